Context: an optimization exercise on an open-source flow, tuned for small area. The choices shown serve that exercise and are no tape-out recipe.
In this exercise RTL edits were held to simulation tests only and were not proved equivalent to the original.
The runs stand in the order in which they began. Some may have run side by side, so a run need not build on the results above it, and the first need not be the original design.
Not every run is shown, and edits may drop behaviour that the tests do not exercise.
The clock port is modelled as an ideal driver; clocking choices that lean on that would not hold on a real chip.
Power and IR drop assume default switching activity.

[design.v]
module mem_responder #(
    parameter int unsigned DEPTH_WORDS = 64,
    parameter logic [31:0] IO_BASE     = 32'hFFFF_FF00
) (
    input  logic        Clock,
    input  logic        Reset,
    input  logic [31:0] Address,
    input  logic        Wr,
    input  logic [31:0] DataIn,
    output logic [31:0] DataOut,
    output logic [31:0] PortOut,
    output logic        Irq,
    output logic        ErrFlag
);
    localparam int unsigned IDX_W     = (DEPTH_WORDS > 1) ? $clog2(DEPTH_WORDS) : 1;
    localparam logic [32:0] RAM_BYTES = 33'(4 * DEPTH_WORDS);
    typedef enum logic [1:0] {
        REG_PORT   = 2'd0,
        REG_COUNT  = 2'd1,
        REG_CMP    = 2'd2,
        REG_STATUS = 2'd3
    } ioReg_t;
    logic [31:0]      ram [DEPTH_WORDS];
    logic [31:0]      portReg;
    logic [31:0]      countReg;
    logic [31:0]      cmpReg;
    logic             matchReg;
    logic             irqEnReg;
    logic             errReg;
    logic [31:0]      ioOffset;
    logic             aligned;
    logic             inRam;
    logic             inIo;
    logic             accessErr;
    logic             ramWr;
    logic             ioWr;
    logic [IDX_W-1:0] wordIdx;
    ioReg_t           ioSel;
    logic [31:0]      readData;
    always_comb begin
        ioOffset  = Address - IO_BASE;
        aligned   = (Address[1:0] == 2'b00);
        inRam     = ({1'b0, Address} < RAM_BYTES);
        inIo      = (ioOffset < 32'd16);
        accessErr = !aligned || !(inRam || inIo);
        ramWr     = Wr && !accessErr && inRam;
        ioWr      = Wr && !accessErr && !inRam && inIo;
        wordIdx   = Address[IDX_W+1:2];
        ioSel     = ioReg_t'(ioOffset[3:2]);
    end
    always_comb begin
        readData = '0;
        if (!accessErr) begin
            if (inRam) begin
                readData = ram[wordIdx];
            end else begin
                unique case (ioSel)
                    REG_PORT:   readData = portReg;
                    REG_COUNT:  readData = countReg;
                    REG_CMP:    readData = cmpReg;
                    REG_STATUS: readData = {30'b0, irqEnReg, matchReg};
                    default:    readData = '0;
                endcase
            end
        end
    end
    always_ff @(posedge Clock) begin
        if (ramWr) begin
            ram[wordIdx] <= DataIn;
        end
    end
    always_ff @(posedge Clock) begin
        if (Reset) begin
            DataOut  <= '0;
            portReg  <= '0;
            countReg <= '0;
            cmpReg   <= '0;
            matchReg <= 1'b0;
            irqEnReg <= 1'b0;
            errReg   <= 1'b0;
        end else begin
            DataOut <= readData;
            if (ioWr && ioSel == REG_PORT) begin
                portReg <= DataIn;
            end
            if (ioWr && ioSel == REG_COUNT) begin
                countReg <= DataIn;
            end else begin
                countReg <= countReg + 32'd1;
            end
            if (ioWr && ioSel == REG_CMP) begin
                cmpReg <= DataIn;
            end
            if (countReg == cmpReg) begin
                matchReg <= 1'b1;
            end else if (ioWr && ioSel == REG_STATUS && DataIn[0]) begin
                matchReg <= 1'b0;
            end
            if (ioWr && ioSel == REG_STATUS) begin
                irqEnReg <= DataIn[1];
            end
            if (accessErr) begin
                errReg <= 1'b1;
            end
        end
    end
    assign PortOut = portReg;
    assign Irq     = matchReg & irqEnReg;
    assign ErrFlag = errReg;
endmodule
[run.sh]
#!/bin/bash
# synth_recipe.tcl (not shown) runs the flow's synth.tcl, then flattens the netlist and writes it again
# the make line also repeats each setting of config.mk as NAME=value (left out here)
make -C /OpenROAD-flow-scripts/flow DESIGN_CONFIG=/design/flow/config.mk WORK_HOME=/design/flow/orfs CLKGATE_MAP_FILE= SYNTH_SCRIPT=/design/flow/synth_recipe.tcl finish
[config.mk]
export PLATFORM = sky130hd
export DESIGN_NAME = mem_responder
export DESIGN_NICKNAME = mem_responder
export VERILOG_FILES = /design/flow/design.v
export SDC_FILE = /design/flow/constraint.sdc
export NUM_CORES = 4
export LEC_CHECK = 0
export CAP_MARGIN = 20
export CORE_MARGIN = 2
export CORE_UTILIZATION = 40
export SLEW_MARGIN = 20
[constraint.sdc]
create_clock -name core_clock -period 4.0 [get_ports {Clock}]
set_input_delay 0.8000 -clock core_clock [delete_from_list [all_inputs] [get_ports {Clock}]]
set_output_delay 0.8000 -clock core_clock [all_outputs]
set_load 0.01 [all_outputs]
==> results of run 1 <==
[cells by family (layout without fill, tap and decap cells)]
family                   Yosys count  count (layout)  share of synthesized area [%]
AO/OA/AOI/OAI                    264             264                           2.27
XOR/XNOR                          62              62                          0.643
adder cells (fa/ha/maj)            1               1                         0.0148
buffers and inverters            238             951                           1.27
flip-flops                      2179            2179                           75.9
multiplexers                     793             793                           17.6
other                              0               5                              0
AND/OR/NAND/NOR                  421             421                           2.30
[layer usage]
metal,routed length [um],GRT usage [%],up-vias
li1,-,-,17700
met1,101000,32.2,23500
met2,113000,34.4,2164
met3,22700,5.17,327
met4,7350,6.51,8
met5,55,0,-
[worst min-delay path by stage]
| stage | start | endpoint | cells after the start | slack (ps) |
|---|---|---|---|---|
| after CTS | DataIn[2] | ram[55][2] | 1 | 320 |
| final | DataIn[2] | ram[55][2] | 1 | 360 |
| after detailed placement | portReg[28] | portReg[28] | 2 | 530 |
| after global routing | DataIn[2] | ram[55][2] | 1 | 350 |
| after floorplan | matchReg | matchReg | 2 | 460 |
| after global placement | portReg[23] | portReg[23] | 2 | 510 |
[power by group]
part	switching, mW	internal [mW]
clock network	8.69	11.1
registers	0.00795	24.9
logic	1.56	0.898
[cell type report]
type                            count  share of cell area [%]
Sequential cell                  2179                    64.0
Multi-Input combinational cell   1541                    19.8
Timing Repair Buffer              543                    5.78
Clock buffer                      282                    5.72
Tap cell                         2805                    3.50
Clock inverter                    116                    1.15
Inverter                           10                  0.0450
Antenna cell                        5                  0.0125
[layout by cell type (no fill, tap or decap), drive strengths merged, types with 9 or more instances in the layout]
master / netlist / routed
o21ai: 29 / 29
a22o: 12 / 12
buf: 106 / 450
mux2i: 237 / 237
a221oi: 9 / 9
edfxtp: 2048 / 2048
a22oi: 46 / 46
clkbuf: 122 / 282
o221ai: 10 / 10
clkdlybuf4s50: 0 / 93
nor2: 223 / 223
o22ai: 34 / 34
nand4: 21 / 21
inv: 10 / 18
nand3: 19 / 19
nor3: 30 / 30
xnor2: 48 / 48
a21oi: 44 / 44
bufinv: 0 / 14
a211oi: 44 / 44
dfxtp: 131 / 131
clkinv: 0 / 83
nor4: 17 / 17
xor2: 14 / 14
nand2: 64 / 64
mux4: 552 / 552
clkinvlp: 0 / 11
[state kept, by name, summed over array words and instances, names as in the netlist]
register and count:
DataOut 32, cmpReg 32, countReg 32, errReg 1, irqEnReg 1, matchReg 1
portReg 32, ram 2048
[through the flow]
stage                     TNS, ps  instance area, um2
after global routing            0              100000
after CTS                       0              100000
after floorplan           -377010               84500
after global placement     -15020               93200
final                           0              100000
after detailed placement    -7850               93200
==> impl_metrics.toml, run 1 <==
[global_routing]
antenna_found_initial = 21
overflow = 0
grt_max_degree = 101
grt_first_pass_wirelength_um = 340000
first_global_vias = 43200
gr-usage-all-layers_pct = 22.5

[pwr]
ir_drop_uv = 371
p_per_area_nw_per_um2 = 470
power_mw = 47.1
cellLeakagePower_nw = 32.0

[cts]
cts_inserted_buffers = 214
tritoncts = "built"
cts_max_level = 4
cts-root-buf = "clkbuf_16"
clk_latency_ps = 860
clock_path_buffers = 3
postCtsHoldBufs = 0
cts_sinks = 2179
ctsResizeCount = 0
clk_pin_slew_worst_paths_ps = 60
cts_setup_buffers = 0

[worst_setup_path]
worstPathMaxFanout = 31
startpoint = "Address[3]"
rr_startpoint = "ram[3][1]"
worst_setup_path_start_kind = "input port"
crit_path_cell_trace = "buf_8, buf_4, buf_4, mux4_2, mux2i_1, o22ai_1, nor4_1, buf_4, a211oi_1"
cp_slowest_stage_delay_ps = 950
path_common_cell = "buf_4"
timing.rr.end = "DataOut[1]"
endpoint_kind = "flop"
crit_end = "DataOut[1]"
crit_type = "input port to flop"
cp.required_ps = 4690
cp.depth = 9
critical_path.top_delay_family = "buffers and inverters"
slowest_stage = "nor4_1"
path_buf_inv = 4
r2r_slack_ps = 890
crit_arrival_ps = 4230
worstRegToRegCells = 6

[sta]
tightest_slew_ps = 1160
max_freq_mhz = 282
hold_ws_ps = 356
final-setup-viol-count = 0
worst_slack_ps = 457
period_minus_slack_ps = 3540
clock_skew_ps = 66.4
slew_violations = 0
rsz0062_at_grt = "false"
hold_viol = 0
finalCritPeriodShare_pct = 88.6
slew-limit-headroom_pct = 22.4

[synthesis]
synth-seq-area-share_pct = 75.9
syn_area_per_cell_um2 = 21.3
yosys.area.top_type = "edfxtp_1"
synth-edff-count = 2048
synth_most_common_cell = "edfxtp_1"
ys.flop_type = "edfxtp_1"
synthTopCellsByCount = "edfxtp_1, mux4_2, mux2i_1"
syn_area_um2 = 84500
ys_seq_elements = 2179
syn-instance-count = 3958
synthArstFlopShare_pct = 0
synth_top_area_share_pct = 72.8
yosysWarnings = 1
synth_cell_types = 66
ys_top_cells_by_area = "edfxtp_1, mux4_2, dfxtp_1"

[drt]
num_vias = 43700
drtAntennaViolNets = 0
drc = 0
firstDrtPassIters = 7
via_per_inst = 5.84
wl_per_cell_um = 32.6
drt_iter0_markers = 6136
drt-total-wl_um = 244000

[place]
dpl.cell_count = 7077
dp_slack_ps = -297
port-buffer-count = 132
dp_hpwl_um = 158000
place.gp.congestion = 0.889

[worst_hold_path]
min-delay-path-class = "input port to flop"

[die]
die_area_um2 = 215000
io_pins = 133
die_w_um = 464
rows = 168
chipHeight_um = 464
core-area_um2 = 210000
floorplan.initialDensity_pct = 40.3

[finish]
drive_gt1_share_pct = 30.2
area_growth_pct = 18.6
fin_nets = 4557
multi_input_area_um2 = 19800
fillers = 17100
post-route-util_pct = 47.7
layout.cells.non_filler = 7481
seqCellArea_um2 = 64100

[outcome]
status = "timing/DRC/antenna clean"

[job]
maxCapViolCount = 0
==> inputs of run 2 (changes only) <==
==> design.v (replaced) <==
module mem_responder #(
    parameter int unsigned DEPTH_WORDS = 64,
    parameter logic [31:0] IO_BASE     = 32'hFFFF_FF00
) (
    input  logic        Clock,
    input  logic        Reset,
    input  logic [31:0] Address,
    input  logic        Wr,
    input  logic [31:0] DataIn,
    output logic [31:0] DataOut,
    output logic [31:0] PortOut,
    output logic        Irq,
    output logic        ErrFlag
);
    localparam int unsigned IDX_W = (DEPTH_WORDS > 1) ? $clog2(DEPTH_WORDS) : 1;
    logic [31:0]      ram [DEPTH_WORDS];
    logic [31:0]      portReg;
    logic [31:0]      countReg;
    logic [31:0]      cmpReg;
    logic             matchReg;
    logic             irqEnReg;
    logic             errReg;
    logic             aligned, inRam, inIo, accessErr;
    logic             ramOk, ioOk, ramRdOk, ioRdOk;
    logic [IDX_W-1:0] wordIdx;
    logic [DEPTH_WORDS-1:0] wordHit;
    logic [3:0]       ioHit;
    logic [31:0]      ramRd, ioRd;
    logic [31:0]      countInc;
    always_comb begin
        aligned   = (Address[1:0] == 2'b00);
        inRam     = (Address[31:IDX_W+2] == '0);
        inIo      = (Address[31:4] == IO_BASE[31:4]);
        accessErr = !aligned || !(inRam || inIo);
        ramOk     = aligned && inRam;
        ioOk      = aligned && inIo;
        ramRdOk   = ramOk && !Reset;
        ioRdOk    = ioOk && !Reset;
        wordIdx   = Address[IDX_W+1:2];
        for (int i = 0; i < 4; i++) ioHit[i] = (Address[3:2] == 2'(i));
        for (int w = 0; w < DEPTH_WORDS; w++) wordHit[w] = (wordIdx == IDX_W'(w));
    end
    always_comb begin
        ramRd = '0;
        for (int w = 0; w < DEPTH_WORDS; w++)
            ramRd = ramRd | ({32{wordHit[w] & ramRdOk}} & ram[w]);
    end
    always_comb begin
        ioRd = ({32{ioHit[0] & ioRdOk}} & portReg)
             | ({32{ioHit[1] & ioRdOk}} & countReg)
             | ({32{ioHit[2] & ioRdOk}} & cmpReg)
             | ({32{ioHit[3] & ioRdOk}} & {30'b0, irqEnReg, matchReg});
    end
    always_comb begin
        logic c;
        c = 1'b1;
        for (int i = 0; i < 32; i++) begin
            countInc[i] = countReg[i] ^ c;
            c = c & countReg[i];
        end
    end
    always_ff @(posedge Clock) begin
        for (int w = 0; w < DEPTH_WORDS; w++)
            if (Wr && ramOk && wordHit[w]) ram[w] <= DataIn;
    end
    always_ff @(posedge Clock) begin
        DataOut <= ramRd | ioRd;
        if (Reset) begin
            portReg  <= '0;
            countReg <= '0;
            cmpReg   <= '0;
            matchReg <= 1'b0;
            irqEnReg <= 1'b0;
            errReg   <= 1'b0;
        end else begin
            if (Wr && ioOk && ioHit[0]) portReg <= DataIn;
            if (Wr && ioOk && ioHit[1]) countReg <= DataIn;
            else                        countReg <= countInc;
            if (Wr && ioOk && ioHit[2]) cmpReg <= DataIn;
            if (countReg == cmpReg)                           matchReg <= 1'b1;
            else if (Wr && ioOk && ioHit[3] && DataIn[0])     matchReg <= 1'b0;
            if (Wr && ioOk && ioHit[3]) irqEnReg <= DataIn[1];
            if (accessErr) errReg <= 1'b1;
        end
    end
    assign PortOut = portReg;
    assign Irq     = matchReg & irqEnReg;
    assign ErrFlag = errReg;
endmodule
==> run 2 against run 1 <==
  * Now fails the layout checks on setup timing
  * Via count rose by 31%
  * Worst hold slack worse by 140 ps
  * First-iteration DRC count is 110% higher
  * Global-route usage grew 13 points
  * Clock skew is 21 ps lower
  * Combinational power shrank 64%
  * Clock power up 3%
  * Synthesized cell count is 16% higher
  * Critical endpoint is now countReg[31]
  * Highest routed layer unchanged
==> impl_metrics.toml, run 2 <==
[outcome]
status = "failed layout checks"
so_faults = "setup timing"

[finish]
largest_reg_flops = 2048
area_growth_pct = 26.1
regMostFlops = "ram"
final_cell_mix = "edfxtp_1, a22oi_1, buf_4"
layout.cells.non_filler = 8373
mostFrequentLayoutCell = "edfxtp_1"
fin_nets = 5624
drive_gt1_share_pct = 24.4

[die]
chipHeight_um = 453
floorplan.initialDensity_pct = 40.3
core-area_um2 = 200000
io_pins = 133
rows = 164
die_area_um2 = 206000
die_w_um = 453

[drt]
drtAntennaViolNets = 0
via_per_inst = 6.83
wl_per_cell_um = 44.2
drt_iter0_markers = 13100
drt-total-wl_um = 370000
num_vias = 57200
drc = 0
firstDrtPassIters = 11

[synthesis]
synth_compound_area_share_pct = 11.0
synth.area.mux_share_pct = 0.971
synth-adder-area-share_pct = 0.465
synth-edff-count = 2048
synthArstFlopShare_pct = 0
synth_xor_xnor_area_share_pct = 0.358
syn_area_um2 = 80800
yosys.area.top_type = "edfxtp_1"
synth_comb_area_leader = "compound AO/OA/AOI/OAI gates"
synth-seq-area-share_pct = 79.4
synth-simple-area-share_pct = 6.08
ys_top_cells_by_area = "edfxtp_1, a22oi_1, dfxtp_1"
syn_area_per_cell_um2 = 17.6
ys_seq_elements = 2179
yosysWarnings = 2
synthTopCellsByCount = "edfxtp_1, a22oi_1, nand2_1"
syn-instance-count = 4599
synth_cell_types = 69
synth_most_common_cell = "edfxtp_1"
ys.flop_type = "edfxtp_1"
synth_top_area_share_pct = 76.1

[pwr]
ir_drop_uv = 424
cellLeakagePower_nw = 34.5
p_per_area_nw_per_um2 = 452

[worst_setup_path]
cp.required_ps = 4790
cp_slowest_stage_delay_ps = 340
crit_arrival_ps = 6220
critical_path.top_delay_family = "adder cells"
crit_type = "flop to flop"
timing.rr.end = "countReg[31]"
worstRegToRegCells = 32
path_buf_inv = 0
r2r_slack_ps = -1430
path_common_cell = "ha_4"
endpoint_kind = "flop"
worstPathMaxFanout = 2
rr_startpoint = "countReg[0]"
slowest_stage = "dfxtp_2"
worst_setup_path_start_kind = "flop"

[global_routing]
first_global_vias = 52500
overflow = 0
grt_max_degree = 68
antenna_found_initial = 14
grt_first_pass_wirelength_um = 483000
gr-usage-all-layers_pct = 35.4

[cts]
cts-root-buf = "clkbuf_16"
tritoncts = "built"
clk_pin_slew_worst_paths_ps = 70
clock_path_buffers = 3
clk_latency_ps = 890
cts_max_level = 4
cts_inserted_buffers = 210
cts_sinks = 2179
cts_setup_buffers = 0

[sta]
max_freq_mhz = 184
tightest_slew_ps = 1200
hold_ws_ps = 219
period_minus_slack_ps = 5430
finalCritPeriodShare_pct = 136
slew_violations = 0
final-setup-viol-count = 10
clock_skew_ps = 45.1
hold_viol = 0
rsz0062_at_grt = "true"
slew-limit-headroom_pct = 18.1
finalSetupTns_ps = -8140
worst_slack_ps = -1430

[worst_hold_path]
min_to = "portReg[6]"
hold_start = "Reset"
holdPathStages = 2
min-delay-path-class = "input port to flop"

[place]
place.gp.congestion = 0.966
dp_hpwl_um = 240000
dpl.cell_count = 7970
port-buffer-count = 132

[job]
maxCapViolCount = 0
==> run 2: cell types whose count changed after synthesis, sizes merged, moves of 114 or more <==
cell    before  now
mux4       552    1
a221oi       9  157
nand4       21  135
mux2i      237   75
a22oi       46  595
a22o        12  186
nand2       64  310
==> run 2: power breakdown <==
part	total (mW)	switching [mW]	internal (mW)
combinational	0.895	0.685	0.209
sequential	24.9	0.00424	24.9
clock	20.2	9.06	11.1
==> run 2: worst max path at each step <==
stage                     start  cells past startpoint  slack, ps      endpoint
finish              countReg[0]                     32      -1430  countReg[31]
global route        countReg[0]                     32      -1530  countReg[31]
CTS                 countReg[0]                     32      -1430  countReg[31]
detailed placement  countReg[0]                     32      -1390  countReg[31]
global placement    countReg[0]                     32      -1400  countReg[31]
floorplan           countReg[0]                     32      -1210  countReg[31]
==> run 2: worst register-to-register path, delay by kind of cell (launching register included) <==
family                     cells  cell delay [ps]
adders and majority gates     30             4680
AOI/OAI and AO/OA              1              200
DFF                            1              340
xor gates and xnor gates       1              120
==> run 2: final cells by class <==
class | instances | area [um2]
inverters | 4 | 15.0
multi-input cells | 2155 | 16600
clock inverters | 106 | 1230
flip-flops and latches | 2179 | 64100
diodes | 7 | 17.5
clock buffers | 289 | 5690
well taps | 2656 | 3320
fillers | 16300 | 98400
repair buffers | 977 | 10900
==> run 2: cells by family after synthesis <==
logic type	after synthesis
DFF	2179
and+or+nand+nor	880
adders and majority gates	30
muxes	77
xor gates and xnor gates	33
buffers and inverters	265
AOI/OAI and AO/OA	1135
==> run 2: per-stage QoR <==
stage          setup WS (ps)  power [mW]  util, %  cell area, um2
2_1_floorplan          -1210        25.6        -           81300
3_3_place_gp           -1400        26.2     47.4           94900
3_5_place_dp           -1390        26.3     47.4           94900
4_1_cts                -1430        45.9     50.8          102000
5_1_grt                -1530        46.8     50.9          102000
6_report               -1430        46.0     50.9          102000
==> run 2: per-layer routing <==
metal	vias to the layer above	global-route usage, %	routed length, um
li1	21100	-	-
met1	29000	47.0	128000
met2	5910	50.9	157000
met3	1189	10.3	56800
met4	12	22.5	28800
met5	-	0	111
==> run 2: repair_timing <==
item / CTS / global route
setup endpoints to repair: 10 / 11
pin swaps: 1 / 0
gates resized for setup: 6 / 3
hold buffers: 0 / 0
==> inputs of run 3 (changes only) <==
==> design.v: back to that of run 1 <==
==> flow/run.sh (new file) <==
#!/bin/bash
# Standard synthesis and layout (standard.sh) with these changes to the ORFS steps:
#  - ports buffered with buf_2 instead of the resizer's default pick (a slow delay buffer);
#  - clock tree synthesis without dummy loads and with larger sink clusters;
#  - the placement, resizing, CTS and global-route repairs may not use the largest buffers
#    or delay cells (flow/small_buffers.tcl, sourced before each of those steps).
# Each ORFS step keeps its own log under orfs/logs/; make's output goes to standard_flow.log.
set -euo pipefail
HOOK="$PWD/flow/small_buffers.tcl"
CTS="-sink_clustering_enable -repair_clock_nets -dont_use_dummy_load -buf_list {sky130_fd_sc_hd__clkbuf_16} -sink_clustering_size 20 -sink_clustering_max_diameter 100"
bash standard.sh "CTS_ARGS=$CTS" "BUFFER_PORTS_ARGS=-buffer_cell sky130_fd_sc_hd__buf_2" \
  PRE_GLOBAL_PLACE_TCL=$HOOK PRE_RESIZE_TCL=$HOOK PRE_CTS_TCL=$HOOK PRE_GLOBAL_ROUTE_TCL=$HOOK \
  PRE_REPAIR_TIMING_POST_PLACE_TCL=$HOOK PRE_DETAIL_ROUTE_TCL=$HOOK PRE_FLOORPLAN_TCL=$HOOK \
  finish > standard_flow.log 2>&1
==> flow/small_buffers.tcl (new file) <==
# Keep the resizer's buffering and upsizing to the smaller buffer and gate sizes.
set_dont_use {sky130_fd_sc_hd__buf_12 sky130_fd_sc_hd__buf_16 sky130_fd_sc_hd__bufbuf_16 sky130_fd_sc_hd__bufbuf_8 sky130_fd_sc_hd__bufinv_16 sky130_fd_sc_hd__bufinv_8 sky130_fd_sc_hd__inv_12 sky130_fd_sc_hd__inv_16 sky130_fd_sc_hd__clkinv_16 sky130_fd_sc_hd__clkdlybuf4s50_1 sky130_fd_sc_hd__clkdlybuf4s25_1 sky130_fd_sc_hd__clkdlybuf4s18_1 sky130_fd_sc_hd__clkdlybuf4s15_1 sky130_fd_sc_hd__clkdlybuf4s50_2 sky130_fd_sc_hd__clkdlybuf4s25_2 sky130_fd_sc_hd__clkdlybuf4s18_2 sky130_fd_sc_hd__clkdlybuf4s15_2}
==> standard.sh (new file) <==
#!/bin/bash
# synth_recipe.tcl (not shown) runs the flow's synth.tcl, then flattens the netlist and writes it again
# the make line also repeats each setting of config.mk as NAME=value (left out here)
make -C /OpenROAD-flow-scripts/flow DESIGN_CONFIG=/design/flow/config.mk WORK_HOME=/design/flow/orfs CLKGATE_MAP_FILE= SYNTH_SCRIPT=/design/flow/synth_recipe.tcl "${@:-finish}"
removed: run.sh
==> run 3 against run 2 <==
  * Largest power group unchanged
  * Synthesized cell count fell by 14%
  * The run now finishes clean
  * Power fell by 15%
  * Clock-buffer cell count fell by 170
  * Global-route usage fell by 13 points
  * Sequential share of layout area rose by 5.1 points
==> impl_metrics.toml, run 3 <==
[worst_setup_path]
rr_startpoint = "ram[19][1]"
cp.required_ps = 4590
critical_path.top_delay_family = "simple AND/OR/NAND/NOR gates"
worst_setup_path_start_kind = "input port"
endpoint_kind = "flop"
crit_path_cell_trace = "buf_2, or4_1, nor4_4, buf_4, o21ai_0, nor4_1, buf_2, a211oi_1"
path_buf_inv = 3
slowest_stage = "nor4_1"
worstPathMaxFanout = 52
startpoint = "Address[31]"
path_common_cell = "buf_2"
crit_arrival_ps = 4280
cp_slowest_stage_delay_ps = 1080
crit_type = "input port to flop"

[die]
core-area_um2 = 210000
die_area_um2 = 215000
die_w_um = 464
io_pins = 133
chipHeight_um = 464
floorplan.initialDensity_pct = 40.3
rows = 168

[drt]
wl_per_cell_um = 33.8
drt_iter0_markers = 5848
via_per_inst = 6.00
num_vias = 43300
firstDrtPassIters = 6
drt-total-wl_um = 243000
drc = 0
drtAntennaViolNets = 0

[finish]
fin_nets = 4468
layout.cells.non_filler = 7212
area_growth_pct = 11.5
regMostFlops = "ram"
post-route-util_pct = 44.9
drive_gt1_share_pct = 28.1
mostFrequentLayoutCell = "edfxtp_1"
largest_reg_flops = 2048
final_cell_mix = "edfxtp_1, mux4_2, mux2i_1"
stdcell_area_um2 = 94200

[pwr]
swShare_pct = 21.3
power_mw = 39.3
cellLeakagePower_nw = 29.7
power_frac_comb_pct = 5.7
p_per_area_nw_per_um2 = 417
p_clk_share_pct = 30.9
seqPwrFrac_pct = 63.3
p_int_mw = 30.9
p_switching_mw = 8.37
ir_drop_uv = 376

[cts]
ctsResizeCount = 0
cts_setup_buffers = 0
postCtsHoldBufs = 0
cts_inserted_buffers = 119
tritoncts = "built"
clk_pin_slew_worst_paths_ps = 90
cts_sinks = 2179
clk_latency_ps = 790

[place]
dpl.cell_count = 7084
placed_area_um2 = 91200
dp_slack_ps = -356
port-buffer-count = 132
dp_hpwl_um = 158000
place.gp.congestion = 0.916

[global_routing]
first_global_vias = 42100
antenna_found_initial = 27
grt_max_degree = 68
overflow = 0
gr-usage-all-layers_pct = 22.3
grt_first_pass_wirelength_um = 338000

[worst_hold_path]
min-delay-path-class = "input port to flop"
hold_start = "Address[1]"

[synthesis]
synth_top_area_share_pct = 72.8
syn_area_um2 = 84500
ys_seq_elements = 2179
synth_most_common_cell = "edfxtp_1"
ys.flop_type = "edfxtp_1"
ys_top_cells_by_area = "edfxtp_1, mux4_2, dfxtp_1"
synth_cell_types = 66
synthArstFlopShare_pct = 0
synth-seq-area-share_pct = 75.9
synthTopCellsByCount = "edfxtp_1, mux4_2, mux2i_1"
syn-instance-count = 3958
synth-edff-count = 2048
yosys.area.top_type = "edfxtp_1"
yosysWarnings = 1
syn_area_per_cell_um2 = 21.3

[sta]
worst_slack_ps = 304
tightest_slew_ps = 1240
hold_viol = 0
finalCritPeriodShare_pct = 92.4
slew_violations = 0
slew-limit-headroom_pct = 16.7
max_freq_mhz = 271
rsz0062_at_grt = "false"
final-setup-viol-count = 0
clock_skew_ps = 90.1
period_minus_slack_ps = 3700

[outcome]
status = "timing/DRC/antenna clean"

[job]
maxCapViolCount = 0
[run 3: changes by cell type in the layout (fill, tap and decap cells not counted), sizes merged, moves of 98 or more]
cell / delta
mux4: +551
a22oi: -549
buf: -331
nand2: -246
a22o: -174
clkbuf: -169
mux2i: +162
a221oi: -148
nand4: -114
clkdlybuf4s50: -98
[run 3: per-stage QoR]
stage / hold WS, ps / TNS [ps]
after CTS: 268 / 0
after floorplan: 459 / -377010
after global placement: 500 / -1290
after global routing: 299 / 0
after detailed placement: 523 / -383
final: 324 / 0
[run 3: layout make-up]
cell class | count | area (um2)
Sequential cell | 2179 | 64100
Fill cell | 17800 | 116000
Clock buffer | 119 | 2980
Timing Repair Buffer | 549 | 3710
Antenna cell | 9 | 22.5
Inverter | 10 | 45.0
Tap cell | 2805 | 3510
Multi-Input combinational cell | 1541 | 19800
[run 3: cell families after synthesis]
kind of cell               count (synthesis)  share of synthesized area, %
DFF                                     2179                          75.9
muxes                                    793                          17.6
and+or+nand+nor                          421                          2.30
AOI/OAI and AO/OA                        264                          2.27
buffers and inverters                    238                          1.27
xor gates and xnor gates                  62                         0.643
adders and majority gates                  1                        0.0148
[run 3: worst min-delay path: stages]
cell    delay (ps)
buf_2          120
nor4_1          60
nor2_1          70
[run 3: worst paths after layout]
| check | end | slack, ps | cells after the start |
|---|---|---|---|
| max | DataOut[1] | 300 | 8 |
| min | errReg | 320 | 3 |
| max reg2reg | DataOut[1] | 1010 | 6 |
| min reg2reg | portReg[21] | 540 | 2 |
[run 3: per-layer routing]
layer	vias to the layer above	share of wire (%)	global-route usage, %
li1	17300	-	-
met5	-	0.046	0
met3	273	9.0	4.12
met2	2126	47	35.1
met4	16	2.7	5.54
met1	23600	41	32.3
[run 3: power groups by stage]
stage / clock network (mW) / logic (mW) / registers (mW)
6_report: 12.1 / 2.25 / 24.9
5_1_grt: 13.1 / 2.36 / 24.9
4_1_cts: 12.3 / 2.26 / 24.9
3_5_place_dp: 0 / 2.26 / 25.4
3_3_place_gp: 0 / 2.23 / 25.4
2_1_floorplan: 0 / 1.09 / 25.4
==> inputs of run 4 (changes only) <==
==> flow/run.sh (replaced) <==
#!/bin/bash
# Standard synthesis and layout (standard.sh) with these changes to the ORFS steps:
#  - ports buffered with buf_2 instead of the resizer's default pick (a slow delay buffer);
#  - clock tree synthesis without dummy loads and with larger sink clusters;
# Each ORFS step keeps its own log under orfs/logs/; make's output goes to standard_flow.log.
set -euo pipefail
CTS="-sink_clustering_enable -repair_clock_nets -dont_use_dummy_load -buf_list {sky130_fd_sc_hd__clkbuf_16} -sink_clustering_size 20 -sink_clustering_max_diameter 100"
bash standard.sh "CTS_ARGS=$CTS" "BUFFER_PORTS_ARGS=-buffer_cell sky130_fd_sc_hd__buf_2" finish > standard_flow.log 2>&1
removed: flow/small_buffers.tcl
==> run 4 against run 3 <==
  * Critical path type unchanged
  * Wire length shrank 1.1%
  * Power grew 0.17%
  * Via count shrank 0.43%
  * Critical path depth grew 1
  * Fmax grew 2.6%
  * Clock-buffer cell count is the same
  * Largest power group unchanged
==> impl_metrics.toml, run 4 <==
[finish]
largest_reg_flops = 2048
regMostFlops = "ram"
area_growth_pct = 13.1
stdcell_area_um2 = 95500
final_cell_mix = "edfxtp_1, mux4_2, buf_4"
drive_gt1_share_pct = 29.6
fin_nets = 4436
mostFrequentLayoutCell = "edfxtp_1"

[drt]
via_per_inst = 6.01
drtAntennaViolNets = 0
drt-total-wl_um = 241000
drt_iter0_markers = 5988
firstDrtPassIters = 5
wl_per_cell_um = 33.6
num_vias = 43100
drc = 0

[sta]
hold_viol = 0
max_freq_mhz = 278
finalCritPeriodShare_pct = 90.1
slew_violations = 0
worst_slack_ps = 397
period_minus_slack_ps = 3600
tightest_slew_ps = 1150
hold_ws_ps = 305
slew-limit-headroom_pct = 22.4
final-setup-viol-count = 0
rsz0062_at_grt = "false"
clock_skew_ps = 68.6

[pwr]
seqPwrFrac_pct = 63.2
ir_drop_uv = 389
power_mw = 39.4
p_clk_share_pct = 30.8
p_per_area_nw_per_um2 = 412
cellLeakagePower_nw = 30.2
power_frac_comb_pct = 6.0
p_switching_mw = 8.36
p_int_mw = 31.0
swShare_pct = 21.2

[cts]
cts_max_level = 3
postCtsHoldBufs = 0
tritoncts = "built"
clk_pin_slew_worst_paths_ps = 80
cts_inserted_buffers = 119
cts_setup_buffers = 0
ctsResizeCount = 0
cts_sinks = 2179
clock_path_buffers = 3
clk_latency_ps = 790
cts-root-buf = "clkbuf_16"

[place]
placed_area_um2 = 92500
dp_hpwl_um = 152000
dp_slack_ps = -526
port-buffer-count = 132
place.gp.congestion = 0.902

[synthesis]
synth-seq-area-share_pct = 75.9
yosysWarnings = 1
yosys.area.top_type = "edfxtp_1"
ys.flop_type = "edfxtp_1"
synth_top_area_share_pct = 72.8
synthTopCellsByCount = "edfxtp_1, mux4_2, mux2i_1"
synthArstFlopShare_pct = 0
ys_top_cells_by_area = "edfxtp_1, mux4_2, dfxtp_1"
ys_seq_elements = 2179
syn_area_um2 = 84500
synth_most_common_cell = "edfxtp_1"
syn_area_per_cell_um2 = 21.3
synth-edff-count = 2048
syn-instance-count = 3958
synth_cell_types = 66

[global_routing]
grtUsageMet3_pct = 3.37
grt_util_met1_pct = 32.8
gr-usage-all-layers_pct = 22.1
overflow = 0
antenna_found_initial = 24
grt_max_degree = 101
met2_usage_pct = 34.5
first_global_vias = 41900
busiest_layer = "met2"
grt_first_pass_wirelength_um = 336000

[job]
maxCapViolCount = 0

[die]
floorplan.initialDensity_pct = 40.3
rows = 168
io_pins = 133
die_area_um2 = 215000
core-area_um2 = 210000
die_w_um = 464
chipHeight_um = 464

[worst_setup_path]
cp.required_ps = 4640
crit_type = "input port to flop"
worst_setup_path_start_kind = "input port"
worstPathMaxFanout = 27
crit_arrival_ps = 4240
endpoint_kind = "flop"
worstRegToRegCells = 6

[worst_hold_path]
holdPathStages = 3
min-delay-path-class = "input port to flop"

[outcome]
status = "timing/DRC/antenna clean"
run 4: cell counts after synthesis:
Identical to the previous run, type by type.
run 4: metal layers:
layer	share of wire (%)	wire, um
met5	0.050	120
met2	46	112000
met3	8.4	20100
met1	43	102000
met4	2.6	6210
run 4: through the flow:
step           utilization (%)  cells  setup TNS (ps)
4_1_cts                   45.5   7171               0
5_1_grt                   45.5   7172               0
2_1_floorplan                -   3958         -377010
3_5_place_dp              44.1   7052           -1180
6_report                  45.5   7175               0
3_3_place_gp              44.1   7051           -1820
run 4: final timing paths:
kind | start | endpoint | slack, ps
setup / recovery | Address[2] | DataOut[9] | 400
hold / removal | Address[1] | errReg | 300
setup reg to reg | ram[28][9] | DataOut[9] | 1030
hold reg to reg | errReg | errReg | 520
run 4: power groups by stage:
stage | Clock (mW) | Combinational (mW) | Sequential [mW]
floorplan | 0 | 1.09 | 25.4
global placement | 0 | 2.33 | 25.4
detailed placement | 0 | 2.35 | 25.4
CTS | 12.4 | 2.36 | 24.9
global route | 13.0 | 2.45 | 24.9
finish | 12.1 | 2.35 | 24.9
run 4: layout make-up:
type / instances / area (um2)
well taps: 2805 / 3510
multi-input cells: 1541 / 19800
repair buffers: 517 / 5080
inverters: 10 / 45.0
fillers: 17500 / 114000
flip-flops and latches: 2179 / 64100
diodes: 4 / 10.0
clock buffers: 119 / 2980
run 4: cell families after synthesis:
kind of cell | count (synthesis) | synth area share, %
AOI/OAI and AO/OA | 264 | 2.27
xor gates and xnor gates | 62 | 0.643
buffers and inverters | 238 | 1.27
and+or+nand+nor | 421 | 2.30
muxes | 793 | 17.6
adders and majority gates | 1 | 0.0148
DFF | 2179 | 75.9
run 4: worst max-delay path: stages:
cell and delay (ps):
buf_8 240, buf_12 290, buf_12 280, mux4_2 600
mux4_2 480, o211a_1 360, nor4_1 830, buf_4 240
nor3_2 30
==> inputs of run 5 (changes only) <==
==> design.v (replaced) <==
module mem_responder #(
    parameter int unsigned DEPTH_WORDS = 64,
    parameter logic [31:0] IO_BASE     = 32'hFFFF_FF00
) (
    input  logic        Clock,
    input  logic        Reset,
    input  logic [31:0] Address,
    input  logic        Wr,
    input  logic [31:0] DataIn,
    output logic [31:0] DataOut,
    output logic [31:0] PortOut,
    output logic        Irq,
    output logic        ErrFlag
);
    localparam int unsigned IDX_W = (DEPTH_WORDS > 1) ? $clog2(DEPTH_WORDS) : 1;
    logic [31:0]      ram [DEPTH_WORDS];
    logic [31:0]      portReg;
    logic [31:0]      countReg;
    logic [31:0]      cmpReg;
    logic             matchReg;
    logic             irqEnReg;
    logic             errReg;
    logic             aligned, inRam, inIo, accessErr;
    logic             ramOk, ioOk, ramRdOk, ioRdOk;
    logic [IDX_W-1:0] wordIdx;
    logic [DEPTH_WORDS-1:0] wordHit;
    logic [3:0]       ioHit;
    logic [31:0]      ramRd, ioRd;
    logic [31:0]      countInc;
    always_comb begin
        aligned   = (Address[1:0] == 2'b00);
        inRam     = (Address[31:IDX_W+2] == '0);
        inIo      = (Address[31:4] == IO_BASE[31:4]);
        accessErr = !aligned || !(inRam || inIo);
        ramOk     = aligned && inRam;
        ioOk      = aligned && inIo;
        ramRdOk   = ramOk && !Reset;
        ioRdOk    = ioOk && !Reset;
        wordIdx   = Address[IDX_W+1:2];
        for (int i = 0; i < 4; i++) ioHit[i] = (Address[3:2] == 2'(i));
        for (int w = 0; w < DEPTH_WORDS; w++) wordHit[w] = (wordIdx == IDX_W'(w));
    end
    logic [31:0] grpRd [DEPTH_WORDS/4];
    logic [DEPTH_WORDS/4-1:0] grpHit;
    always_comb begin
        for (int g = 0; g < DEPTH_WORDS/4; g++) begin
            grpRd[g]  = ram[4*g + int'(wordIdx[1:0])];
            grpHit[g] = (wordIdx[IDX_W-1:2] == (IDX_W-2)'(g));
        end
        ramRd = '0;
        for (int g = 0; g < DEPTH_WORDS/4; g++)
            ramRd = ramRd | ({32{grpHit[g]}} & grpRd[g]);
    end
    always_comb begin
        ioRd = ({32{ioHit[0] & ioRdOk}} & portReg)
             | ({32{ioHit[1] & ioRdOk}} & countReg)
             | ({32{ioHit[2] & ioRdOk}} & cmpReg)
             | ({32{ioHit[3] & ioRdOk}} & {30'b0, irqEnReg, matchReg});
    end
    assign countInc = countReg + 32'd1;
    always_ff @(posedge Clock) begin
        for (int w = 0; w < DEPTH_WORDS; w++)
            if (Wr && ramOk && wordHit[w]) ram[w] <= DataIn;
    end
    always_ff @(posedge Clock) begin
        DataOut <= ({32{ramRdOk}} & ramRd) | ioRd;
        if (Reset) begin
            portReg  <= '0;
            countReg <= '0;
            cmpReg   <= '0;
            matchReg <= 1'b0;
            irqEnReg <= 1'b0;
            errReg   <= 1'b0;
        end else begin
            if (Wr && ioOk && ioHit[0]) portReg <= DataIn;
            if (Wr && ioOk && ioHit[1]) countReg <= DataIn;
            else                        countReg <= countInc;
            if (Wr && ioOk && ioHit[2]) cmpReg <= DataIn;
            if (countReg == cmpReg)                           matchReg <= 1'b1;
            else if (Wr && ioOk && ioHit[3] && DataIn[0])     matchReg <= 1'b0;
            if (Wr && ioOk && ioHit[3]) irqEnReg <= DataIn[1];
            if (accessErr) errReg <= 1'b1;
        end
    end
    assign PortOut = portReg;
    assign Irq     = matchReg & irqEnReg;
    assign ErrFlag = errReg;
endmodule
==> flow/run.sh (replaced) <==
#!/bin/bash
# Standard synthesis and layout (standard.sh) with these changes to the ORFS steps:
#  - the floorplan step only removes synthesis buffers instead of upsizing gates against
#    the unplaced netlist's timing (REMOVE_ABC_BUFFERS=1);
#  - ports buffered with buf_2 instead of the resizer's default pick (a slow delay buffer);
#  - clock tree synthesis without dummy loads and with larger sink clusters;
#  - the placement, resizing, CTS and global-route repairs may not use the largest buffers
#    or delay cells (flow/small_buffers.tcl, sourced before each of those steps).
# Each ORFS step keeps its own log under orfs/logs/; make's output goes to standard_flow.log.
set -euo pipefail
HOOK="$PWD/flow/small_buffers.tcl"
CTS="-sink_clustering_enable -repair_clock_nets -dont_use_dummy_load -buf_list {sky130_fd_sc_hd__clkbuf_16} -sink_clustering_size 25 -sink_clustering_max_diameter 110"
bash standard.sh "CTS_ARGS=$CTS" "BUFFER_PORTS_ARGS=-buffer_cell sky130_fd_sc_hd__buf_2" REMOVE_ABC_BUFFERS=1 \
  PRE_GLOBAL_PLACE_TCL=$HOOK PRE_RESIZE_TCL=$HOOK PRE_CTS_TCL=$HOOK PRE_GLOBAL_ROUTE_TCL=$HOOK \
  PRE_REPAIR_TIMING_POST_PLACE_TCL=$HOOK PRE_DETAIL_ROUTE_TCL=$HOOK PRE_FLOORPLAN_TCL=$HOOK \
  finish > standard_flow.log 2>&1
==> flow/small_buffers.tcl (new file) <==
# Keep the resizer's buffering and upsizing to the smaller buffer and gate sizes.
set_dont_use {sky130_fd_sc_hd__buf_12 sky130_fd_sc_hd__buf_16 sky130_fd_sc_hd__bufbuf_16 sky130_fd_sc_hd__bufbuf_8 sky130_fd_sc_hd__bufinv_16 sky130_fd_sc_hd__bufinv_8 sky130_fd_sc_hd__inv_12 sky130_fd_sc_hd__inv_16 sky130_fd_sc_hd__clkinv_16 sky130_fd_sc_hd__clkdlybuf4s50_1 sky130_fd_sc_hd__clkdlybuf4s25_1 sky130_fd_sc_hd__clkdlybuf4s18_1 sky130_fd_sc_hd__clkdlybuf4s15_1 sky130_fd_sc_hd__clkdlybuf4s50_2 sky130_fd_sc_hd__clkdlybuf4s25_2 sky130_fd_sc_hd__clkdlybuf4s18_2 sky130_fd_sc_hd__clkdlybuf4s15_2}
--- a/config.mk
+++ b/config.mk
@@ -8,4 +8,4 @@
 export CAP_MARGIN = 20
 export CORE_MARGIN = 2
-export CORE_UTILIZATION = 40
+export CORE_UTILIZATION = 50
 export SLEW_MARGIN = 20
==> run 5 against run 4 <==
  * Die area shrank 21%
  * Flip-flop and latch count unchanged
  * Synthesized cell count decreased by 1.9%
  * Wire length up 6.5%
  * Global-route usage up 8.3 points
  * Still clean
==> impl_metrics.toml, run 5 <==
[outcome]
status = "timing/DRC/antenna clean"

[synthesis]
syn_area_um2 = 83100
ys.flop_type = "edfxtp_1"
synth_cell_types = 44
ys_seq_elements = 2179
synth_most_common_cell = "edfxtp_1"
synth_top_area_share_pct = 74.0
synthArstFlopShare_pct = 0
syn-instance-count = 3882
ys_top_cells_by_area = "edfxtp_1, mux4_2, dfxtp_1"
synthTopCellsByCount = "edfxtp_1, mux4_2, a22oi_1"
synth-seq-area-share_pct = 77.2
syn_area_per_cell_um2 = 21.4
yosys.area.top_type = "edfxtp_1"
yosysWarnings = 3
synth-edff-count = 2048

[sta]
hold_ws_ps = 454
hold_viol = 0
period_minus_slack_ps = 2950
final-setup-viol-count = 0
slew_violations = 0
clock_skew_ps = 46.6
max_freq_mhz = 339
finalCritPeriodShare_pct = 73.9
slew-limit-headroom_pct = 20.2
tightest_slew_ps = 1200
rsz0062_at_grt = "false"

[die]
io_pins = 133
core-area_um2 = 165000
rows = 149
chipHeight_um = 412
die_w_um = 412
die_area_um2 = 169000
floorplan.initialDensity_pct = 50.3

[worst_setup_path]
cp.required_ps = 4380
slowest_stage = "buf_6"
worst_setup_path_start_kind = "input port"
endpoint_kind = "flop"
worstPathMaxFanout = 22
crit_path_cell_trace = "buf_2, nor4_1, nand4_1, nor3_1, buf_1, nand3b_1, buf_4, nor3_2, buf_6"
timing.rr.end = "matchReg"
cp_slowest_stage_delay_ps = 420
startpoint = "Address[9]"
r2r_slack_ps = 1370
crit_end = "ram[30][10]"
worstRegToRegCells = 5
critical_path.top_delay_family = "simple AND/OR/NAND/NOR gates"
cp.depth = 9
rr_startpoint = "countReg[30]"
crit_arrival_ps = 3330
crit_type = "input port to flop"
path_buf_inv = 4

[finish]
fillers = 12400
post-route-util_pct = 55.3
mostFrequentLayoutCell = "edfxtp_1"
area_growth_pct = 9.83
layout.cells.non_filler = 6398
largest_reg_flops = 2048
final_cell_mix = "edfxtp_1, mux4_2, a22oi_1"
stdcell_area_um2 = 91200
regMostFlops = "ram"
drive_gt1_share_pct = 27.5
fin_nets = 4278

[cts]
clk_pin_slew_worst_paths_ps = 110
cts_inserted_buffers = 97
clk_latency_ps = 760
tritoncts = "built"
ctsResizeCount = 0
cts_sinks = 2179
postCtsHoldBufs = 0
cts_setup_buffers = 0

[pwr]
p_per_area_nw_per_um2 = 415
p_clk_share_pct = 29.1
cellLeakagePower_nw = 28.3
power_frac_comb_pct = 5.1
seqPwrFrac_pct = 65.8
swShare_pct = 21.0
p_switching_mw = 7.95
power_mw = 37.8
ir_drop_uv = 344
p_int_mw = 29.9

[drt]
drt-total-wl_um = 256000
via_per_inst = 6.80
drtAntennaViolNets = 0
drc = 0
wl_per_cell_um = 40.1
drt_iter0_markers = 6687
num_vias = 43500
firstDrtPassIters = 26

[place]
placed_area_um2 = 88800
dp_hpwl_um = 161000
dpl.cell_count = 6300
port-buffer-count = 132
place.gp.congestion = 0.903

[global_routing]
grt_max_degree = 84
first_global_vias = 41800
overflow = 0
antenna_found_initial = 4
grt_first_pass_wirelength_um = 350000
gr-usage-all-layers_pct = 30.4

[worst_hold_path]
holdPathStages = 2
min-delay-path-class = "input port to flop"

[job]
maxCapViolCount = 0
## run 5: cell count changes in the layout (fill, tap and decap cells not counted), moves of 30 or more
cell	previous run	this run
buf_1	0	38
buf_2	120	194
nand2_1	64	25
buf_12	118	0
o22ai_2	0	30
mux2i_1	237	98
a22oi_1	46	256
o22ai_1	34	0
buf_6	1	66
nand4_1	19	94
buf_4	276	136
mux4_2	552	512
## run 5: power by group through the flow
stage | registers [mW] | clock network (mW) | logic, mW
floorplan | 25.4 | 0 | 0.689
global placement | 25.4 | 0 | 1.91
detailed placement | 25.4 | 0 | 1.93
CTS | 24.9 | 11.1 | 1.93
global route | 24.9 | 11.8 | 2.01
finish | 24.9 | 11.0 | 1.93
## run 5: logic make-up (layout without fill, tap and decap cells)
logic type               count (synthesis)  after routing  synth area share, %
flip-flops                            2179           2179                 77.2
multiplexers                           610            610                 15.1
AND/OR/NAND/NOR                        433            433                 2.58
AO/OA/AOI/OAI                          355            355                 3.30
buffers and inverters                  242            568                 1.18
XOR/XNOR                                62             62                0.654
adder cells (fa/ha/maj)                  1              1               0.0151
other                                    0              1                    0
## run 5: layout make-up
class	instances	area (um2)	area share, %
tap	2189	2740	3.00
inverter	5	18.8	0.0206
sequential	2179	64100	70.3
timing repair buffer	466	3340	3.67
multi-input combinational	1461	18600	20.4
clock buffer	97	2430	2.66
antenna	1	2.50	0.00274
## run 5: per-layer routing
layer / wire (um) / up-vias / track usage [%]
met4: 11000 / 4 / 11.1
met3: 24700 / 401 / 4.95
li1: - / 16800 / -
met1: 101000 / 23600 / 44.2
met2: 119000 / 2592 / 46.8
met5: 26 / - / 0
## run 5: worst min-delay path by stage
| stage | from | end | slack, ps |
|---|---|---|---|
| global placement | errReg | errReg | 430 |
| global route | Reset | countReg[2] | 430 |
| CTS | Reset | countReg[2] | 410 |
| floorplan | errReg | errReg | 460 |
| finish | Reset | countReg[2] | 450 |
| detailed placement | errReg | errReg | 450 |
## run 5: per-stage QoR
step / TNS, ps / setup WS, ps
6_report: 0 / 1050
3_5_place_dp: 0 / 337
4_1_cts: 0 / 1120
2_1_floorplan: -112680 / -687
5_1_grt: 0 / 988
3_3_place_gp: 0 / 375
==> inputs of run 6 (changes only) <==
--- a/flow/run.sh
+++ b/flow/run.sh
@@ -5,4 +5,5 @@
 #  - ports buffered with buf_2 instead of the resizer's default pick (a slow delay buffer);
 #  - clock tree synthesis without dummy loads and with larger sink clusters;
+#  - after CTS, gates with timing slack are downsized (flow/post_cts.tcl);
 #  - the placement, resizing, CTS and global-route repairs may not use the largest buffers
 #    or delay cells (flow/small_buffers.tcl, sourced before each of those steps).
@@ -13,4 +14,4 @@
 bash standard.sh "CTS_ARGS=$CTS" "BUFFER_PORTS_ARGS=-buffer_cell sky130_fd_sc_hd__buf_2" REMOVE_ABC_BUFFERS=1 \
   PRE_GLOBAL_PLACE_TCL=$HOOK PRE_RESIZE_TCL=$HOOK PRE_CTS_TCL=$HOOK PRE_GLOBAL_ROUTE_TCL=$HOOK \
-  PRE_REPAIR_TIMING_POST_PLACE_TCL=$HOOK PRE_DETAIL_ROUTE_TCL=$HOOK PRE_FLOORPLAN_TCL=$HOOK \
+  PRE_REPAIR_TIMING_POST_PLACE_TCL=$HOOK PRE_DETAIL_ROUTE_TCL=$HOOK PRE_FLOORPLAN_TCL=$HOOK POST_CTS_TCL=$PWD/flow/post_cts.tcl \
   finish > standard_flow.log 2>&1
==> flow/post_cts.tcl (new file) <==
# After CTS and its timing repair: downsize gates that have timing slack (power recovery
# also shrinks area), then repair any slew or capacitance this leaves and legalize again.
set_propagated_clock [all_clocks]
estimate_parasitics -placement
repair_timing -recover_power 100 -match_cell_footprint -verbose
estimate_parasitics -placement
repair_design -slew_margin 20 -cap_margin 20 -match_cell_footprint -verbose
detailed_placement
check_placement -verbose
estimate_parasitics -placement
repair_timing -setup -hold -match_cell_footprint -verbose
detailed_placement
check_placement -verbose
==> run 6 against run 5 <==
  * Sequential power is essentially flat
  * Register-to-register slack improved by 20 ps
  * Final cell count is 0.47% higher
  * Area after synthesis did not move
  * Power up 0.19%
  * Clock-buffer cell count unchanged
  * Synthesized cell count did not move
  * Combinational power rose by 3%
  * Fmax is 13% lower
  * Sequential share of layout area grew 0.095 points
  * Clock power about the same
  * Critical path type unchanged
  * Critical endpoint unchanged
==> impl_metrics.toml, run 6 <==
[outcome]
status = "timing/DRC/antenna clean"

[pwr]
p_per_area_nw_per_um2 = 416
ir_drop_uv = 342
power_mw = 37.9
cellLeakagePower_nw = 28.2

[finish]
largest_reg_flops = 2048
area_growth_pct = 9.68
regMostFlops = "ram"
fin_nets = 4308
mostFrequentLayoutCell = "edfxtp_1"
drive_gt1_share_pct = 24.3
fillers = 12500
final_cell_mix = "edfxtp_1, mux4_2, a22oi_1"

[sta]
max_freq_mhz = 295
tightest_slew_ps = 1200
final-setup-viol-count = 0
slew_violations = 0
rsz0062_at_grt = "false"
finalCritPeriodShare_pct = 84.7
hold_viol = 0
finalSetupTns_ps = 0
slew-limit-headroom_pct = 19.9
clock_skew_ps = 48.2
period_minus_slack_ps = 3390
worst_slack_ps = 612

[synthesis]
syn-instance-count = 3882
ys_seq_elements = 2179
yosys.area.top_type = "edfxtp_1"
synth_top_area_share_pct = 74.0
ys.flop_type = "edfxtp_1"
synth_most_common_cell = "edfxtp_1"
synthTopCellsByCount = "edfxtp_1, mux4_2, a22oi_1"
synth-seq-area-share_pct = 77.2
synthArstFlopShare_pct = 0
yosysWarnings = 3
syn_area_per_cell_um2 = 21.4
syn_area_um2 = 83100
synth-edff-count = 2048
ys_top_cells_by_area = "edfxtp_1, mux4_2, dfxtp_1"
synth_cell_types = 44

[place]
place.gp.congestion = 0.903
port-buffer-count = 132
dp_hpwl_um = 161000
dp_slack_ps = 337

[worst_setup_path]
endpoint_kind = "flop"
worst_setup_path_start_kind = "input port"
cp.required_ps = 4350
crit_arrival_ps = 3740
worstPathMaxFanout = 22
crit_type = "input port to flop"

[drt]
drt_iter0_markers = 6510
via_per_inst = 6.79
drc = 0
num_vias = 43600
firstDrtPassIters = 26
wl_per_cell_um = 40.0
drt-total-wl_um = 257000
drtAntennaViolNets = 0

[global_routing]
antenna_found_initial = 2
grt_util_met1_pct = 44.3
grt_first_pass_wirelength_um = 351000
met2_usage_pct = 47.3
busiest_layer = "met2"
gr-usage-all-layers_pct = 30.5
first_global_vias = 41900
grtUsageMet3_pct = 4.96
overflow = 0
grt_max_degree = 84

[worst_hold_path]
min-delay-path-class = "input port to flop"

[cts]
cts_sinks = 2179
clk_latency_ps = 750
clk_pin_slew_worst_paths_ps = 90
tritoncts = "built"

[die]
die_w_um = 412
io_pins = 133
floorplan.initialDensity_pct = 50.3
core-area_um2 = 165000
rows = 149
die_area_um2 = 169000
chipHeight_um = 412

[job]
maxCapViolCount = 0
run 6: cell counts after synthesis:
Identical to the previous run, type by type.
run 6: final cells by class:
type | instances | area (um2) | area share (%)
sequential | 2179 | 64100 | 70.4
clock buffer | 97 | 2430 | 2.66
tap | 2189 | 2740 | 3.01
antenna | 1 | 2.50 | 0.00275
timing repair buffer | 496 | 3560 | 3.91
multi-input combinational | 1461 | 18200 | 20.0
inverter | 5 | 18.8 | 0.0206
run 6: final timing paths:
path / startpoint / endpoint / slack (ps) / depth (start not counted)
max reg2reg: countReg[1] / matchReg / 1390 / 5
max: Address[9] / ram[30][10] / 610 / 9
min: DataIn[3] / ram[1][3] / 280 / 1
min reg2reg: errReg / errReg / 480 / 2
run 6: cells by family after synthesis:
| kind of cell | Yosys count | synth area share, % |
|---|---|---|
| adders and majority gates | 1 | 0.0151 |
| buffers and inverters | 242 | 1.18 |
| and+or+nand+nor | 433 | 2.58 |
| xor gates and xnor gates | 62 | 0.654 |
| DFF | 2179 | 77.2 |
| AOI/OAI and AO/OA | 355 | 3.30 |
| muxes | 610 | 15.1 |
run 6: worst max-delay path, stage by stage:
cell	delay, ps
buf_1	100
nor4_1	310
nand4_1	240
nor3_1	300
buf_1	330
nand3b_1	110
buf_2	320
nor3_2	290
buf_2	870
run 6: per-stage QoR:
| step | util [%] | area (um2) | cells | hold slack, ps |
|---|---|---|---|---|
| floorplan | - | 82100 | 3645 | 463 |
| finish | 55.2 | 91100 | 6428 | 276 |
| detailed placement | 53.8 | 88800 | 6300 | 455 |
| global route | 55.2 | 91100 | 6427 | 250 |
| global placement | 53.8 | 88800 | 6300 | 434 |
run 6: where the power goes:
group	internal, mW	switching [mW]	leakage, nW	total, mW
sequential	24.9	0.00819	19.5	24.9
clock	4.34	6.71	1.20	11.1
combinational	0.719	1.26	7.52	1.98
total	29.9	7.97	28.2	37.9
run 6: per-layer routing:
| metal | routed length [um] | vias up | share of wire, % |
|---|---|---|---|
| met2 | 121000 | 2564 | 47 |
| met3 | 23800 | 366 | 9.3 |
| met4 | 10400 | 2 | 4.0 |
| met1 | 103000 | 23800 | 40 |
| met5 | 13 | - | 0.0051 |
| li1 | - | 16900 | - |
==> inputs of run 7 (changes only) <==
==> flow/run.sh (replaced) <==
#!/bin/bash
# Standard synthesis and layout (standard.sh) with these changes to the ORFS steps:
#  - ports buffered with buf_2 instead of the resizer's default pick (a slow delay buffer);
#  - clock tree synthesis without dummy loads and with larger sink clusters;
#  - the placement, resizing, CTS and global-route repairs may not use the largest buffers
#    or delay cells (flow/small_buffers.tcl, sourced before each of those steps).
# Each ORFS step keeps its own log under orfs/logs/; make's output goes to standard_flow.log.
set -euo pipefail
HOOK="$PWD/flow/small_buffers.tcl"
CTS="-sink_clustering_enable -repair_clock_nets -dont_use_dummy_load -buf_list {sky130_fd_sc_hd__clkbuf_16} -sink_clustering_size 20 -sink_clustering_max_diameter 100"
bash standard.sh "CTS_ARGS=$CTS" "BUFFER_PORTS_ARGS=-buffer_cell sky130_fd_sc_hd__buf_2" \
  PRE_GLOBAL_PLACE_TCL=$HOOK PRE_RESIZE_TCL=$HOOK PRE_CTS_TCL=$HOOK PRE_GLOBAL_ROUTE_TCL=$HOOK \
  PRE_REPAIR_TIMING_POST_PLACE_TCL=$HOOK PRE_DETAIL_ROUTE_TCL=$HOOK PRE_FLOORPLAN_TCL=$HOOK \
  finish > standard_flow.log 2>&1
--- a/config.mk
+++ b/config.mk
@@ -8,4 +8,4 @@
 export CAP_MARGIN = 20
 export CORE_MARGIN = 2
-export CORE_UTILIZATION = 50
+export CORE_UTILIZATION = 40
 export SLEW_MARGIN = 20
removed: flow/post_cts.tcl
==> run 7 against run 6 <==
  * Still clean
  * Register-to-register slack better by 100 ps
  * Synthesized cell count unchanged
  * Non-clock buffer count up 13
  * Cell area up 1.9%
  * Clock skew up 15 ps
  * Worst hold slack better by 170 ps
  * Clock-buffer cell count up 22
  * Final cell count up 8.6%
  * Via count up 0.76%
  * Critical path depth unchanged
  * Sequential share of layout area down 1.3 points
  * Largest power group unchanged
==> impl_metrics.toml, run 7 <==
[finish]
drive_gt1_share_pct = 28.3
final_cell_mix = "edfxtp_1, mux4_2, a22oi_1"
area_growth_pct = 11.7
largest_reg_flops = 2048
mostFrequentLayoutCell = "edfxtp_1"
layout.cells.non_filler = 6981
regMostFlops = "ram"
fillers = 17200
fin_nets = 4343
seqCellArea_um2 = 64100
multi_input_area_um2 = 18600

[place]
dpl.cell_count = 6856
port-buffer-count = 132
dp_hpwl_um = 157000
place.gp.congestion = 0.863
dp_slack_ps = 184

[cts]
postCtsHoldBufs = 0
ctsResizeCount = 0
clk_pin_slew_worst_paths_ps = 90
clk_latency_ps = 800
cts_inserted_buffers = 119
cts_setup_buffers = 0
tritoncts = "built"
cts_sinks = 2179

[synthesis]
synth-adder-area-share_pct = 0.0151
yosys.area.top_type = "edfxtp_1"
ys_top_cells_by_area = "edfxtp_1, mux4_2, dfxtp_1"
synth_top_area_share_pct = 74.0
synth-seq-area-share_pct = 77.2
synth_xor_xnor_area_share_pct = 0.654
synth-edff-count = 2048
synth_cell_types = 44
synth_comb_area_leader = "multiplexers"
ys_seq_elements = 2179
synthTopCellsByCount = "edfxtp_1, mux4_2, a22oi_1"
syn_area_per_cell_um2 = 21.4
yosysWarnings = 3
synth.area.mux_share_pct = 15.1
synthArstFlopShare_pct = 0
ys.flop_type = "edfxtp_1"
syn-instance-count = 3882
synth-simple-area-share_pct = 2.58
syn_area_um2 = 83100
synth_most_common_cell = "edfxtp_1"
synth_compound_area_share_pct = 3.30

[global_routing]
grt_first_pass_wirelength_um = 349000
grt_max_degree = 102
first_global_vias = 41900
antenna_found_initial = 22
overflow = 0
gr-usage-all-layers_pct = 24.0

[sta]
final-setup-viol-count = 0
worst_slack_ps = 854
clock_skew_ps = 63.7
max_freq_mhz = 318
hold_viol = 0
slew_violations = 0
tightest_slew_ps = 1130
hold_ws_ps = 450
period_minus_slack_ps = 3150
rsz0062_at_grt = "false"
slew-limit-headroom_pct = 24.5
finalSetupTns_ps = 0
finalCritPeriodShare_pct = 78.7

[die]
die_w_um = 460
rows = 167
floorplan.initialDensity_pct = 40.2
chipHeight_um = 460
die_area_um2 = 211000
io_pins = 133
core-area_um2 = 207000

[worst_setup_path]
worst_setup_path_start_kind = "input port"
crit_path_cell_trace = "buf_2, nor4_1, nand4_1, nor3_1, buf_1, nand3b_1, buf_6, nor2_4, buf_4"
slowest_stage = "nor3_1"
cp.required_ps = 4420
crit_type = "input port to flop"
crit_arrival_ps = 3570
worstPathMaxFanout = 16
cp_slowest_stage_delay_ps = 560
endpoint_kind = "flop"

[drt]
drtAntennaViolNets = 0
drc = 0
drt-total-wl_um = 256000
firstDrtPassIters = 5
drt_iter0_markers = 7031
num_vias = 44000
wl_per_cell_um = 36.7
via_per_inst = 6.30

[outcome]
status = "timing/DRC/antenna clean"

[pwr]
p_per_area_nw_per_um2 = 421
ir_drop_uv = 475
cellLeakagePower_nw = 28.8

[worst_hold_path]
min-delay-path-class = "flop to flop"

[job]
maxCapViolCount = 0
run 7: critical path: cells and delay by family:
| family | cells | cell delay (ps) |
|---|---|---|
| simple gates | 5 | 1710 |
| buf+inv | 4 | 1020 |
run 7: logic make-up after synthesis:
kind of cell,Yosys count
DFF,2179
and+or+nand+nor,433
xor gates and xnor gates,62
muxes,610
AOI/OAI and AO/OA,355
buffers and inverters,242
adders and majority gates,1
run 7: final cells by class:
class                           count  area share (%)
Antenna cell                        4          0.0108
Clock buffer                      119            3.21
Inverter                            5          0.0202
Multi-Input combinational cell   1461            20.0
Sequential cell                  2179            69.1
Tap cell                         2704            3.65
Timing Repair Buffer              509            3.99
run 7: final timing paths:
check	endpoint	cells after the start	from	slack [ps]
worst max-delay path	ram[41][29]	9	Address[9]	850
worst min-delay path	errReg	2	errReg	450
worst max register to register	DataOut[2]	5	ram[28][2]	1490
worst min register to register	errReg	2	errReg	450
run 7: per-stage QoR:
stage	total power [mW]	utilization (%)	cell area, um2
after detailed placement	27.4	43.4	89700
after floorplan	26.3	-	83100
after CTS	39.3	44.9	92700
after global routing	40.1	44.9	92800
after global placement	27.4	43.4	89700
final	39.1	44.9	92800
run 7: per-layer routing:
layer	part of all wire (%)	GRT usage (%)
met5	0.042	0
met4	2.6	6.03
met3	11	5.34
met2	47	37.6
met1	40	34.1
run 7: power by group:
group          internal [mW]  total, mW  switching [mW]
registers               24.9       24.9         0.00548
clock network           5.25       12.2            6.93
logic                  0.685       2.01            1.33
total                   30.8       39.1            8.26
==> inputs of run 8 (changes only) <==
--- a/design.v
+++ b/design.v
@@ -63,18 +63,20 @@
             if (Wr && ramOk && wordHit[w]) ram[w] <= DataIn;
     end
+    logic [31:0] loadVal;
+    assign loadVal = DataIn & {32{!Reset}};
+    always_ff @(posedge Clock) begin
+        if (Reset || (Wr && ioOk && ioHit[0])) portReg <= loadVal;
+        if (Reset || (Wr && ioOk && ioHit[2])) cmpReg  <= loadVal;
+    end
     always_ff @(posedge Clock) begin
         DataOut <= ({32{ramRdOk}} & ramRd) | ioRd;
         if (Reset) begin
-            portReg  <= '0;
             countReg <= '0;
-            cmpReg   <= '0;
             matchReg <= 1'b0;
             irqEnReg <= 1'b0;
             errReg   <= 1'b0;
         end else begin
-            if (Wr && ioOk && ioHit[0]) portReg <= DataIn;
             if (Wr && ioOk && ioHit[1]) countReg <= DataIn;
             else                        countReg <= countInc;
-            if (Wr && ioOk && ioHit[2]) cmpReg <= DataIn;
             if (countReg == cmpReg)                           matchReg <= 1'b1;
             else if (Wr && ioOk && ioHit[3] && DataIn[0])     matchReg <= 1'b0;
==> flow/run.sh (replaced) <==
#!/bin/bash
# Standard synthesis and layout (standard.sh) with these changes to the ORFS steps:
#  - the floorplan step only removes synthesis buffers instead of upsizing gates against
#    the unplaced netlist's timing (REMOVE_ABC_BUFFERS=1);
#  - ports buffered with buf_2 instead of the resizer's default pick (a slow delay buffer);
#  - clock tree synthesis without dummy loads and with larger sink clusters;
#  - the placement, resizing, CTS and global-route repairs may not use the largest buffers
#    or delay cells (flow/small_buffers.tcl, sourced before each of those steps).
# Each ORFS step keeps its own log under orfs/logs/; make's output goes to standard_flow.log.
set -euo pipefail
HOOK="$PWD/flow/small_buffers.tcl"
CTS="-sink_clustering_enable -repair_clock_nets -dont_use_dummy_load -buf_list {sky130_fd_sc_hd__clkbuf_16} -sink_clustering_size 25 -sink_clustering_max_diameter 110"
bash standard.sh "CTS_ARGS=$CTS" "BUFFER_PORTS_ARGS=-buffer_cell sky130_fd_sc_hd__buf_2" REMOVE_ABC_BUFFERS=1 \
  PRE_GLOBAL_PLACE_TCL=$HOOK PRE_RESIZE_TCL=$HOOK PRE_CTS_TCL=$HOOK PRE_GLOBAL_ROUTE_TCL=$HOOK \
  PRE_REPAIR_TIMING_POST_PLACE_TCL=$HOOK PRE_DETAIL_ROUTE_TCL=$HOOK PRE_FLOORPLAN_TCL=$HOOK \
  finish > standard_flow.log 2>&1
--- a/config.mk
+++ b/config.mk
@@ -8,4 +8,4 @@
 export CAP_MARGIN = 20
 export CORE_MARGIN = 2
-export CORE_UTILIZATION = 40
+export CORE_UTILIZATION = 50
 export SLEW_MARGIN = 20
==> run 8 against run 7 <==
  * Critical endpoint is now DataOut[19]
  * Power fell by 2.5%
  * Still clean
  * Largest power group unchanged
  * Critical path type unchanged
  * Wire length fell by 0.27%
  * Flip-flop and latch count did not move
  * Global-route usage increased by 6.2 points
==> impl_metrics.toml, run 8 <==
[die]
die_w_um = 411
die_area_um2 = 169000
io_pins = 133
rows = 149
core-area_um2 = 165000
chipHeight_um = 411
floorplan.initialDensity_pct = 50.3

[worst_setup_path]
crit_arrival_ps = 3610
timing.rr.end = "countReg[28]"
slowest_stage = "and4b_2"
path_buf_inv = 3
crit_type = "input port to flop"
worstPathMaxFanout = 19
endpoint_kind = "flop"
cp.required_ps = 4600
r2r_slack_ps = 1590
cp_slowest_stage_delay_ps = 520
crit_path_cell_trace = "buf_2, buf_1, and4b_2, buf_6, a22oi_1, nand4_1, nor2_1, o22ai_1"
worstRegToRegCells = 6
rr_startpoint = "countReg[0]"
critical_path.top_delay_family = "buffers and inverters"
worst_setup_path_start_kind = "input port"

[synthesis]
synthArstFlopShare_pct = 0
yosysWarnings = 3
ys.flop_type = "edfxtp_1"
synth_compound_area_share_pct = 3.07
synth-seq-area-share_pct = 78.2
ys_top_cells_by_area = "edfxtp_1, mux4_2, a22oi_1"
synth_comb_area_leader = "multiplexers"
ys_seq_elements = 2179
synthTopCellsByCount = "edfxtp_1, mux4_2, a22oi_1"
synth-adder-area-share_pct = 0.0151
synth_most_common_cell = "edfxtp_1"
synth_xor_xnor_area_share_pct = 0.645
syn_area_per_cell_um2 = 21.9
synth_cell_types = 43
yosys.area.top_type = "edfxtp_1"
syn-instance-count = 3785
synth_top_area_share_pct = 76.6
synth-edff-count = 2112
synth-simple-area-share_pct = 2.50
synth.area.mux_share_pct = 14.4
syn_area_um2 = 82800

[worst_hold_path]
min-delay-path-class = "flop to flop"
hold_start = "matchReg"
holdPathStages = 2
min_to = "matchReg"

[cts]
tritoncts = "built"
clk_pin_slew_worst_paths_ps = 100
postCtsHoldBufs = 0
cts_setup_buffers = 0
cts_inserted_buffers = 97
cts_sinks = 2179
clk_latency_ps = 760
ctsResizeCount = 0

[finish]
fin_nets = 4146
mostFrequentLayoutCell = "edfxtp_1"
final_cell_mix = "edfxtp_1, mux4_2, a22oi_1"
largest_reg_flops = 2048
drive_gt1_share_pct = 26.8
regMostFlops = "ram"
area_growth_pct = 9.43
fillers = 12500
stdcell_area_um2 = 90600

[place]
place.gp.congestion = 0.881
placed_area_um2 = 88200
dp_hpwl_um = 157000
port-buffer-count = 132

[drt]
wl_per_cell_um = 40.7
drt_iter0_markers = 6915
drtAntennaViolNets = 0
drc = 0
via_per_inst = 6.89
firstDrtPassIters = 5
drt-total-wl_um = 255000
num_vias = 43200

[pwr]
ir_drop_uv = 400
p_per_area_nw_per_um2 = 421
cellLeakagePower_nw = 27.5
p_clk_share_pct = 28.9
seqPwrFrac_pct = 65.9
swShare_pct = 21.1
p_switching_mw = 8.03
p_int_mw = 30.1
power_frac_comb_pct = 5.2
power_mw = 38.1

[sta]
clock_skew_ps = 58.5
period_minus_slack_ps = 3010
finalCritPeriodShare_pct = 75.3
max_freq_mhz = 332
final-setup-viol-count = 0
rsz0062_at_grt = "false"
slew-limit-headroom_pct = 18.9
tightest_slew_ps = 1210
slew_violations = 0
hold_viol = 0

[global_routing]
antenna_found_initial = 18
gr-usage-all-layers_pct = 30.2
overflow = 0
grt_max_degree = 68
first_global_vias = 41100
grt_first_pass_wirelength_um = 345000

[outcome]
status = "timing/DRC/antenna clean"

[job]
maxCapViolCount = 0
run 8: cell types whose count changed in the layout (fill, tap and decap cells not counted), moves of 10 or more:
cell / change
clkbuf_16: -24
o22ai_2: -30
buf_8: -24
dfxtp_1: -64
buf_4: -10
buf_1: -19
nor2_1: -63
buf_2: -29
o22ai_1: +32
mux2i_1: -66
nor2b_1: +31
edfxtp_1: +64
run 8: worst max-delay path by stage:
stage	startpoint	endpoint	slack, ps	depth (start not counted)
after global placement	Address[2]	DataOut[19]	310	7
after detailed placement	Address[2]	DataOut[19]	330	7
final	Address[5]	DataOut[19]	990	8
after global routing	Address[9]	ram[62][9]	1040	9
after CTS	Address[2]	DataOut[19]	1150	7
after floorplan	Address[1]	ram[46][0]	-780	5
run 8: final cells by class:
cell class | count | area [um2] | area share [%]
Sequential cell | 2179 | 64800 | 71.5
Tap cell | 2189 | 2740 | 3.02
Timing Repair Buffer | 424 | 2970 | 3.28
Multi-Input combinational cell | 1366 | 17700 | 19.5
Inverter | 10 | 37.5 | 0.0414
Clock buffer | 97 | 2430 | 2.68
Antenna cell | 4 | 10.0 | 0.0110
run 8: kinds of logic (layout without fill, tap and decap cells):
| logic type | Yosys count | count (layout) |
|---|---|---|
| simple gates | 402 | 402 |
| other cells | 0 | 4 |
| compound gates | 356 | 356 |
| mux | 546 | 546 |
| flops | 2179 | 2179 |
| buf+inv | 240 | 531 |
| fa+ha+maj | 1 | 1 |
| xor+xnor | 61 | 61 |
run 8: per-layer routing:
layer / GRT usage (%) / part of all wire (%) / routed length, um
met2: 45.9 / 46 / 118000
met4: 8.99 / 3.4 / 8630
met3: 6.37 / 11 / 28500
met1: 44.4 / 39 / 100000
met5: 0 / 0.021 / 54
run 8: power by group through the flow:
stage	clock (mW)	sequential [mW]	combinational (mW)
final	11.0	25.1	1.98
after global routing	11.8	25.1	2.08
after CTS	11.1	25.1	1.98
after detailed placement	0	25.7	1.97
after global placement	0	25.6	1.96
after floorplan	0	25.6	0.754
run 8: metrics by stage:
step           util, %  hold slack (ps)  setup TNS, ps  setup slack, ps  cells
2_1_floorplan        -              453        -116950             -784   3555
3_3_place_gp      53.5              477              0              308   6168
3_5_place_dp      53.5              487              0              328   6168
4_1_cts           55.0              463              0             1150   6265
5_1_grt           55.0              498              0             1040   6266
6_report          55.0              499              0              987   6269
run 8: worst register-to-register path, cell delays in order (launching register included):
cell and delay (ps):
dfxtp_1 450, ha_1 280, and2_1 220, nand4_1 460, nor4_1 560, xnor2_1 120, a211oi_1 260
==> inputs of run 9 (changes only) <==
--- a/flow/run.sh
+++ b/flow/run.sh
@@ -10,5 +10,5 @@
 set -euo pipefail
 HOOK="$PWD/flow/small_buffers.tcl"
-CTS="-sink_clustering_enable -repair_clock_nets -dont_use_dummy_load -buf_list {sky130_fd_sc_hd__clkbuf_16} -sink_clustering_size 25 -sink_clustering_max_diameter 110"
+CTS="-sink_clustering_enable -repair_clock_nets -dont_use_dummy_load -buf_list {sky130_fd_sc_hd__clkbuf_16} -sink_clustering_size 27 -sink_clustering_max_diameter 110"
 bash standard.sh "CTS_ARGS=$CTS" "BUFFER_PORTS_ARGS=-buffer_cell sky130_fd_sc_hd__buf_2" REMOVE_ABC_BUFFERS=1 \
   PRE_GLOBAL_PLACE_TCL=$HOOK PRE_RESIZE_TCL=$HOOK PRE_CTS_TCL=$HOOK PRE_GLOBAL_ROUTE_TCL=$HOOK \
--- a/config.mk
+++ b/config.mk
@@ -8,4 +8,4 @@
 export CAP_MARGIN = 20
 export CORE_MARGIN = 2
-export CORE_UTILIZATION = 50
+export CORE_UTILIZATION = 58
 export SLEW_MARGIN = 20
==> run 9 against run 8 <==
  * Still clean on timing, DRC and antenna
  * Critical path depth is 1 higher
  * Worst setup slack worse by 99 ps
  * Final cell count is 3.7% lower
  * Sequential share of layout area is 0.086 points higher
  * First-iteration DRC count is 0.65% lower
  * Global-route usage is 5.0 points higher
  * Synthesized cell count stayed put
  * Non-clock buffer count is 75 higher
  * Critical endpoint is now DataOut[2]
  * Highest routed layer unchanged
==> impl_metrics.toml, run 9 <==
[outcome]
status = "timing/DRC/antenna clean"

[synthesis]
yosysWarnings = 3
synth_cell_types = 43
syn-instance-count = 3785
synth_most_common_cell = "edfxtp_1"
synthArstFlopShare_pct = 0
yosys.area.top_type = "edfxtp_1"
syn_area_per_cell_um2 = 21.9
synth_top_area_share_pct = 76.6
ys_seq_elements = 2179
synth-edff-count = 2112
ys.flop_type = "edfxtp_1"
syn_area_um2 = 82800
ys_top_cells_by_area = "edfxtp_1, mux4_2, a22oi_1"
synthTopCellsByCount = "edfxtp_1, mux4_2, a22oi_1"
synth-seq-area-share_pct = 78.2

[die]
core-area_um2 = 142000
die_w_um = 382
rows = 138
io_pins = 133
die_area_um2 = 146000
chipHeight_um = 382
floorplan.initialDensity_pct = 58.5

[pwr]
ir_drop_uv = 390
cellLeakagePower_nw = 27.6
p_per_area_nw_per_um2 = 417

[drt]
num_vias = 43200
wl_per_cell_um = 42.3
drtAntennaViolNets = 0
drt-total-wl_um = 255000
via_per_inst = 7.16
firstDrtPassIters = 6
drc = 0
drt_iter0_markers = 6870

[place]
placed_area_um2 = 88200
port-buffer-count = 132
dp_hpwl_um = 167000
place.gp.congestion = 0.990
dp_slack_ps = 280

[cts]
cts_sinks = 2179
clk_pin_slew_worst_paths_ps = 100
cts_setup_buffers = 0
ctsResizeCount = 0
cts_inserted_buffers = 90
tritoncts = "built"
postCtsHoldBufs = 0
clk_latency_ps = 750

[sta]
final-setup-viol-count = 0
period_minus_slack_ps = 3110
finalCritPeriodShare_pct = 77.8
slew-limit-headroom_pct = 15.5
worst_slack_ps = 889
tightest_slew_ps = 1260
slew_violations = 0
clock_skew_ps = 39.8
rsz0062_at_grt = "false"
max_freq_mhz = 321
hold_viol = 0

[worst_setup_path]
worstPathMaxFanout = 15
endpoint_kind = "flop"
cp.required_ps = 4570
critical_path.top_delay_family = "buffers and inverters"
path_buf_inv = 4
cp.depth = 9
slowest_stage = "buf_2"
crit_type = "input port to flop"
worst_setup_path_start_kind = "input port"
crit_arrival_ps = 3680
worstRegToRegCells = 6
crit_path_cell_trace = "buf_2, buf_1, nor4bb_4, buf_2, a22oi_1, buf_1, nand4_1, nor2_1, o22ai_1"
cp_slowest_stage_delay_ps = 560

[worst_hold_path]
min-delay-path-class = "flop to flop"
holdPathStages = 2

[finish]
largest_reg_flops = 2048
fin_nets = 4214
regMostFlops = "ram"
drive_gt1_share_pct = 27.0
stdcell_area_um2 = 90500
final_cell_mix = "edfxtp_1, mux4_2, a22oi_1"
area_growth_pct = 9.30
fillers = 9545
mostFrequentLayoutCell = "edfxtp_1"

[global_routing]
first_global_vias = 42000
grt_max_degree = 67
antenna_found_initial = 18
grt_first_pass_wirelength_um = 346000
gr-usage-all-layers_pct = 35.2
overflow = 0

[job]
maxCapViolCount = 0
run 9: power by group:
group / switching, mW / internal (mW)
Sequential: 0.0848 / 25.0
Clock: 6.49 / 4.05
Combinational: 1.39 / 0.729
run 9: per-layer routing:
metal  part of all wire (%)  global-route usage [%]  wire length, um
met4                    4.6                    14.0            11700
met2                     48                    55.4           122000
met3                     10                    6.29            25900
met1                     37                    49.8            95800
met5                 0.0027                       0                7
run 9: stage by stage:
step           hold WS [ps]  cells  utilization, %  power [mW]  TNS [ps]
3_3_place_gp            458   5944            62.3        27.7         0
6_report                490   6036            63.9        37.8         0
3_5_place_dp            465   5944            62.3        27.8         0
4_1_cts                 464   6034            63.9        37.9         0
5_1_grt                 485   6035            63.9        38.6         0
2_1_floorplan           453   3555               -        26.4   -116950
run 9: worst paths after layout:
kind / from / endpoint / slack (ps)
hold reg to reg: errReg / errReg / 490
hold / removal: errReg / errReg / 490
setup / recovery: Address[7] / DataOut[2] / 890
setup reg to reg: countReg[0] / countReg[28] / 1490
run 9: cell type report:
| type | instances | area (um2) | area share (%) |
|---|---|---|---|
| flip-flops and latches | 2179 | 64800 | 71.5 |
| well taps | 1890 | 2360 | 2.61 |
| repair buffers | 499 | 3400 | 3.76 |
| multi-input cells | 1366 | 17700 | 19.5 |
| diodes | 2 | 5.00 | 0.00553 |
| inverters | 10 | 37.5 | 0.0415 |
| clock buffers | 90 | 2250 | 2.49 |
run 9: cells by family (layout without fill, tap and decap cells):
kind of cell	after synthesis	in the layout	share of synthesized area, %
AOI/OAI and AO/OA	356	356	3.07
xor gates and xnor gates	61	61	0.645
adders and majority gates	1	1	0.0151
buffers and inverters	240	599	1.20
DFF	2179	2179	78.2
muxes	546	546	14.4
other	0	2	0
and+or+nand+nor	402	402	2.50
run 9: worst reg2reg max path, stage by stage (launching register included):
cell,delay (ps)
dfxtp_1,560
ha_1,310
and2_1,230
nand4_1,490
nor4_1,520
xnor2_1,100
a211oi_1,220
==> inputs of run 10 (changes only) <==
--- a/config.mk
+++ b/config.mk
@@ -8,4 +8,4 @@
 export CAP_MARGIN = 20
 export CORE_MARGIN = 2
-export CORE_UTILIZATION = 58
+export CORE_UTILIZATION = 66
 export SLEW_MARGIN = 20
==> run 10 against run 9 <==
  * Non-clock buffer count decreased by 28
  * Critical path type unchanged
  * Worst hold slack improved by 36 ps
  * Utilization is 8.5 points higher
  * Flip-flop and latch count unchanged
  * Sequential share of layout area increased by 0.51 points
  * Critical endpoint is now DataOut[20]
  * Clock skew decreased by 1.1 ps
  * Still clean on timing, DRC and antenna
  * Register-to-register slack got worse by 130 ps
==> impl_metrics.toml, run 10 <==
[place]
dp_hpwl_um = 157000
port-buffer-count = 132
dp_slack_ps = 179
place.gp.congestion = 0.954
placed_area_um2 = 87600

[die]
die_area_um2 = 128000
die_w_um = 358
floorplan.initialDensity_pct = 66.7
core-area_um2 = 124000
io_pins = 133
chipHeight_um = 358
rows = 129

[job]
maxCapViolCount = 0

[global_routing]
antenna_found_initial = 20
met2_usage_pct = 58.4
busiest_layer = "met2"
grt_first_pass_wirelength_um = 333000
grt_max_degree = 67
overflow = 0
grtUsageMet3_pct = 8.79
gr-usage-all-layers_pct = 38.4
grt_util_met1_pct = 55.7
first_global_vias = 41900

[finish]
stdcell_area_um2 = 89900
regMostFlops = "ram"
post-route-util_pct = 72.4
area_growth_pct = 8.52
final_cell_mix = "edfxtp_1, mux4_2, a22oi_1"
mostFrequentLayoutCell = "edfxtp_1"
fin_nets = 4186
largest_reg_flops = 2048
drive_gt1_share_pct = 26.9

[worst_hold_path]
min-delay-path-class = "flop to flop"

[synthesis]
synthTopCellsByCount = "edfxtp_1, mux4_2, a22oi_1"
synth-simple-area-share_pct = 2.50
synth_compound_area_share_pct = 3.07
synth_top_area_share_pct = 76.6
ys_top_cells_by_area = "edfxtp_1, mux4_2, a22oi_1"
synthArstFlopShare_pct = 0
synth_xor_xnor_area_share_pct = 0.645
synth-seq-area-share_pct = 78.2
synth.area.mux_share_pct = 14.4
synth_cell_types = 43
synth-edff-count = 2112
yosys.area.top_type = "edfxtp_1"
synth-adder-area-share_pct = 0.0151
yosysWarnings = 3
synth_comb_area_leader = "multiplexers"
synth_most_common_cell = "edfxtp_1"
syn-instance-count = 3785
syn_area_um2 = 82800
ys_seq_elements = 2179
ys.flop_type = "edfxtp_1"
syn_area_per_cell_um2 = 21.9

[sta]
slew-limit-headroom_pct = 17.9
tightest_slew_ps = 1230
final-setup-viol-count = 0
slew_violations = 0
finalCritPeriodShare_pct = 83.8
rsz0062_at_grt = "false"
max_freq_mhz = 298
period_minus_slack_ps = 3350
worst_slack_ps = 648
clock_skew_ps = 38.7
hold_viol = 0

[pwr]
swShare_pct = 20.9
p_clk_share_pct = 27.8
p_per_area_nw_per_um2 = 420
power_frac_comb_pct = 5.6
p_switching_mw = 7.90
p_int_mw = 29.8
seqPwrFrac_pct = 66.6
cellLeakagePower_nw = 27.5
ir_drop_uv = 416

[worst_setup_path]
cp_slowest_stage_delay_ps = 940
worst_setup_path_start_kind = "input port"
crit_type = "input port to flop"
slowest_stage = "and4b_2"
worstPathMaxFanout = 17
crit_arrival_ps = 3900
endpoint_kind = "flop"
crit_path_cell_trace = "buf_2, buf_1, and4b_2, a22oi_1, buf_2, nand4_1, buf_1, nor2_1, o22ai_1"
cp.required_ps = 4540

[cts]
cts_sinks = 2179
cts_inserted_buffers = 90
clk_pin_slew_worst_paths_ps = 100
clk_latency_ps = 720
tritoncts = "built"
ctsResizeCount = 0
postCtsHoldBufs = 0
cts_setup_buffers = 0

[drt]
drt_iter0_markers = 8193
via_per_inst = 7.58
num_vias = 43600
drtAntennaViolNets = 0
wl_per_cell_um = 42.0
drc = 0
firstDrtPassIters = 6
drt-total-wl_um = 242000

[outcome]
status = "timing/DRC/antenna clean"
[run 10: final cells by class]
type                       count  area (um2)
tap                         1637        2050
inverter                      10        37.5
multi-input combinational   1366       17700
fill                        7212       34200
timing repair buffer         471        3090
clock buffer                  90        2250
antenna                        3        7.51
sequential                  2179       64800
[run 10: power by group through the flow]
stage | clock, mW | combinational, mW | sequential, mW
after floorplan | 0 | 0.754 | 25.6
after global placement | 0 | 2.04 | 25.6
after detailed placement | 0 | 2.09 | 25.6
after CTS | 10.5 | 2.09 | 25.1
after global routing | 11.2 | 2.19 | 25.1
final | 10.5 | 2.12 | 25.1
[run 10: worst paths after layout]
kind / start / endpoint / slack [ps] / cells past startpoint
setup / recovery: Address[4] / DataOut[20] / 650 / 9
hold / removal: matchReg / matchReg / 530 / 2
setup reg to reg: countReg[8] / countReg[31] / 1360 / 5
hold reg to reg: matchReg / matchReg / 530 / 2
[run 10: cells by family (layout without fill, tap and decap cells)]
kind of cell / count (synthesis) / count (layout)
simple gates: 402 / 402
other cells: 0 / 3
buf+inv: 240 / 571
compound gates: 356 / 356
fa+ha+maj: 1 / 1
mux: 546 / 546
flops: 2179 / 2179
xor+xnor: 61 / 61
[run 10: stage by stage]
step	total power, mW	TNS [ps]	std cells	hold slack (ps)
6_report	37.7	0	5756	526
3_5_place_dp	27.7	0	5663	505
4_1_cts	37.7	0	5753	519
5_1_grt	38.5	0	5754	540
2_1_floorplan	26.4	-116950	3555	453
3_3_place_gp	27.7	0	5663	485
[run 10: worst max-delay path: cells and delay by family]
family | cells | cell delay, ps
buffers and inverters | 4 | 1270
AOI/OAI and AO/OA | 2 | 660
and+or+nand+nor | 3 | 1140
[run 10: routing by layer]
layer / wire length (um) / vias up
met5: 102 / -
met3: 32200 / 496
met2: 113000 / 3455
met1: 85900 / 23100
li1: - / 16600
met4: 11100 / 16
==> inputs of run 11 (changes only) <==
--- a/flow/run.sh
+++ b/flow/run.sh
@@ -10,5 +10,5 @@
 set -euo pipefail
 HOOK="$PWD/flow/small_buffers.tcl"
-CTS="-sink_clustering_enable -repair_clock_nets -dont_use_dummy_load -buf_list {sky130_fd_sc_hd__clkbuf_16} -sink_clustering_size 27 -sink_clustering_max_diameter 110"
+CTS="-sink_clustering_enable -repair_clock_nets -dont_use_dummy_load -buf_list {sky130_fd_sc_hd__clkbuf_16} -sink_clustering_size 32 -sink_clustering_max_diameter 90"
 bash standard.sh "CTS_ARGS=$CTS" "BUFFER_PORTS_ARGS=-buffer_cell sky130_fd_sc_hd__buf_2" REMOVE_ABC_BUFFERS=1 \
   PRE_GLOBAL_PLACE_TCL=$HOOK PRE_RESIZE_TCL=$HOOK PRE_CTS_TCL=$HOOK PRE_GLOBAL_ROUTE_TCL=$HOOK \
==> run 11 against run 10 <==
  * Still clean on timing, DRC and antenna
  * Sequential power about the same
  * First-iteration DRC count up 3.0%
  * Clock power down 6%
  * Synthesized cell count unchanged
  * Die area unchanged
  * Non-clock buffer count unchanged
  * Utilization down 0.24 points
  * Via count up 0.59%
  * Critical endpoint unchanged
  * Largest cell class unchanged
==> impl_metrics.toml, run 11 <==
[sta]
max_freq_mhz = 302
finalCritPeriodShare_pct = 82.6
period_minus_slack_ps = 3310
slew-limit-headroom_pct = 18.8
slew_violations = 0
rsz0062_at_grt = "false"
tightest_slew_ps = 1220
hold_ws_ps = 527
finalSetupTns_ps = 0
hold_viol = 0
final-setup-viol-count = 0
clock_skew_ps = 61.7

[worst_setup_path]
endpoint_kind = "flop"
crit_type = "input port to flop"
crit_arrival_ps = 3860
worstPathMaxFanout = 17
worst_setup_path_start_kind = "input port"
cp.required_ps = 4560

[drt]
drt-total-wl_um = 242000
drc = 0
firstDrtPassIters = 6
num_vias = 43900
via_per_inst = 7.64
drt_iter0_markers = 8442
drtAntennaViolNets = 0
wl_per_cell_um = 42.2

[cts]
clk_pin_slew_worst_paths_ps = 120
postCtsHoldBufs = 0
cts_setup_buffers = 0
clk_latency_ps = 730
cts_sinks = 2179
cts_inserted_buffers = 78
tritoncts = "built"
ctsResizeCount = 0

[synthesis]
yosysWarnings = 3
ys.flop_type = "edfxtp_1"
synth-edff-count = 2112
synthArstFlopShare_pct = 0
yosys.area.top_type = "edfxtp_1"
syn-instance-count = 3785
ys_seq_elements = 2179
synth-seq-area-share_pct = 78.2
syn_area_um2 = 82800
syn_area_per_cell_um2 = 21.9
synth_cell_types = 43
synthTopCellsByCount = "edfxtp_1, mux4_2, a22oi_1"
ys_top_cells_by_area = "edfxtp_1, mux4_2, a22oi_1"
synth_most_common_cell = "edfxtp_1"
synth_top_area_share_pct = 76.6

[job]
maxCapViolCount = 0

[outcome]
status = "timing/DRC/antenna clean"

[global_routing]
overflow = 0
grt_first_pass_wirelength_um = 333000
antenna_found_initial = 20
grt_max_degree = 67
first_global_vias = 41800
gr-usage-all-layers_pct = 38.4

[finish]
final_cell_mix = "edfxtp_1, mux4_2, a22oi_1"
layout.cells.non_filler = 5747
fillers = 7248
regMostFlops = "ram"
drive_gt1_share_pct = 26.7
mostFrequentLayoutCell = "edfxtp_1"
area_growth_pct = 8.17
largest_reg_flops = 2048
fin_nets = 4174
post-route-util_pct = 72.2

[pwr]
p_per_area_nw_per_um2 = 415
swShare_pct = 21.1
ir_drop_uv = 451
seqPwrFrac_pct = 67.7
cellLeakagePower_nw = 27.3
p_clk_share_pct = 26.6
power_frac_comb_pct = 5.7
p_switching_mw = 7.83
p_int_mw = 29.3

[worst_hold_path]
min-delay-path-class = "flop to flop"

[die]
rows = 129
die_area_um2 = 128000
floorplan.initialDensity_pct = 66.7
io_pins = 133
die_w_um = 358
chipHeight_um = 358
core-area_um2 = 124000

[place]
port-buffer-count = 132
dp_hpwl_um = 157000
dpl.cell_count = 5663
place.gp.congestion = 0.954
==> run 11: cell counts after synthesis <==
No cell type changed its count.
==> run 11: per-stage QoR <==
step,total power [mW],instance area [um2],setup WS [ps]
floorplan,26.4,81900,-784
global placement,27.7,87600,190
detailed placement,27.7,87600,179
CTS,37.1,89600,898
global route,37.9,89600,699
finish,37.1,89600,694
==> run 11: power by group through the flow <==
stage	Combinational [mW]	Clock [mW]	Sequential [mW]
CTS	2.09	9.92	25.1
detailed placement	2.09	0	25.6
floorplan	0.754	0	25.6
global placement	2.04	0	25.6
finish	2.12	9.89	25.1
global route	2.19	10.6	25.1
==> run 11: final cells by class <==
cell class | instances | area [um2] | area share [%]
well taps | 1637 | 2050 | 2.29
multi-input cells | 1366 | 17700 | 19.7
diodes | 6 | 15.0 | 0.0168
flip-flops and latches | 2179 | 64800 | 72.3
inverters | 10 | 37.5 | 0.0419
repair buffers | 471 | 3090 | 3.45
clock buffers | 78 | 1950 | 2.18
==> run 11: routing by layer <==
metal / up-vias / global-route usage [%] / wire (um)
li1: 16500 / - / -
met1: 23200 / 55.9 / 86100
met2: 3604 / 58.3 / 113000
met3: 507 / 8.56 / 32300
met4: 12 / 14.9 / 11300
met5: - / 0 / 78
==> run 11: cell families after synthesis <==
family | share of synthesized area (%)
multiplexers | 14.4
flip-flops | 78.2
buffers and inverters | 1.20
AND/OR/NAND/NOR | 2.50
XOR/XNOR | 0.645
adder cells (fa/ha/maj) | 0.0151
AO/OA/AOI/OAI | 3.07
==> run 11: worst paths after layout <==
path / cells after the start / from / slack, ps / end
hold reg to reg: 2 / matchReg / 530 / matchReg
hold / removal: 2 / matchReg / 530 / matchReg
setup reg to reg: 5 / countReg[4] / 1350 / countReg[31]
setup / recovery: 9 / Address[4] / 690 / DataOut[20]
==> run 11: critical path, cell delays in order <==
cell and delay [ps]:
buf_2 270, buf_1 560, and4b_2 930, a22oi_1 310
buf_2 230, nand4_1 110, buf_1 190, nor2_1 90
o22ai_1 350
==> inputs of run 12 (changes only) <==
--- a/flow/run.sh
+++ b/flow/run.sh
@@ -10,5 +10,5 @@
 set -euo pipefail
 HOOK="$PWD/flow/small_buffers.tcl"
-CTS="-sink_clustering_enable -repair_clock_nets -dont_use_dummy_load -buf_list {sky130_fd_sc_hd__clkbuf_16} -sink_clustering_size 32 -sink_clustering_max_diameter 90"
+CTS="-sink_clustering_enable -repair_clock_nets -dont_use_dummy_load -buf_list {sky130_fd_sc_hd__clkbuf_16} -sink_clustering_size 27 -sink_clustering_max_diameter 110"
 bash standard.sh "CTS_ARGS=$CTS" "BUFFER_PORTS_ARGS=-buffer_cell sky130_fd_sc_hd__buf_2" REMOVE_ABC_BUFFERS=1 \
   PRE_GLOBAL_PLACE_TCL=$HOOK PRE_RESIZE_TCL=$HOOK PRE_CTS_TCL=$HOOK PRE_GLOBAL_ROUTE_TCL=$HOOK \
--- a/config.mk
+++ b/config.mk
@@ -8,4 +8,4 @@
 export CAP_MARGIN = 20
 export CORE_MARGIN = 2
-export CORE_UTILIZATION = 66
+export CORE_UTILIZATION = 75
 export SLEW_MARGIN = 20
==> run 12 against run 11 <==
  * Sequential share of layout area grew 0.053 points
  * Clock skew shrank 17 ps
  * Flip-flop and latch count is the same
  * Wire length grew 11%
==> impl_metrics.toml, run 12 <==
[worst_setup_path]
path_buf_inv = 3
endpoint_kind = "flop"
r2r_slack_ps = 1370
slowest_stage = "and4b_2"
rr_startpoint = "ram[13][7]"
cp.required_ps = 4610
worstPathMaxFanout = 24
crit_path_cell_trace = "buf_2, buf_1, and4b_2, buf_2, a22oi_1, nand4_1, nor2_1, o22ai_1"
critical_path.top_delay_family = "simple AND/OR/NAND/NOR gates"
worstRegToRegCells = 6
crit_type = "input port to flop"
worst_setup_path_start_kind = "input port"
cp_slowest_stage_delay_ps = 1180
crit_arrival_ps = 3780
timing.rr.end = "DataOut[7]"
path_common_cell = "buf_2"

[drt]
via_per_inst = 8.51
maxUsedRoutingLayer = "met5"
drt-total-wl_um = 268000
num_vias = 47400
drc = 0
wl_met1_um = 77800
firstDrtPassIters = 9
met2WireLength_um = 118000
wl_per_cell_um = 48.1
wl_met3_um = 50800
drtAntennaViolNets = 0
drt_iter0_markers = 10000

[pwr]
seqPwrFrac_pct = 66.4
swShare_pct = 21.3
p_int_mw = 29.8
power_frac_comb_pct = 5.7
power_mw = 37.9
ir_drop_uv = 515
p_clk_share_pct = 28.0
cellLeakagePower_nw = 27.4
p_per_area_nw_per_um2 = 423
p_switching_mw = 8.06

[synthesis]
synthTopCellsByCount = "edfxtp_1, mux4_2, a22oi_1"
synth.area.mux_share_pct = 14.4
ys_seq_elements = 2179
synth_top_area_share_pct = 76.6
synth_most_common_cell = "edfxtp_1"
synth-seq-area-share_pct = 78.2
synthArstFlopShare_pct = 0
synth-adder-area-share_pct = 0.0151
synth_xor_xnor_area_share_pct = 0.645
synth-edff-count = 2112
synth_compound_area_share_pct = 3.07
ys.flop_type = "edfxtp_1"
synth_cell_types = 43
syn-instance-count = 3785
synth-simple-area-share_pct = 2.50
syn_area_um2 = 82800
yosysWarnings = 3
ys_top_cells_by_area = "edfxtp_1, mux4_2, a22oi_1"
yosys.area.top_type = "edfxtp_1"
synth_comb_area_leader = "multiplexers"
syn_area_per_cell_um2 = 21.9

[sta]
max_freq_mhz = 316
rsz0062_at_grt = "false"
slew-limit-headroom_pct = 15.9
final-setup-viol-count = 0
hold_viol = 0
hold_ws_ps = 457
period_minus_slack_ps = 3170
finalCritPeriodShare_pct = 79.2
slew_violations = 0
tightest_slew_ps = 1260
worst_slack_ps = 831
clock_skew_ps = 44.8

[die]
floorplan.initialDensity_pct = 75.9
rows = 121
core-area_um2 = 109000
die_w_um = 336
io_pins = 133
chipHeight_um = 336
die_area_um2 = 113000

[cts]
clk_pin_slew_worst_paths_ps = 100
cts_inserted_buffers = 90
clk_latency_ps = 740
cts_sinks = 2179
postCtsHoldBufs = 0
cts_setup_buffers = 0
ctsResizeCount = 0
tritoncts = "built"

[finish]
post-route-util_pct = 82.0
final_cell_mix = "edfxtp_1, mux4_2, a22oi_1"
fillers = 4591
largest_reg_flops = 2048
area_growth_pct = 8.09
seqCellArea_um2 = 64800
multi_input_area_um2 = 17700
fin_nets = 4153
mostFrequentLayoutCell = "edfxtp_1"
drive_gt1_share_pct = 26.6
regMostFlops = "ram"

[worst_hold_path]
hold_start = "errReg"
holdPathStages = 2
min_to = "errReg"
min-delay-path-class = "flop to flop"

[job]
maxCapViolCount = 0

[place]
port-buffer-count = 132
dp_hpwl_um = 156000
dp_slack_ps = 315
place.gp.congestion = 0.940

[global_routing]
grt_max_degree = 68
first_global_vias = 45600
grt_first_pass_wirelength_um = 364000
antenna_found_initial = 21
gr-usage-all-layers_pct = 48.7
overflow = 0

[outcome]
status = "timing/DRC/antenna clean"
[run 12: cell count changes in the layout (fill, tap and decap cells not counted)]
cell       before  now
diode_2         6   12
buf_4         135   99
nor4_2          2    1
buf_6          38   57
nor4_4          0    1
buf_1          58   47
buf_8          22   14
clkbuf_16      78   90
buf_2         215  212
clkbuf_4        3    9
[run 12: kinds of logic (layout without fill, tap and decap cells)]
kind of cell / Yosys count / count (layout)
compound gates: 356 / 356
xor+xnor: 61 / 61
fa+ha+maj: 1 / 1
buf+inv: 240 / 538
flops: 2179 / 2179
mux: 546 / 546
other cells: 0 / 12
simple gates: 402 / 402
[run 12: power groups by stage]
stage	clock (mW)	combinational, mW	sequential (mW)
4_1_cts	10.5	2.06	25.1
2_1_floorplan	0	0.754	25.6
3_5_place_dp	0	2.01	25.6
5_1_grt	11.1	2.18	25.1
6_report	10.6	2.14	25.1
3_3_place_gp	0	1.95	25.6
[run 12: metal layers]
layer / up-vias / global-route usage [%]
met2: 6047 / 69.9
met3: 1259 / 20.3
met1: 23600 / 63.5
li1: 16500 / -
met4: 22 / 29.1
met5: - / 0
[run 12: cell type report]
cell class / instances / share of cell area (%)
Antenna cell: 12 / 0.0335
Clock buffer: 90 / 2.52
Multi-Input combinational cell: 1366 / 19.8
Timing Repair Buffer: 438 / 3.24
Inverter: 10 / 0.0419
Tap cell: 1476 / 2.06
Sequential cell: 2179 / 72.3
[run 12: how the worst max path moves through the flow]
stage	start	endpoint	depth (start not counted)
after global placement	Address[2]	DataOut[23]	8
after CTS	Address[4]	DataOut[6]	8
after global routing	Address[7]	DataOut[6]	8
final	Address[4]	DataOut[20]	8
after detailed placement	Address[4]	DataOut[6]	8
after floorplan	Address[1]	ram[46][0]	5
[run 12: worst min-delay path, stage by stage (launching register included)]
cell	delay, ps
dfxtp_1	330
inv_1	50
a21oi_1	50
[run 12: per-stage QoR]
stage | cell area, um2 | setup TNS [ps] | cells
6_report | 89500 | 0 | 5571
5_1_grt | 89500 | 0 | 5559
2_1_floorplan | 81900 | -116950 | 3555
4_1_cts | 89500 | 0 | 5559
3_5_place_dp | 87200 | 0 | 5469
3_3_place_gp | 87200 | 0 | 5469

## afterwards: timing with drivers on the ports
In the flow no input, the clock included, has a driving cell. The finished layouts below were timed again as built, in two steps.
Step 1 assumes that a clkbuf_16 drives the clock port and a buf_2 every other input.
Step 2 times the ports against the registers' clock, not the clock port: input delays grow and output delays shrink by t, the midpoint of the rising clock arrivals with the driver on.
Slacks: no drivers / after step 1 / after step 2; pairs: no drivers / after step 1.
| run | t, ns | setup WS [ns] | latest minus earliest clock arrival (ns) | slew at the worst register clock pin (ns) | pins driven straight from the clock port |
|---|---|---|---|---|---|
| run 1 | 0.907 | 0.457 / 0.463 / -0.444 | 0.071 / 0.071 | 0.07 / 0.07 | 1 |
| run 2 | 0.957 | -1.431 / -1.431 / -1.431 | 0.057 / 0.058 | 0.07 / 0.07 | 1 |
| run 3 | 0.836 | 0.304 / 0.368 / -0.468 | 0.100 / 0.099 | 0.09 / 0.09 | 1 |
| run 4 | 0.851 | 0.397 / 0.407 / -0.444 | 0.076 / 0.076 | 0.09 / 0.09 | 1 |
| run 5 | 0.821 | 1.046 / 1.116 / 0.295 | 0.065 / 0.066 | 0.11 / 0.11 | 1 |
| run 6 | 0.825 | 0.612 / 0.682 / -0.143 | 0.063 / 0.063 | 0.11 / 0.11 | 1 |
| run 7 | 0.865 | 0.854 / 0.923 / 0.058 | 0.105 / 0.105 | 0.09 / 0.09 | 1 |
| run 8 | 0.822 | 0.987 / 1.017 / 0.195 | 0.069 / 0.069 | 0.11 / 0.11 | 1 |
| run 9 | 0.812 | 0.889 / 0.933 / 0.121 | 0.046 / 0.046 | 0.11 / 0.11 | 1 |
| run 10 | 0.784 | 0.648 / 0.704 / -0.080 | 0.040 / 0.041 | 0.11 / 0.11 | 1 |
| run 11 | 0.777 | 0.694 / 0.750 / -0.027 | 0.063 / 0.064 | 0.13 / 0.13 | 1 |
| run 12 | 0.794 | 0.831 / 0.885 / 0.091 | 0.054 / 0.055 | 0.11 / 0.11 | 1 |
Met with ideal ports but missed after step 2: setup timing in 6 of these runs. The setup slack of run 1, which loses most, moves by +0.006 ns with the drivers and by -0.901 ns with both steps.
